This design comes from an exercise in tuning for small area, a short achievable clock period and few clock cycles on the open sky130 flow, not from production work. The RTL was checked by simulation tests, not by an equivalence proof against the original design. Runs are listed by start time; runs that overlapped did not see each other's results, and the first one shown may already differ from the original design. Some runs may be left out. An edit can pass the tests and still lose a function that they never use.

`design/flow/config.mk`:
```
export PLATFORM = sky130hd
export DESIGN_NAME = partial_order_closure_insert
export DESIGN_NICKNAME = partial_order_closure_insert
export VERILOG_FILES = /design/flow/design.v
export SDC_FILE = /design/flow/constraint.sdc
export NUM_CORES = 4
export LEC_CHECK = 0
export CAP_MARGIN = 20
export CORE_MARGIN = 2
export CORE_UTILIZATION = 20
export SLEW_MARGIN = 20
```
`design/flow/constraint.sdc`:
```
create_clock -name core_clock -period 6.0 [get_ports {clk_i}]
set_input_delay 1.2000 -clock core_clock [delete_from_list [all_inputs] [get_ports {clk_i}]]
set_output_delay 1.2000 -clock core_clock [all_outputs]
set_load 0.01 [all_outputs]
```
`design/flow/design.v`:
```
`timescale 1ns / 1ps
`default_nettype none
package poci_pkg;
  localparam int RANK_W           = 6;
  localparam int EXT_W            = RANK_W + 1;
  localparam int CNT_W            = 6;
  localparam int POP_W            = 64;
  localparam int MAX_ELEMENTS_DEF = 32;
  localparam logic [RANK_W-1:0] ELEM_COUNT_RST = 6'd32;
  typedef enum logic [1:0] {
    OP_CLEAR = 2'd0,
    OP_ADD   = 2'd1,
    OP_COUNT = 2'd2,
    OP_NOP   = 2'd3
  } op_e;
  typedef enum logic [3:0] {
    ST_IDLE,
    ST_CLEAR,
    ST_ADD_RA,
    ST_ADD_RB,
    ST_ADD_WB,
    ST_ADD_DEC,
    ST_SCAN,
    ST_CHECK,
    ST_WRITE,
    ST_CNT_RD,
    ST_CNT_WAIT,
    ST_DONE
  } state_e;
  typedef enum logic [2:0] {
    TAG_NONE,
    TAG_A,
    TAG_B,
    TAG_SCAN,
    TAG_WRITE,
    TAG_COUNT
  } tag_e;
  typedef struct packed {
    logic rd_en;
    tag_e rd_tag;
    logic init_scan;
    logic set_conflict;
    logic clear_all;
    logic clear_count;
    logic done;
  } ctl_t;
  typedef struct packed {
    logic present;
    logic cyc;
    logic overlap;
    logic conflict;
  } sts_t;
  function automatic logic [6:0] popcount64(input logic [POP_W-1:0] v);
    logic [POP_W-1:0] x;
    x = v;
    x = (x & 64'h5555_5555_5555_5555) + ((x >> 1)  & 64'h5555_5555_5555_5555);
    x = (x & 64'h3333_3333_3333_3333) + ((x >> 2)  & 64'h3333_3333_3333_3333);
    x = (x & 64'h0f0f_0f0f_0f0f_0f0f) + ((x >> 4)  & 64'h0f0f_0f0f_0f0f_0f0f);
    x = (x & 64'h00ff_00ff_00ff_00ff) + ((x >> 8)  & 64'h00ff_00ff_00ff_00ff);
    x = (x & 64'h0000_ffff_0000_ffff) + ((x >> 16) & 64'h0000_ffff_0000_ffff);
    x = (x & 64'h0000_0000_ffff_ffff) + ((x >> 32) & 64'h0000_0000_ffff_ffff);
    popcount64 = x[6:0];
  endfunction
endpackage
`default_nettype wire
`timescale 1ns / 1ps
`default_nettype none
module poci_ram #(
  parameter int WIDTH = 32,
  parameter int DEPTH = 32
) (
  input  wire logic                     clk_i,
  input  wire logic                     we_i,
  input  wire logic [$clog2(DEPTH)-1:0] waddr_i,
  input  wire logic [WIDTH-1:0]         wdata_i,
  input  wire logic                     re_i,
  input  wire logic [$clog2(DEPTH)-1:0] raddr_i,
  output logic      [WIDTH-1:0]         rdata_o
);
  logic [WIDTH-1:0] mem_q [DEPTH];
  always_ff @(posedge clk_i) begin
    if (we_i) begin
      mem_q[waddr_i] <= wdata_i;
    end
    if (re_i) begin
      rdata_o <= mem_q[raddr_i];
    end
  end
endmodule
`default_nettype wire
`timescale 1ns / 1ps
`default_nettype none
module poci_row_unit #(
  parameter int MAX_ELEMENTS = poci_pkg::MAX_ELEMENTS_DEF,
  parameter int AW = $clog2(MAX_ELEMENTS),
  parameter int NW = $clog2(MAX_ELEMENTS + 1)
) (
  input  wire logic                      clk_i,
  input  wire logic                      rst_ni,
  input  wire poci_pkg::ctl_t            ctl_i,
  input  wire logic [AW-1:0]             rd_addr_i,
  input  wire logic [AW-1:0]             a_idx_i,
  input  wire logic [AW-1:0]             b_idx_i,
  input  wire logic [NW-1:0]             n_i,
  input  wire logic [MAX_ELEMENTS-1:0]   ram_rdata_i,
  output logic                           ram_we_o,
  output logic      [AW-1:0]             ram_waddr_o,
  output logic      [MAX_ELEMENTS-1:0]   ram_wdata_o,
  output poci_pkg::sts_t                 sts_o,
  output logic      [poci_pkg::CNT_W-1:0] count_o
);
  localparam int M = MAX_ELEMENTS;
  logic [M-1:0]        valid_q;
  logic [AW-1:0]       row_idx_q;
  poci_pkg::tag_e      tag_q;
  logic [M-1:0]        up_q, down_q, dacc_q;
  logic                present_q, cyc_q, conflict_q;
  logic [poci_pkg::CNT_W-1:0] count_q;
  logic [M-1:0] mask, abit, bbit, row;
  logic [6:0]   pop;
  always_comb begin
    for (int i = 0; i < M; i++) begin
      mask[i] = (NW'(i) < n_i);
    end
  end
  assign abit = {{(M-1){1'b0}}, 1'b1} << a_idx_i;
  assign bbit = {{(M-1){1'b0}}, 1'b1} << b_idx_i;
  assign row  = valid_q[row_idx_q] ? ram_rdata_i : '0;
  assign pop  = poci_pkg::popcount64(poci_pkg::POP_W'(row & mask));
  assign ram_we_o    = (tag_q == poci_pkg::TAG_WRITE) && up_q[row_idx_q];
  assign ram_waddr_o = row_idx_q;
  assign ram_wdata_o = row | down_q;
  assign sts_o.present  = present_q;
  assign sts_o.cyc      = cyc_q;
  assign sts_o.overlap  = |(dacc_q & up_q);
  assign sts_o.conflict = conflict_q;
  assign count_o        = count_q;
  always_ff @(posedge clk_i or negedge rst_ni) begin
    if (!rst_ni) begin
      valid_q    <= '0;
      tag_q      <= poci_pkg::TAG_NONE;
      conflict_q <= 1'b0;
      count_q    <= '0;
      present_q  <= 1'b0;
      cyc_q      <= 1'b0;
    end else begin
      tag_q <= ctl_i.rd_en ? ctl_i.rd_tag : poci_pkg::TAG_NONE;
      if (ctl_i.clear_all) begin
        valid_q    <= '0;
        conflict_q <= 1'b0;
      end else begin
        if (ram_we_o) begin
          valid_q[row_idx_q] <= 1'b1;
        end
        if (ctl_i.set_conflict) begin
          conflict_q <= 1'b1;
        end
      end
      if (ctl_i.clear_count) begin
        count_q <= '0;
      end else if (tag_q == poci_pkg::TAG_COUNT) begin
        count_q <= pop[poci_pkg::CNT_W-1:0];
      end
      if (tag_q == poci_pkg::TAG_A) begin
        present_q <= row[b_idx_i];
      end
      if (tag_q == poci_pkg::TAG_B) begin
        cyc_q <= row[a_idx_i];
      end
    end
  end
  always_ff @(posedge clk_i) begin
    row_idx_q <= rd_addr_i;
    if (tag_q == poci_pkg::TAG_B) begin
      down_q <= (bbit | row) & mask;
    end
    if (ctl_i.init_scan) begin
      up_q   <= abit;
      dacc_q <= '0;
    end else if (tag_q == poci_pkg::TAG_SCAN) begin
      if ((row & abit) != '0) begin
        up_q[row_idx_q] <= 1'b1;
      end
      if (down_q[row_idx_q]) begin
        dacc_q <= dacc_q | (row & mask);
      end
    end
  end
endmodule
`default_nettype wire
`timescale 1ns / 1ps
`default_nettype none
module poci_seq #(
  parameter int MAX_ELEMENTS = poci_pkg::MAX_ELEMENTS_DEF,
  parameter int AW = $clog2(MAX_ELEMENTS),
  parameter int NW = $clog2(MAX_ELEMENTS + 1)
) (
  input  wire logic                        clk_i,
  input  wire logic                        rst_ni,
  input  wire logic                        start_i,
  input  wire logic [1:0]                  opcode_i,
  input  wire logic [poci_pkg::RANK_W-1:0] first_rank_i,
  input  wire logic [poci_pkg::RANK_W-1:0] second_rank_i,
  input  wire logic [NW-1:0]               n_i,
  input  wire poci_pkg::sts_t              sts_i,
  output logic                             busy_o,
  output poci_pkg::ctl_t                   ctl_o,
  output logic      [AW-1:0]               rd_addr_o,
  output logic      [AW-1:0]               a_idx_o,
  output logic      [AW-1:0]               b_idx_o
);
  poci_pkg::state_e state_q, state_d;
  logic [poci_pkg::RANK_W-1:0] a_q, a_d, b_q, b_d;
  logic [NW-1:0] ptr_q, ptr_d;
  logic [poci_pkg::RANK_W-1:0] a_m1, b_m1;
  logic [poci_pkg::EXT_W-1:0]  n_ext;
  logic a_ok, b_ok, accept;
  poci_pkg::op_e op_in;
  assign op_in  = poci_pkg::op_e'(opcode_i);
  assign accept = start_i && (state_q == poci_pkg::ST_IDLE);
  assign n_ext  = poci_pkg::EXT_W'(n_i);
  assign a_ok   = (first_rank_i != '0)
               && (poci_pkg::EXT_W'(first_rank_i) <= n_ext);
  assign b_ok   = (second_rank_i != '0)
               && (poci_pkg::EXT_W'(second_rank_i) <= n_ext);
  assign a_m1    = a_q - 6'd1;
  assign b_m1    = b_q - 6'd1;
  assign a_idx_o = a_m1[AW-1:0];
  assign b_idx_o = b_m1[AW-1:0];
  assign busy_o  = (state_q != poci_pkg::ST_IDLE);
  always_comb begin
    state_d = state_q;
    a_d     = a_q;
    b_d     = b_q;
    ptr_d   = ptr_q;
    unique case (state_q)
      poci_pkg::ST_IDLE: begin
        if (accept) begin
          a_d = first_rank_i;
          b_d = second_rank_i;
          unique case (op_in)
            poci_pkg::OP_CLEAR: state_d = poci_pkg::ST_CLEAR;
            poci_pkg::OP_ADD: begin
              if (sts_i.conflict || !a_ok || !b_ok) begin
                state_d = poci_pkg::ST_DONE;
              end else begin
                state_d = poci_pkg::ST_ADD_RA;
              end
            end
            poci_pkg::OP_COUNT: begin
              state_d = a_ok ? poci_pkg::ST_CNT_RD : poci_pkg::ST_DONE;
            end
            poci_pkg::OP_NOP: state_d = poci_pkg::ST_DONE;
          endcase
        end
      end
      poci_pkg::ST_CLEAR:  state_d = poci_pkg::ST_DONE;
      poci_pkg::ST_ADD_RA: state_d = poci_pkg::ST_ADD_RB;
      poci_pkg::ST_ADD_RB: state_d = poci_pkg::ST_ADD_WB;
      poci_pkg::ST_ADD_WB: state_d = poci_pkg::ST_ADD_DEC;
      poci_pkg::ST_ADD_DEC: begin
        ptr_d = '0;
        priority if (sts_i.present) begin
          state_d = poci_pkg::ST_DONE;
        end else if ((a_q == b_q) || sts_i.cyc) begin
          state_d = poci_pkg::ST_DONE;
        end else begin
          state_d = poci_pkg::ST_SCAN;
        end
      end
      poci_pkg::ST_SCAN: begin
        ptr_d = ptr_q + 1'b1;
        if (ptr_q == n_i) begin
          state_d = poci_pkg::ST_CHECK;
        end
      end
      poci_pkg::ST_CHECK: begin
        ptr_d   = '0;
        state_d = sts_i.overlap ? poci_pkg::ST_DONE : poci_pkg::ST_WRITE;
      end
      poci_pkg::ST_WRITE: begin
        ptr_d = ptr_q + 1'b1;
        if (ptr_q == n_i) begin
          state_d = poci_pkg::ST_DONE;
        end
      end
      poci_pkg::ST_CNT_RD:   state_d = poci_pkg::ST_CNT_WAIT;
      poci_pkg::ST_CNT_WAIT: state_d = poci_pkg::ST_DONE;
      poci_pkg::ST_DONE:     state_d = poci_pkg::ST_IDLE;
      default:               state_d = poci_pkg::ST_IDLE;
    endcase
  end
  always_comb begin
    ctl_o     = '0;
    ctl_o.rd_tag = poci_pkg::TAG_NONE;
    rd_addr_o = ptr_q[AW-1:0];
    unique case (state_q)
      poci_pkg::ST_IDLE: begin
        ctl_o.clear_count  = accept;
        ctl_o.set_conflict = accept && (op_in == poci_pkg::OP_ADD)
                          && !sts_i.conflict && (!a_ok || !b_ok);
      end
      poci_pkg::ST_CLEAR: ctl_o.clear_all = 1'b1;
      poci_pkg::ST_ADD_RA: begin
        ctl_o.rd_en  = 1'b1;
        ctl_o.rd_tag = poci_pkg::TAG_A;
        rd_addr_o    = a_idx_o;
      end
      poci_pkg::ST_ADD_RB: begin
        ctl_o.rd_en  = 1'b1;
        ctl_o.rd_tag = poci_pkg::TAG_B;
        rd_addr_o    = b_idx_o;
      end
      poci_pkg::ST_ADD_WB: ctl_o.rd_en = 1'b0;
      poci_pkg::ST_ADD_DEC: begin
        ctl_o.init_scan    = 1'b1;
        ctl_o.set_conflict = !sts_i.present && ((a_q == b_q) || sts_i.cyc);
      end
      poci_pkg::ST_SCAN: begin
        ctl_o.rd_en  = (ptr_q < n_i);
        ctl_o.rd_tag = poci_pkg::TAG_SCAN;
      end
      poci_pkg::ST_CHECK: ctl_o.set_conflict = sts_i.overlap;
      poci_pkg::ST_WRITE: begin
        ctl_o.rd_en  = (ptr_q < n_i);
        ctl_o.rd_tag = poci_pkg::TAG_WRITE;
      end
      poci_pkg::ST_CNT_RD: begin
        ctl_o.rd_en  = 1'b1;
        ctl_o.rd_tag = poci_pkg::TAG_COUNT;
        rd_addr_o    = a_idx_o;
      end
      poci_pkg::ST_CNT_WAIT: ctl_o.rd_en = 1'b0;
      poci_pkg::ST_DONE:     ctl_o.done = 1'b1;
      default:               ctl_o.rd_en = 1'b0;
    endcase
  end
  always_ff @(posedge clk_i or negedge rst_ni) begin
    if (!rst_ni) begin
      state_q <= poci_pkg::ST_IDLE;
      ptr_q   <= '0;
    end else begin
      state_q <= state_d;
      ptr_q   <= ptr_d;
    end
  end
  always_ff @(posedge clk_i) begin
    a_q <= a_d;
    b_q <= b_d;
  end
endmodule
`default_nettype wire
`timescale 1ns / 1ps
`default_nettype none
module partial_order_closure_insert #(
  parameter int MAX_ELEMENTS = poci_pkg::MAX_ELEMENTS_DEF
) (
  input  wire logic                        clk_i,
  input  wire logic                        rst_ni,
  input  wire logic                        start,
  output logic                             busy,
  input  wire logic [1:0]                  opcode_i,
  input  wire logic [poci_pkg::RANK_W-1:0] first_rank_i,
  input  wire logic [poci_pkg::RANK_W-1:0] second_rank_i,
  input  wire logic                        element_count_we_i,
  input  wire logic [poci_pkg::RANK_W-1:0] element_count_i,
  output logic                             done_o,
  output logic                             consistent_o,
  output logic      [poci_pkg::CNT_W-1:0]  successor_count_o
);
  localparam int AW = $clog2(MAX_ELEMENTS);
  localparam int NW = $clog2(MAX_ELEMENTS + 1);
  logic [poci_pkg::RANK_W-1:0] elem_count_q;
  logic [NW-1:0]               n_in_use;
  poci_pkg::ctl_t ctl;
  poci_pkg::sts_t sts;
  logic [AW-1:0]           rd_addr, a_idx, b_idx, waddr;
  logic                    we;
  logic [MAX_ELEMENTS-1:0] wdata, rdata;
  always_ff @(posedge clk_i or negedge rst_ni) begin
    if (!rst_ni) begin
      elem_count_q <= poci_pkg::ELEM_COUNT_RST;
    end else if (element_count_we_i) begin
      elem_count_q <= element_count_i;
    end
  end
  always_comb begin
    if (poci_pkg::EXT_W'(elem_count_q) > poci_pkg::EXT_W'(MAX_ELEMENTS)) begin
      n_in_use = NW'(MAX_ELEMENTS);
    end else begin
      n_in_use = NW'(elem_count_q);
    end
  end
  poci_seq #(
    .MAX_ELEMENTS(MAX_ELEMENTS),
    .AW(AW),
    .NW(NW)
  ) u_seq (
    .clk_i        (clk_i),
    .rst_ni       (rst_ni),
    .start_i      (start),
    .opcode_i     (opcode_i),
    .first_rank_i (first_rank_i),
    .second_rank_i(second_rank_i),
    .n_i          (n_in_use),
    .sts_i        (sts),
    .busy_o       (busy),
    .ctl_o        (ctl),
    .rd_addr_o    (rd_addr),
    .a_idx_o      (a_idx),
    .b_idx_o      (b_idx)
  );
  poci_ram #(
    .WIDTH(MAX_ELEMENTS),
    .DEPTH(MAX_ELEMENTS)
  ) u_matrix (
    .clk_i  (clk_i),
    .we_i   (we),
    .waddr_i(waddr),
    .wdata_i(wdata),
    .re_i   (ctl.rd_en),
    .raddr_i(rd_addr),
    .rdata_o(rdata)
  );
  poci_row_unit #(
    .MAX_ELEMENTS(MAX_ELEMENTS),
    .AW(AW),
    .NW(NW)
  ) u_row (
    .clk_i      (clk_i),
    .rst_ni     (rst_ni),
    .ctl_i      (ctl),
    .rd_addr_i  (rd_addr),
    .a_idx_i    (a_idx),
    .b_idx_i    (b_idx),
    .n_i        (n_in_use),
    .ram_rdata_i(rdata),
    .ram_we_o   (we),
    .ram_waddr_o(waddr),
    .ram_wdata_o(wdata),
    .sts_o      (sts),
    .count_o    (successor_count_o)
  );
  assign done_o       = ctl.done;
  assign consistent_o = !sts.conflict;
endmodule
`default_nettype wire
```
`design/flow/run.sh`:
```
#!/bin/bash
# synth_recipe.tcl (not shown) runs the flow's synth.tcl, then flattens the netlist and writes it again
# the make line also repeats each setting of config.mk as NAME=value (left out here)
make -C /OpenROAD-flow-scripts/flow DESIGN_CONFIG=/design/flow/config.mk WORK_HOME=/design/flow/orfs CLKGATE_MAP_FILE= SYNTH_SCRIPT=/design/flow/synth_recipe.tcl finish
```
==> run summary, run 1 <==
Yosys reg bits=1229; Vias=32.5k; WS Path Type=flip-flop to flip-flop; drt wl/cell=20.8 microns; Data arrival, critical path=6310 ps; worst skew pair latency=780 ps; Worst setup EP type=flip-flop; first-pass GRT wire length=220 mm; routed wire length=150 mm; Final Hold Vio Count=0; DR iter-0 viols=3746; Final Instance Area=0.0626 sq mm; Area Growth Syn to Fin=18.2%; Final Cycle Share=0.951; vias in the first global route=32.0k; Final Skew=45.9 ps; startpoint class of the critical path=flip-flop; IO Pins=33; Post-synth EDFFs=1132; largest net degree at the start of global routing=79; CP cell instances=buf_4 -> mux2i_1 -> o22ai_1 -> a21oi_1 -> nor4b_2 -> a31oi_4 -> buf_4 -> clkbuf_16 -> and3_1 -> ha_1 -> ha_1 -> fa_1 -> inv_1 -> fa_1 -> fa_1 -> inv_1 -> fa_1 -> a21o_1 -> a21oi_1 -> xor2_1 -> nor2_1 -> a21oi_1 -> nor2_1; Layout Nets=3709; Rel. slew slack=0.227; r2r startpoint=u_row.row_idx_q[1]$_DFF_P_; Setup crit start=u_row.row_idx_q[1]$_DFF_P_; Cells after Synth=3519; Max Fanout on Critical Path=29; share of cells above drive strength 1=0.174; Via-to-Cell Ratio=4.50; sequential cell area fraction in the yosys report=0.684; Hold Crit Class=flip-flop to flip-flop; ys flop type=edfxtp_1; Max clock buf depth=3; port bufs=32; HP Start=u_row.dacc_q[20]$_SDFFE_PP0P_; CTS buffer count=133; DRC Markers=0; routability cong.=0.910; core area=0.263 sq mm; clk sink count=1229; setup TNS=0 ps; GRT Overall Usage=0.107; RSZ-0062 raised after global routing=no; area of the multi-input gates=0.0156 sq mm; Worst Path Buf+Inv=5; Clock Root Buffer=clkbuf_16; Tmin final=5710 ps; Die Area=0.269 sq mm; YS warnings=4; final setup fails=0; final antenna-violating net count=0; Max Slew Vio Count=0; GR Overflow Total=0; post-placement cell area=0.0582 sq mm; syn_area_per_cell=15.0 sq um; Max Cap Viol=0; CTS tree=built; slowest stage delay, CP=550 ps; Crit path max-delay family=adder cells; synthesized area=0.0529 sq mm; Die Span Y=519 microns; measured slew at the worst slew-check pin=1160 ps; sequential cell area=0.0362 sq mm; worst reg-to-reg setup slack=290 ps; Die W=519 microns; H-tree depth=4; Yosys cell types=72; fill count=27.1k; DP Wirelength=91.1 mm; clock-pin slew on the worst setup and hold paths=60 ps; Initial Util=0.202; Worst Path Required=6600 ps; status=no timing/DRC/antenna violations; slowest stage cell, crit path=fa_1; Rows=188; asr flop ratio synth=0.0488; initial antenna violation count=2; most frequent CP cell=fa_1; f_max=175 MHz; TritonRoute pass-1 iters=5
-- worst reg2reg max path, delay by kind of cell (launching register included) --
family | cells | cell delay, ps
muxes | 1 | 230
adders and majority gates | 6 | 2510
DFF | 1 | 330
and+or+nand+nor | 4 | 660
xor gates and xnor gates | 1 | 180
buffers and inverters | 5 | 790
AOI/OAI and AO/OA | 6 | 830
-- Yosys cell counts, types with 7 or more instances --
library cell / instances / share of area
edfxtp_1: 1132 / 0.64
nand2_1: 338 / 0.024
a21oi_1: 214 / 0.020
o211ai_1: 187 / 0.027
nor2_1: 174 / 0.012
mux4_2: 165 / 0.070
clkbuf_1: 126 / 0.0089
inv_1: 121 / 0.0086
ha_1: 80 / 0.019
a31oi_1: 74 / 0.0087
buf_2: 73 / 0.0069
mux2_2: 67 / 0.014
dfrtp_1: 59 / 0.028
a22oi_1: 48 / 0.0068
nand3_1: 48 / 0.0045
o22ai_1: 45 / 0.0053
nand2b_1: 40 / 0.0047
a32oi_1: 39 / 0.0065
o21ai_0: 39 / 0.0037
dfxtp_1: 37 / 0.014
a41oi_1: 33 / 0.0055
and4_1: 33 / 0.0055
o2111ai_1: 32 / 0.0053
a21o_1: 27 / 0.0038
mux2i_1: 22 / 0.0042
buf_1: 21 / 0.0015
nor2b_1: 21 / 0.0025
nor3_1: 17 / 0.0016
xnor2_1: 17 / 0.0028
buf_4: 16 / 0.0023
fa_1: 15 / 0.0057
xor2_1: 13 / 0.0022
and3_1: 12 / 0.0014
and2_1: 11 / 0.0013
a21boi_0: 10 / 0.0014
nand4_1: 10 / 0.0012
o31ai_1: 8 / 0.0011
a221oi_1: 7 / 0.0012
a22o_1: 7 / 0.0012
nor3b_1: 7 / 0.00099
-- metal layers --
layer	up-vias	routed length, microns	global-route usage	share of wire
li1	13990	-	-	-
met1	16872	64900	0.147	0.43
met2	1365	69900	0.170	0.47
met3	241	11300	0.0209	0.075
met4	0	4120	0.0335	0.027
met5	-	0	0	0
-- final cells by class --
class                   instances  share of cell area
inverters                     123             0.00754
clock buffers                 170              0.0556
repair buffers                178              0.0260
diodes                          2           0.0000800
well taps                    3515              0.0703
flip-flops and latches       1229               0.579
clock inverters                70              0.0129
multi-input cells            1925               0.249
-- stage by stage --
stage / instances / setup WS, ps / hold slack, ps / util
after floorplan: 3519 / 356 / 440 / -
after global placement: 6968 / 274 / 471 / 0.222
after detailed placement: 6968 / 263 / 475 / 0.222
after CTS: 7208 / 260 / 488 / 0.238
after global routing: 7210 / 26.7 / 510 / 0.238
final: 7212 / 292 / 489 / 0.238
-- registers in the layout (all words and copies together), names as in the netlist --
| register | cells |
|---|---|
| u_matrix.mem_q | 1024 |
| u_matrix.rdata_o | 32 |
| u_row.dacc_q | 32 |
| u_row.down_q | 32 |
| u_row.up_q | 32 |
| u_row.valid_q | 32 |
| elem_count_q | 6 |
| u_row.count_q | 6 |
| u_seq.a_q | 6 |
| u_seq.b_q | 6 |
| u_seq.ptr_q | 6 |
| u_row.row_idx_q | 5 |
| u_seq.state_q | 4 |
| u_row.tag_q | 3 |
| u_row.conflict_q | 1 |
| u_row.cyc_q | 1 |
| u_row.present_q | 1 |
-- kinds of logic (layout without fill, tap and decap cells) --
| family | after synthesis | count (layout) | synth area share |
|---|---|---|---|
| AOI/OAI and AO/OA | 799 | 799 | 0.103 |
| xor gates and xnor gates | 31 | 31 | 0.00527 |
| adders and majority gates | 95 | 95 | 0.0246 |
| buffers and inverters | 365 | 541 | 0.0296 |
| DFF | 1229 | 1229 | 0.684 |
| muxes | 254 | 254 | 0.0886 |
| other | 0 | 2 | 0 |
| and+or+nand+nor | 746 | 746 | 0.0648 |
-- timing repair --
item	4_1_cts	5_1_grt
hold buffers	0	0
setup buffers	0	1
endpoints found under the setup margin	0	2
resized for setup	0	2
-- final timing paths --
check,to,cells after the start
worst max-delay path,u_row.count_q[4]$_DFFE_PN0P_,23
worst min-delay path,u_row.dacc_q[20]$_SDFFE_PP0P_,2
worst max register to register,u_row.count_q[4]$_DFFE_PN0P_,23
worst min register to register,u_row.dacc_q[20]$_SDFFE_PP0P_,2
max in group asynchronous,u_row.valid_q[7]$_DFFE_PN0P_,2
min in group asynchronous,u_row.count_q[1]$_DFFE_PN0P_,2
-- cells in the final DEF, fill, tap and decap left out, types with 21 or more instances in the layout --
master and n:
nand2b_1 28, mux2i_1 22, dfrtp_1 59, and4_1 33, mux4_2 165, o211ai_1 187, nand2_1 338, a31oi_1 72
clkbuf_1 36, clkinv_1 21, nand3_1 48, a41oi_1 32, buf_4 129, o2111ai_1 32, inv_1 120, a32oi_1 39
edfxtp_1 1132, clkbuf_16 134, nor2_4 35, ha_1 80, o22ai_1 45, a22oi_1 48, a21oi_1 214, clkinv_2 23
a21o_1 25, o21ai_0 39, mux2_2 67, dfxtp_1 35, clkdlybuf4s50_1 31, nor2_1 141
Testbench counts, summed over its fixed seeds: cycles 118,529.
Power of run 1 is not shown: the default activity estimate is doubtful for this run.
==> inputs of run 2 (changes only) <==
==> design/flow/design.v (replaced) <==
`timescale 1ns / 1ps
`default_nettype none
package poci_pkg;
  localparam int RANK_W           = 6;
  localparam int EXT_W            = RANK_W + 1;
  localparam int CNT_W            = 6;
  localparam int POP_W            = 64;
  localparam int MAX_ELEMENTS_DEF = 32;
  localparam logic [RANK_W-1:0] ELEM_COUNT_RST = 6'd32;
  typedef enum logic [1:0] {
    OP_CLEAR = 2'd0,
    OP_ADD   = 2'd1,
    OP_COUNT = 2'd2,
    OP_NOP   = 2'd3
  } op_e;
  typedef enum logic [3:0] {
    ST_IDLE,
    ST_CLEAR,
    ST_ADD_RA,
    ST_ADD_RB,
    ST_ADD_WB,
    ST_ADD_DEC,
    ST_SCAN,
    ST_CHECK,
    ST_WRITE,
    ST_CNT_RD,
    ST_CNT_WAIT,
    ST_DONE
  } state_e;
  typedef enum logic [2:0] {
    TAG_NONE,
    TAG_A,
    TAG_B,
    TAG_SCAN,
    TAG_WRITE,
    TAG_COUNT
  } tag_e;
  typedef struct packed {
    logic rd_en;
    tag_e rd_tag;
    logic init_scan;
    logic set_conflict;
    logic clear_all;
    logic clear_count;
    logic done;
  } ctl_t;
  typedef struct packed {
    logic present;
    logic cyc;
    logic overlap;
    logic conflict;
  } sts_t;
  function automatic logic [6:0] popcount64(input logic [POP_W-1:0] v);
    logic [POP_W-1:0] x;
    x = v;
    x = (x & 64'h5555_5555_5555_5555) + ((x >> 1)  & 64'h5555_5555_5555_5555);
    x = (x & 64'h3333_3333_3333_3333) + ((x >> 2)  & 64'h3333_3333_3333_3333);
    x = (x & 64'h0f0f_0f0f_0f0f_0f0f) + ((x >> 4)  & 64'h0f0f_0f0f_0f0f_0f0f);
    x = (x & 64'h00ff_00ff_00ff_00ff) + ((x >> 8)  & 64'h00ff_00ff_00ff_00ff);
    x = (x & 64'h0000_ffff_0000_ffff) + ((x >> 16) & 64'h0000_ffff_0000_ffff);
    x = (x & 64'h0000_0000_ffff_ffff) + ((x >> 32) & 64'h0000_0000_ffff_ffff);
    popcount64 = x[6:0];
  endfunction
endpackage
`default_nettype wire
`timescale 1ns / 1ps
`default_nettype none
module poci_ram #(
  parameter int M = 32
) (
  input  wire logic           clk_i,
  input  wire logic           keep_i,
  input  wire logic [M-1:0]   set_row_i,
  input  wire logic [M-1:0]   set_col_i,
  output logic      [M*M-1:0] r_o
);
  always_ff @(posedge clk_i) begin
    for (int x = 0; x < M; x++) begin
      for (int y = 0; y < M; y++) begin
        r_o[x*M+y] <= (r_o[x*M+y] & keep_i) | (set_row_i[x] & set_col_i[y]);
      end
    end
  end
endmodule
`default_nettype wire
`timescale 1ns / 1ps
`default_nettype none
module poci_row_unit #(
  parameter int M = 32
) (
  input  wire logic [M*M-1:0] r_i,
  input  wire logic [M-1:0]   pick_i,
  output logic      [M-1:0]   row_o
);
  always_comb begin
    for (int y = 0; y < M; y++) begin
      row_o[y] = 1'b0;
      for (int x = 0; x < M; x++) row_o[y] = row_o[y] | (pick_i[x] & r_i[x*M+y]);
    end
  end
endmodule
module poci_col_unit #(
  parameter int M = 32
) (
  input  wire logic [M*M-1:0] r_i,
  input  wire logic [M-1:0]   pick_i,
  output logic      [M-1:0]   col_o
);
  always_comb begin
    for (int x = 0; x < M; x++) col_o[x] = |(r_i[x*M +: M] & pick_i);
  end
endmodule
`default_nettype wire
`timescale 1ns / 1ps
`default_nettype none
module poci_group_count (
  input  wire logic [31:0] v_i,
  output logic      [23:0] grp_o
);
  always_comb begin
    for (int i = 0; i < 8; i++) begin
      grp_o[3*i +: 3] = (3'(v_i[4*i])   + 3'(v_i[4*i+1]))
                      + (3'(v_i[4*i+2]) + 3'(v_i[4*i+3]));
    end
  end
endmodule
module poci_group_sum (
  input  wire logic [23:0] grp_i,
  output logic      [5:0]  cnt_o
);
  always_comb begin
    logic [4:0] s0, s1;
    s0 = (5'(grp_i[2:0])   + 5'(grp_i[5:3]))   + (5'(grp_i[8:6])   + 5'(grp_i[11:9]));
    s1 = (5'(grp_i[14:12]) + 5'(grp_i[17:15])) + (5'(grp_i[20:18]) + 5'(grp_i[23:21]));
    cnt_o = 6'(s0) + 6'(s1);
  end
endmodule
`default_nettype wire
`timescale 1ns / 1ps
`default_nettype none
module partial_order_closure_insert (
  input  wire logic       clk_i,
  input  wire logic       rst_ni,
  input  wire logic       start,
  output logic            busy,
  input  wire logic [1:0] opcode_i,
  input  wire logic [5:0] first_rank_i,
  input  wire logic [5:0] second_rank_i,
  input  wire logic       element_count_we_i,
  input  wire logic [5:0] element_count_i,
  output logic            done_o,
  output logic            consistent_o,
  output logic      [5:0] successor_count_o
);
  localparam int M = poci_pkg::MAX_ELEMENTS_DEF;
  localparam logic [1:0] S_IDLE = 2'd0;
  localparam logic [1:0] S_CHK1 = 2'd1;
  localparam logic [1:0] S_CHK2 = 2'd2;
  localparam logic [1:0] S_CHK3 = 2'd3;
  logic [5:0]     ecnt_q;
  logic           rvalid_q, f_q, clean_q, done_q, ovl_q;
  logic [1:0]     st_q;
  logic [5:0]     a_q, b_q;
  logic [M-1:0]   u_q;
  logic [23:0]    grp_q;
  logic [M*M-1:0] r_q;
  logic [5:0]   n_cur, n_new;
  logic [M-1:0] mask;
  assign n_cur = (ecnt_q > 6'd32) ? 6'd32 : ecnt_q;
  assign n_new = (element_count_i > 6'd32) ? 6'd32 : element_count_i;
  always_comb begin
    for (int i = 0; i < M; i++) mask[i] = (6'(i) < n_cur);
  end
  logic idle, accept, op_clear, op_add, op_count, a_ok, b_ok;
  assign idle     = (st_q == S_IDLE);
  assign busy     = !rvalid_q || !idle;
  assign accept   = start && !busy;
  assign op_clear = (opcode_i == 2'd0);
  assign op_add   = (opcode_i == 2'd1);
  assign op_count = (opcode_i == 2'd2);
  assign a_ok     = (first_rank_i != 6'd0) && (first_rank_i <= n_cur);
  assign b_ok     = (second_rank_i != 6'd0) && (second_rank_i <= n_cur);
  logic [5:0]   v_rank;
  logic [M-1:0] oa, ob, v_oh;
  always_comb begin
    if (idle)                v_rank = opcode_i[0] ? second_rank_i : first_rank_i;
    else if (st_q == S_CHK1) v_rank = a_q;
    else                     v_rank = b_q;
    for (int x = 0; x < M; x++) begin
      oa[x]   = (first_rank_i == 6'(x + 1));
      ob[x]   = (second_rank_i == 6'(x + 1));
      v_oh[x] = (v_rank == 6'(x + 1));
    end
  end
  logic [M-1:0] rowx;
  poci_row_unit #(.M(M)) u_row (.r_i(r_q), .pick_i(v_oh), .row_o(rowx));
  logic [M-1:0] sel, colx;
  assign sel = idle ? oa : u_q;
  poci_col_unit #(.M(M)) u_col (.r_i(r_q), .pick_i(sel), .col_o(colx));
  logic [M-1:0] dvec, uvec;
  assign dvec = (rowx & mask) | v_oh;
  assign uvec = colx | oa;
  logic add_go, cyc_in, fast_wr, fast_set_f, go_chk1;
  assign add_go     = accept && op_add && !f_q && a_ok && b_ok;
  assign cyc_in     = |(uvec & ob);
  assign fast_wr    = add_go && clean_q && !cyc_in;
  assign fast_set_f = accept && op_add && !f_q
                   && (!(a_ok && b_ok) || (clean_q && cyc_in));
  assign go_chk1    = add_go && !clean_q;
  logic present, cyc, overlap, chk3_wr;
  logic [M-1:0] ob_q;
  assign ob_q    = {{(M-1){1'b0}}, 1'b1} << 5'(b_q - 6'd1);
  assign present = |(rowx & ob_q);
  assign cyc     = |(u_q & ob_q);
  assign overlap = |(dvec & colx);
  assign chk3_wr = (st_q == S_CHK3) && !ovl_q;
  logic [M-1:0] svec;
  logic         keep;
  assign svec = fast_wr ? uvec : (chk3_wr ? u_q : '0);
  assign keep = rvalid_q && !(accept && op_clear);
  poci_ram #(.M(M)) u_matrix (
    .clk_i    (clk_i),
    .keep_i   (keep),
    .set_row_i(svec),
    .set_col_i(dvec),
    .r_o      (r_q)
  );
  always_ff @(posedge clk_i) begin
    if (idle) begin
      a_q <= first_rank_i;
      b_q <= second_rank_i;
      u_q <= (colx & mask) | oa;
    end
    ovl_q <= overlap;
  end
  logic [23:0] grp;
  logic        cnt_en;
  poci_group_count u_grp (.v_i(rowx & mask), .grp_o(grp));
  assign cnt_en = accept && op_count && a_ok;
  always_ff @(posedge clk_i) begin
    grp_q <= cnt_en ? grp : '0;
  end
  always_ff @(posedge clk_i or negedge rst_ni) begin
    if (!rst_ni) begin
      ecnt_q   <= poci_pkg::ELEM_COUNT_RST;
      rvalid_q <= 1'b0;
      f_q      <= 1'b0;
      clean_q  <= 1'b1;
      done_q   <= 1'b0;
      st_q     <= S_IDLE;
    end else begin
      rvalid_q <= 1'b1;
      if (element_count_we_i) begin
        ecnt_q <= element_count_i;
      end
      if (accept && op_clear) begin
        clean_q <= 1'b1;
      end else if (element_count_we_i && (n_new < n_cur)) begin
        clean_q <= 1'b0;
      end
      done_q <= 1'b0;
      unique case (st_q)
        S_IDLE: begin
          if (accept && op_clear) begin
            f_q <= 1'b0;
          end else if (fast_set_f) begin
            f_q <= 1'b1;
          end
          if (go_chk1) begin
            st_q <= S_CHK1;
          end else if (accept) begin
            done_q <= 1'b1;
          end
        end
        S_CHK1: begin
          if (present || cyc) begin
            f_q    <= !present || f_q;
            done_q <= 1'b1;
            st_q   <= S_IDLE;
          end else begin
            st_q <= S_CHK2;
          end
        end
        S_CHK2: begin
          st_q <= S_CHK3;
        end
        default: begin
          if (ovl_q) f_q <= 1'b1;
          done_q <= 1'b1;
          st_q   <= S_IDLE;
        end
      endcase
    end
  end
  assign done_o            = done_q;
  assign consistent_o      = !f_q;
  poci_group_sum u_sum (.grp_i(grp_q), .cnt_o(successor_count_o));
endmodule
`default_nettype wire
--- a/design/flow/config.mk
+++ b/design/flow/config.mk
@@ -8,4 +8,5 @@
 export CAP_MARGIN = 20
 export CORE_MARGIN = 2
-export CORE_UTILIZATION = 20
+export CORE_UTILIZATION = 50
 export SLEW_MARGIN = 20
+export SYNTH_HIERARCHICAL = 1
==> run summary, run 2 <==
status=failed layout checks; Fail Reasons=negative setup slack; syn_area_per_cell=10.1 sq um; Final Cycle Share=1.01; IO Pins=33; dominant cells by area after synthesis=dfxtp_1 42%, a22o_1 18%, a22oi_1 15%; met2 global-route usage=0.642; H-tree depth=3; asr flop ratio synth=0.0109; Rel. slew slack=0.306; GRT Overall Usage=0.457; non-filler instance count after layout=6730; largest net degree at the start of global routing=193; Hold Crit Class=flip-flop to flip-flop; DP Wirelength=179 mm; clock-pin slew on the worst setup and hold paths=60 ps; core area=0.0999 sq mm; Worst setup EP type=flip-flop; placed cell count=6493; Yosys cell types=94; first-pass GRT wire length=341 mm; Max clock buf depth=3; Die W=321 microns; fill count=8288; Max Cap Viol=0; CTS buffer count=115; Rows=116; routability cong.=1.11; synthesized area=0.0502 sq mm; most frequent cell after synthesis=dfxtp_1; leading area contributor after synthesis=dfxtp_1; Post-synth EDFFs=44; final setup fails=2; clk sink count=1105; CTS tree=built; worst skew pair latency=760 ps; final worst slack=-80.8 ps; Final Hold Vio Count=0; TritonRoute pass-1 iters=7; Vias=50.1k; sequential cell area=0.0226 sq mm; YS warnings=12; DRC Markers=0; Synth top area share=0.418; GR Overflow Total=0; Top Registers=u_matrix.r_o: 1024 flops, u_q: 32 flops, grp_q: 24 flops; RSZ-0062 raised after global routing=no; measured slew at the worst slew-check pin=1040 ps; share of cells above drive strength 1=0.215; Die Area=0.103 sq mm; Layout Nets=5410; Cells after Synth=4964; Max Slew Vio Count=0; Commonest cells post-synth=1049 x dfxtp_1, 1037 x a22o_1, 1033 x a22oi_1; WS Path Type=input pin to flip-flop; DR iter-0 viols=8738; ys flop type=dfxtp_1; met1 usage=0.602; most frequent cells in the layout=1049 x dfxtp_1, 1037 x a22o_1, 1030 x a22oi_1; met3 GRT Util=0.137; Data arrival, critical path=6710 ps; final antenna-violating net count=0; initial antenna violation count=28; startpoint class of the critical path=input pin; Tmin final=6080 ps; Max Fanout on Critical Path=10; Clock Root Buffer=clkbuf_16; area of the multi-input gates=0.0253 sq mm; f_max=164 MHz; routed wire length=246 mm; sequential cell area fraction in the yosys report=0.450; drt wl/cell=36.5 microns; Largest register FFs=1024; Largest Register=u_matrix.r_o; Area Growth Syn to Fin=23.9%; vias in the first global route=45.3k; Die Span Y=321 microns; Yosys reg bits=1105; most common cell after layout, fill and taps aside=dfxtp_1; port bufs=32; Via-to-Cell Ratio=7.44; Initial Util=0.503; grt peak-use layer=met2; Worst Path Required=6630 ps; Final Skew=54.8 ps
## run 2: metal layers
layer,wire [microns],share of wire,up-vias
li1,-,-,20639
met2,101000,0.41,3932
met1,93800,0.38,24657
met3,31200,0.13,825
met5,149,0.00061,-
met4,19800,0.080,20
## run 2: final cells by class
| type | count | area share |
|---|---|---|
| Timing Repair Buffer | 806 | 0.133 |
| Clock inverter | 48 | 0.00976 |
| Tap cell | 1298 | 0.0261 |
| Multi-Input combinational cell | 3191 | 0.407 |
| Sequential cell | 1105 | 0.363 |
| Antenna cell | 15 | 0.000603 |
| Inverter | 103 | 0.00625 |
| Clock buffer | 164 | 0.0543 |
## run 2: logic make-up (layout without fill, tap and decap cells)
group | after synthesis | in the layout | share of synthesized area
AOI/OAI and AO/OA | 2333 | 2333 | 0.372
xor gates and xnor gates | 1 | 1 | 0.000174
adders and majority gates | 64 | 64 | 0.0197
buffers and inverters | 668 | 1121 | 0.0653
DFF | 1105 | 1105 | 0.450
muxes | 30 | 30 | 0.00690
other | 1 | 16 | 0.0000746
and+or+nand+nor | 762 | 762 | 0.0859
## run 2: final timing paths
path | from | end | slack (ps) | cells past startpoint
setup / recovery | opcode_i[0] | grp_q[16]$_SDFF_PN0_ | -80 | 21
hold / removal | u_matrix.r_o[584]$_DFF_P_ | u_matrix.r_o[584]$_DFF_P_ | 500 | 1
setup reg to reg | st_q[1]$_DFFE_PN0P_ | u_matrix.r_o[931]$_DFF_P_ | 140 | 20
hold reg to reg | u_matrix.r_o[584]$_DFF_P_ | u_matrix.r_o[584]$_DFF_P_ | 500 | 1
max in group asynchronous | rst_ni | ecnt_q[3]$_DFFE_PN0P_ | 4660 | 1
min in group asynchronous | rst_ni | st_q[1]$_DFFE_PN0P_ | 870 | 1
## run 2: per-stage QoR
stage          instance area [sq um]  hold WS (ps)   util  TNS [ps]  setup WS, ps
3_5_place_dp                   57800           479  0.579  -1065670         -1150
6_report                       62300           499  0.624      -120         -80.8
5_1_grt                        62200           509  0.623         0          8.34
4_1_cts                        61900           499  0.620         0          7.52
2_1_floorplan                  50200           463      -         0           662
3_3_place_gp                   57800           477  0.579  -1058730         -1130
## run 2: worst max-delay path, stage by stage
cell and delay, ps:
clkdlybuf4s50_1 510, buf_12 150, mux2_1 350, o211ai_1 420, buf_4 250, nand4_2 220, buf_4 280, nor2_4 520
buf_12 200, buf_4 140, a22oi_1 70, nand4_1 130, or4_1 160, buf_4 170, a21boi_1 580, inv_1 130
fa_1 540, inv_1 50, ha_1 180, ha_1 280, and2_1 140
## run 2: per-module statistics from Yosys (local to each module, per instance), a selection
module,cell area (sq um),cells inside,flops+latches,times used
partial_order_closure_insert,7380,952,81,1
poci_group_count,510,64,0,1
poci_group_sum,554,58,0,1
## run 2: what timing repair did
action                     4_1_cts  5_1_grt
resized for setup               15       37
hold buffers                     0        0
pin swaps                        2       11
setup buffers                    0        4
gates cloned                     0        6
setup endpoints to repair     1025     1029
Testbench counts for the RTL of run 2, summed over its fixed seeds: cycles 2,696.
Power of run 2 is not shown: the default activity estimate is doubtful for this run.
==> inputs of run 3 (changes only) <==
--- a/design/flow/design.v
+++ b/design/flow/design.v
@@ -75,8 +75,12 @@
   output logic      [M*M-1:0] r_o
 );
-  always_ff @(posedge clk_i) begin
-    for (int x = 0; x < M; x++) begin
-      for (int y = 0; y < M; y++) begin
-        r_o[x*M+y] <= (r_o[x*M+y] & keep_i) | (set_row_i[x] & set_col_i[y]);
+  for (genvar x = 0; x < M; x++) begin : g_row
+    for (genvar y = 0; y < M; y++) begin : g_col
+      if (x == y) begin : g_diag
+        assign r_o[x*M+y] = 1'b0;
+      end else begin : g_bit
+        always_ff @(posedge clk_i) begin
+          r_o[x*M+y] <= (r_o[x*M+y] & keep_i) | (set_row_i[x] & set_col_i[y]);
+        end
       end
     end
@@ -159,8 +163,8 @@
   localparam logic [1:0] S_CHK3 = 2'd3;
   logic [5:0]     ecnt_q;
-  logic           rvalid_q, f_q, clean_q, done_q, ovl_q;
+  logic           rvalid_q, f_q, clean_q, done_q, wr_q, pres_q;
   logic [1:0]     st_q;
   logic [5:0]     a_q, b_q;
-  logic [M-1:0]   u_q;
+  logic [M-1:0]   u_q, ps_q, pd_q;
   logic [23:0]    grp_q;
   logic [M*M-1:0] r_q;
@@ -181,24 +185,30 @@
   assign a_ok     = (first_rank_i != 6'd0) && (first_rank_i <= n_cur);
   assign b_ok     = (second_rank_i != 6'd0) && (second_rank_i <= n_cur);
-  logic [5:0]   v_rank;
-  logic [M-1:0] oa, ob, v_oh;
+  logic [M-1:0] oa, ob, oqa, oqb, v_oh;
   always_comb begin
-    if (idle)                v_rank = opcode_i[0] ? second_rank_i : first_rank_i;
-    else if (st_q == S_CHK1) v_rank = a_q;
-    else                     v_rank = b_q;
     for (int x = 0; x < M; x++) begin
-      oa[x]   = (first_rank_i == 6'(x + 1));
-      ob[x]   = (second_rank_i == 6'(x + 1));
-      v_oh[x] = (v_rank == 6'(x + 1));
+      oa[x]  = (first_rank_i == 6'(x + 1));
+      ob[x]  = (second_rank_i == 6'(x + 1));
+      oqa[x] = (a_q == 6'(x + 1));
+      oqb[x] = (b_q == 6'(x + 1));
     end
   end
-  logic [M-1:0] rowx;
+  always_comb begin
+    if (idle)                v_oh = opcode_i[0] ? ob : oa;
+    else if (st_q == S_CHK1) v_oh = oqa;
+    else                     v_oh = oqb;
+  end
+  logic [M-1:0] pset;
+  assign pset = wr_q ? ps_q : '0;
+  logic [M-1:0] rowx, rowf;
   poci_row_unit #(.M(M)) u_row (.r_i(r_q), .pick_i(v_oh), .row_o(rowx));
-  logic [M-1:0] sel, colx;
+  assign rowf = rowx | ((|(v_oh & pset)) ? pd_q : '0);
+  logic [M-1:0] sel, colx, colf;
   assign sel = idle ? oa : u_q;
   poci_col_unit #(.M(M)) u_col (.r_i(r_q), .pick_i(sel), .col_o(colx));
+  assign colf = colx | ((|(sel & pd_q)) ? pset : '0);
   logic [M-1:0] dvec, uvec;
-  assign dvec = (rowx & mask) | v_oh;
-  assign uvec = colx | oa;
+  assign dvec = (rowf & mask) | v_oh;
+  assign uvec = colf | (idle ? oa : '0);
   logic add_go, cyc_in, fast_wr, fast_set_f, go_chk1;
   assign add_go     = accept && op_add && !f_q && a_ok && b_ok;
@@ -208,20 +218,14 @@
                    && (!(a_ok && b_ok) || (clean_q && cyc_in));
   assign go_chk1    = add_go && !clean_q;
-  logic present, cyc, overlap, chk3_wr;
-  logic [M-1:0] ob_q;
-  assign ob_q    = {{(M-1){1'b0}}, 1'b1} << 5'(b_q - 6'd1);
-  assign present = |(rowx & ob_q);
-  assign cyc     = |(u_q & ob_q);
-  assign overlap = |(dvec & colx);
-  assign chk3_wr = (st_q == S_CHK3) && !ovl_q;
-  logic [M-1:0] svec;
-  logic         keep;
-  assign svec = fast_wr ? uvec : (chk3_wr ? u_q : '0);
+  logic cyc, overlap;
+  assign cyc     = |(u_q & oqb);
+  assign overlap = |(ps_q & pd_q);
+  logic keep;
   assign keep = rvalid_q && !(accept && op_clear);
   poci_ram #(.M(M)) u_matrix (
     .clk_i    (clk_i),
     .keep_i   (keep),
-    .set_row_i(svec),
-    .set_col_i(dvec),
+    .set_row_i(keep ? pset : '0),
+    .set_col_i(pd_q),
     .r_o      (r_q)
   );
@@ -230,11 +234,13 @@
       a_q <= first_rank_i;
       b_q <= second_rank_i;
-      u_q <= (colx & mask) | oa;
+      u_q <= (colf & mask) | oa;
     end
-    ovl_q <= overlap;
+    ps_q <= (st_q == S_CHK3) ? u_q : uvec;
+    pd_q <= dvec;
+    pres_q <= |(rowf & oqb);
   end
   logic [23:0] grp;
   logic        cnt_en;
-  poci_group_count u_grp (.v_i(rowx & mask), .grp_o(grp));
+  poci_group_count u_grp (.v_i(rowf & mask), .grp_o(grp));
   assign cnt_en = accept && op_count && a_ok;
   always_ff @(posedge clk_i) begin
@@ -248,4 +254,5 @@
       clean_q  <= 1'b1;
       done_q   <= 1'b0;
+      wr_q     <= 1'b0;
       st_q     <= S_IDLE;
     end else begin
@@ -260,4 +267,5 @@
       end
       done_q <= 1'b0;
+      wr_q   <= 1'b0;
       unique case (st_q)
         S_IDLE: begin
@@ -267,4 +275,5 @@
             f_q <= 1'b1;
           end
+          wr_q <= fast_wr;
           if (go_chk1) begin
             st_q <= S_CHK1;
@@ -274,17 +283,21 @@
         end
         S_CHK1: begin
-          if (present || cyc) begin
-            f_q    <= !present || f_q;
+          st_q <= S_CHK2;
+        end
+        S_CHK2: begin
+          if (pres_q || cyc) begin
+            f_q    <= !pres_q || f_q;
             done_q <= 1'b1;
             st_q   <= S_IDLE;
           end else begin
-            st_q <= S_CHK2;
+            st_q <= S_CHK3;
           end
         end
-        S_CHK2: begin
-          st_q <= S_CHK3;
-        end
         default: begin
-          if (ovl_q) f_q <= 1'b1;
+          if (overlap) begin
+            f_q <= 1'b1;
+          end else begin
+            wr_q <= 1'b1;
+          end
           done_q <= 1'b1;
           st_q   <= S_IDLE;
==> run summary, run 3 <==
status=no timing/DRC/antenna violations; Worst Path Buf+Inv=7; Yosys cell types=85; first-pass GRT wire length=375 mm; Via-to-Cell Ratio=7.77; Worst setup EP type=primary output; Initial Util=0.505; non-filler instance count after layout=6915; Die Span Y=330 microns; vias in the first global route=48.2k; TritonRoute pass-1 iters=19; most frequent cells in the layout=1069 x a22oi_1, 1049 x dfxtp_1, 1001 x a22o_1; ys flop type=dfxtp_1; Max Slew Vio Count=0; synthesized area=0.0532 sq mm; DR iter-0 viols=10.3k; DRC Markers=0; Final Hold Vio Count=0; Layout Nets=5496; CTS buffer count=118; drt wl/cell=39.2 microns; clock-pin slew on the worst setup and hold paths=60 ps; core area=0.105 sq mm; Yosys reg bits=1138; initial antenna violation count=31; syn_area_per_cell=9.83 sq um; startpoint class of the critical path=flip-flop; Data arrival, critical path=4640 ps; Max clock buf depth=3; placed cell count=6678; Max Fanout on Critical Path=2; routed wire length=271 mm; most common cell after layout, fill and taps aside=a22oi_1; Final Instance Area=0.0610 sq mm; CTS tree=built; GRT Overall Usage=0.479; Largest register FFs=992; WS Path Type=flip-flop to primary output; GR Overflow Total=0; f_max=171 MHz; Die Area=0.109 sq mm; share of cells above drive strength 1=0.145; YS warnings=43; IO Pins=33; Tmin final=5840 ps; Hold Crit Class=flip-flop to flip-flop; slowest stage delay, CP=550 ps; CP cell instances=inv_1 -> fa_1 -> inv_1 -> fa_1 -> fa_1 -> inv_1 -> fa_1 -> inv_1 -> ha_1 -> inv_1 -> fa_1 -> inv_1 -> clkdlybuf4s50_1; asr flop ratio synth=0.0114; leading area contributor after synthesis=dfxtp_1; Largest Register=u_matrix.r_o; Commonest cells post-synth=1081 x dfxtp_1, 1069 x a22oi_1, 1001 x a22o_1; port bufs=32; Cells after Synth=5416; measured slew at the worst slew-check pin=1270 ps; Clock Root Buffer=clkbuf_16; worst skew pair latency=760 ps; Worst Path Required=4800 ps; slowest stage cell, crit path=clkdlybuf4s50_1; clk sink count=1138; Final Skew=39.9 ps; Post-synth EDFFs=44; largest net degree at the start of global routing=252; Crit path max-delay family=adder cells; post-placement cell area=0.0569 sq mm; routability cong.=1.11; RSZ-0062 raised after global routing=no; sequential cell area fraction in the yosys report=0.438; most frequent cell after synthesis=dfxtp_1; final antenna-violating net count=0; Rel. slew slack=0.152; DP Wirelength=186 mm; CTS Hold Bufs=0; final setup fails=0; Rows=119; setup TNS=0 ps; Final Cycle Share=0.974; dominant cells by area after synthesis=dfxtp_1 41%, a22o_1 16%, a22oi_1 15%; Setup Buffers After CTS=0; most frequent CP cell=inv_1; Max Cap Viol=0; H-tree depth=3; Die W=330 microns; Vias=53.8k; worst reg-to-reg setup slack=330 ps; Synth top area share=0.407; Area Growth Syn to Fin=14.6%
## run 3: repair_timing
item | CTS | global route
gates resized for setup | 2 | 0
setup endpoints to repair | 1 | 0
hold endpoints to repair | 0 | 0
## run 3: metal layers
metal | vias to the layer above | wire length (microns) | track usage
li1 | 21589 | - | -
met1 | 26335 | 99900 | 0.611
met2 | 4726 | 108000 | 0.666
met3 | 1080 | 38500 | 0.175
met4 | 22 | 24000 | 0.337
met5 | - | 145 | 0
## run 3: final timing paths
kind | start | end | depth (start not counted)
worst min-delay path | u_matrix.r_o[977]$_DFF_P_ | u_matrix.r_o[977]$_DFF_P_ | 1
worst min register to register | u_matrix.r_o[977]$_DFF_P_ | u_matrix.r_o[977]$_DFF_P_ | 1
max in group asynchronous | rst_ni | wr_q$_DFF_PN0_ | 1
worst max register to register | st_q[1]$_DFFE_PN0P_ | wr_q$_DFF_PN0_ | 16
min in group asynchronous | rst_ni | f_q$_DFFE_PN0P_ | 1
worst max-delay path | grp_q[11]$_SDFF_PN0_ | successor_count_o[3] | 13
## run 3: final cells by class
cell class	count	area, sq um
Timing Repair Buffer	485	4920
Antenna cell	17	42.5
Fill cell	9319	44400
Clock buffer	177	3540
Inverter	94	360
Multi-Input combinational cell	3571	26600
Sequential cell	1138	23300
Tap cell	1391	1740
Clock inverter	42	512
## run 3: Yosys stat by module (local to each module, per instance), excerpt
module	copies in the design	flip-flops and latches
poci_group_count	1	0
partial_order_closure_insert	1	146
poci_group_sum	1	0
## run 3: worst reg2reg max path: stages (launching register included)
cell and delay, ps:
dfrtp_1 730, or2_2 550, inv_2 290, nand3_1 420, o21ai_4 380, a22oi_1 460, nand4_1 260, or4_1 700
a21oi_1 180, buf_4 210, o32a_1 160, o221ai_1 90, a2111oi_0 450, buf_4 180, o2111a_1 280, nand3b_1 100
o22ai_1 140
## run 3: per-stage QoR
step | util | setup WS (ps) | hold WS, ps
after global routing | 0.578 | 3.20 | 510
after global placement | 0.539 | -33.1 | 477
after detailed placement | 0.539 | -45.2 | 481
final | 0.579 | 158 | 500
after CTS | 0.578 | 125 | 497
after floorplan | - | 841 | 464
## run 3: cell families (layout without fill, tap and decap cells)
| family | after synthesis | count (layout) | share of synthesized area |
|---|---|---|---|
| AO/OA/AOI/OAI | 2475 | 2475 | 0.366 |
| XOR/XNOR | 2 | 2 | 0.000329 |
| adder cells (fa/ha/maj) | 64 | 64 | 0.0186 |
| buffers and inverters | 738 | 798 | 0.0747 |
| flip-flops | 1138 | 1138 | 0.438 |
| multiplexers | 12 | 12 | 0.00245 |
| other | 2 | 50 | 0.000141 |
| AND/OR/NAND/NOR | 985 | 985 | 0.101 |
Testbench counts for the RTL of run 3, summed over its fixed seeds: cycles 2,696.
Power of run 3 is not shown: the default activity estimate is doubtful for this run.
==> inputs of run 4 (changes only) <==
--- a/design/flow/design.v
+++ b/design/flow/design.v
@@ -163,8 +163,8 @@
   localparam logic [1:0] S_CHK3 = 2'd3;
   logic [5:0]     ecnt_q;
-  logic           rvalid_q, f_q, clean_q, done_q, wr_q, pres_q;
+  logic           rvalid_q, f_q, clean_q, done_q, pres_q, ovl_q;
   logic [1:0]     st_q;
   logic [5:0]     a_q, b_q;
-  logic [M-1:0]   u_q, ps_q, pd_q;
+  logic [M-1:0]   u_q;
   logic [23:0]    grp_q;
   logic [M*M-1:0] r_q;
@@ -194,21 +194,25 @@
     end
   end
+  logic [M-1:0] dplus;
   always_comb begin
-    if (idle)                v_oh = opcode_i[0] ? ob : oa;
+    if (idle)                v_oh = oa | (op_add ? ob : '0);
     else if (st_q == S_CHK1) v_oh = oqa;
     else                     v_oh = oqb;
+    dplus = idle ? ob : oqb;
   end
-  logic [M-1:0] pset;
-  assign pset = wr_q ? ps_q : '0;
-  logic [M-1:0] rowx, rowf;
-  poci_row_unit #(.M(M)) u_row (.r_i(r_q), .pick_i(v_oh), .row_o(rowx));
-  assign rowf = rowx | ((|(v_oh & pset)) ? pd_q : '0);
-  logic [M-1:0] sel, colx, colf;
-  assign sel = idle ? oa : u_q;
-  poci_col_unit #(.M(M)) u_col (.r_i(r_q), .pick_i(sel), .col_o(colx));
-  assign colf = colx | ((|(sel & pd_q)) ? pset : '0);
+  logic [M-1:0] sel, uplus;
+  always_comb begin
+    if (idle)                sel = oa;
+    else if (st_q == S_CHK2) sel = u_q;
+    else                     sel = oqa;
+    uplus = (st_q == S_CHK2) ? '0 : sel;
+  end
+  logic [M-1:0] rowf;
+  poci_row_unit #(.M(M)) u_row (.r_i(r_q), .pick_i(v_oh), .row_o(rowf));
+  logic [M-1:0] colf;
+  poci_col_unit #(.M(M)) u_col (.r_i(r_q), .pick_i(sel), .col_o(colf));
   logic [M-1:0] dvec, uvec;
-  assign dvec = (rowf & mask) | v_oh;
-  assign uvec = colf | (idle ? oa : '0);
+  assign dvec = (rowf & mask) | dplus;
+  assign uvec = (colf & mask) | uplus;
   logic add_go, cyc_in, fast_wr, fast_set_f, go_chk1;
   assign add_go     = accept && op_add && !f_q && a_ok && b_ok;
@@ -218,14 +222,16 @@
                    && (!(a_ok && b_ok) || (clean_q && cyc_in));
   assign go_chk1    = add_go && !clean_q;
-  logic cyc, overlap;
+  logic cyc, chk3_wr;
   assign cyc     = |(u_q & oqb);
-  assign overlap = |(ps_q & pd_q);
-  logic keep;
+  assign chk3_wr = (st_q == S_CHK3) && !ovl_q;
+  logic [M-1:0] svec;
+  logic         keep;
+  assign svec = fast_wr ? uvec : (chk3_wr ? u_q : '0);
   assign keep = rvalid_q && !(accept && op_clear);
   poci_ram #(.M(M)) u_matrix (
     .clk_i    (clk_i),
     .keep_i   (keep),
-    .set_row_i(keep ? pset : '0),
-    .set_col_i(pd_q),
+    .set_row_i(svec),
+    .set_col_i(dvec),
     .r_o      (r_q)
   );
@@ -234,9 +240,10 @@
       a_q <= first_rank_i;
       b_q <= second_rank_i;
-      u_q <= (colf & mask) | oa;
     end
-    ps_q <= (st_q == S_CHK3) ? u_q : uvec;
-    pd_q <= dvec;
+    if (st_q == S_CHK1) begin
+      u_q <= uvec;
+    end
     pres_q <= |(rowf & oqb);
+    ovl_q  <= |(uvec & dvec);
   end
   logic [23:0] grp;
@@ -254,5 +261,4 @@
       clean_q  <= 1'b1;
       done_q   <= 1'b0;
-      wr_q     <= 1'b0;
       st_q     <= S_IDLE;
     end else begin
@@ -267,5 +273,4 @@
       end
       done_q <= 1'b0;
-      wr_q   <= 1'b0;
       unique case (st_q)
         S_IDLE: begin
@@ -275,5 +280,4 @@
             f_q <= 1'b1;
           end
-          wr_q <= fast_wr;
           if (go_chk1) begin
             st_q <= S_CHK1;
@@ -295,9 +299,5 @@
         end
         default: begin
-          if (overlap) begin
-            f_q <= 1'b1;
-          end else begin
-            wr_q <= 1'b1;
-          end
+          if (ovl_q) f_q <= 1'b1;
           done_q <= 1'b1;
           st_q   <= S_IDLE;
--- a/design/flow/config.mk
+++ b/design/flow/config.mk
@@ -8,5 +8,5 @@
 export CAP_MARGIN = 20
 export CORE_MARGIN = 2
-export CORE_UTILIZATION = 50
+export CORE_UTILIZATION = 40
 export SLEW_MARGIN = 20
 export SYNTH_HIERARCHICAL = 1
==> run summary, run 4 <==
status=failed layout checks; Fail Reasons=negative setup slack; Worst setup EP type=flip-flop; Final Cycle Share=1.01; DRC Markers=0; routability cong.=1.08; Die W=358 microns; routed wire length=243 mm; leading area contributor after synthesis=dfxtp_1; most frequent cell after synthesis=a22oi_1; CP cell instances=clkdlybuf4s50_1 -> buf_4 -> nor4b_4 -> buf_4 -> nand2_1 -> buf_4 -> o211ai_1 -> buf_12 -> a22oi_1 -> nand4_1 -> or4_1 -> a21boi_0 -> inv_1 -> fa_1 -> inv_1 -> ha_1 -> ha_1 -> and2_1; hold_ws=497 ps; asr flop ratio synth=0.0112; GR Overflow Total=0; startpoint class of the critical path=input pin; share of cells above drive strength 1=0.202; Worst Path Required=6640 ps; Max Fanout on Critical Path=8; r2r startpoint=st_q[0]$_DFFE_PN0P_; initial antenna violation count=18; Largest Register=u_matrix.r_o; CTS buffer count=116; YS warnings=43; Via-to-Cell Ratio=7.00; Max Cap Viol=0; Yosys reg bits=1074; final setup fails=208; Commonest cells post-synth=1048 x a22oi_1, 1035 x a22o_1, 1018 x dfxtp_1; slowest stage cell, crit path=a21boi_0; setup TNS=-2310 ps; worst skew pair latency=790 ps; post-placement cell area=0.0567 sq mm; Tmin final=6080 ps; Post-synth EDFFs=44; Max Slew Vio Count=0; placed cell count=6790; most frequent CP cell=buf_4; f_max=164 MHz; Yosys cell types=93; Area Growth Syn to Fin=22.1%; Worst R2R End=grp_q[13]$_SDFF_PN0_; TritonRoute pass-1 iters=8; dominant cells by area after synthesis=dfxtp_1 41%, a22o_1 18%, a22oi_1 16%; Worst R2R Path Depth=18; Die Area=0.128 sq mm; IO Pins=33; Rows=129; DR iter-0 viols=7703; ys flop type=dfxtp_1; Die Span Y=358 microns; syn_area_per_cell=10.2 sq um; non-filler instance count after layout=7023; Min-Delay Endpoint=u_matrix.r_o[986]$_DFF_P_; Setup Buffers After CTS=0; drt wl/cell=34.6 microns; Layout Nets=5363; hold depth=1; port bufs=32; synthesized area=0.0501 sq mm; Top Registers=u_matrix.r_o: 992 flops, u_q: 32 flops, grp_q: 24 flops; Final Skew=84.1 ps; sequential cell area fraction in the yosys report=0.439; first-pass GRT wire length=340 mm; GRT Overall Usage=0.365; Data arrival, critical path=6730 ps; core area=0.124 sq mm; WS Path Type=input pin to flip-flop; RSZ-0062 raised after global routing=no; Rel. slew slack=0.226; Vias=49.2k; most common cell after layout, fill and taps aside=a22oi_1; clk sink count=1074; Final Instance Area=0.0612 sq mm; HP Start=u_matrix.r_o[986]$_DFF_P_; Clock Root Buffer=clkbuf_16; clock-pin slew on the worst setup and hold paths=60 ps; Synth top area share=0.407; measured slew at the worst slew-check pin=1150 ps; CTS tree=built; Final Hold Vio Count=0; worst reg-to-reg setup slack=150 ps; DP Wirelength=181 mm; Cells after Synth=4918; vias in the first global route=45.5k; most frequent cells in the layout=1048 x a22oi_1, 1023 x a22o_1, 1018 x dfxtp_1; H-tree depth=3; Initial Util=0.404; final worst slack=-83.9 ps; largest net degree at the start of global routing=152; slowest stage delay, CP=910 ps; Largest register FFs=992; final antenna-violating net count=0; CTS Hold Bufs=0; Max clock buf depth=3; Hold Crit Class=flip-flop to flip-flop
-- run 4: layout make-up --
cell class	count	area [sq um]
fillers	11556	62800
multi-input cells	3176	24900
flip-flops and latches	1074	22000
repair buffers	809	7590
clock buffers	162	3400
well taps	1637	2050
clock inverters	57	806
inverters	98	368
diodes	10	25.0
-- run 4: timing repair --
| item | CTS | global route |
|---|---|---|
| cloned | 0 | 4 |
| pin swaps | 0 | 3 |
| setup endpoints to repair | 992 | 994 |
| endpoints found under the hold margin | 0 | 0 |
| gates resized for setup | 7 | 34 |
-- run 4: per-stage QoR --
| step | utilization | setup slack (ps) |
|---|---|---|
| after floorplan | - | 760 |
| after global placement | 0.457 | -1060 |
| after detailed placement | 0.457 | -1010 |
| after CTS | 0.491 | 3.63 |
| after global routing | 0.493 | 5.79 |
| final | 0.494 | -83.9 |
-- run 4: modules after synthesis (local to each module, per instance), a selection --
module / area (sq um) / copies in the design / cells inside
partial_order_closure_insert: 7630 / 1 / 941
poci_group_sum: 554 / 1 / 58
poci_group_count: 510 / 1 / 64
-- run 4: cells by family after synthesis --
family / Yosys count / synth area share
AO/OA/AOI/OAI: 2358 / 0.379
multiplexers: 8 / 0.00170
AND/OR/NAND/NOR: 712 / 0.0832
other: 2 / 0.000150
adder cells (fa/ha/maj): 64 / 0.0197
flip-flops: 1074 / 0.439
buffers and inverters: 699 / 0.0765
XOR/XNOR: 1 / 0.000175
-- run 4: worst max-delay path by stage --
| stage | startpoint | end | slack, ps | depth (start not counted) |
|---|---|---|---|---|
| after floorplan | first_rank_i[2] | u_matrix.r_o[970]$_DFF_P_ | 760 | 21 |
| after global placement | first_rank_i[0] | u_matrix.r_o[1018]$_DFF_P_ | -1060 | 21 |
| after detailed placement | first_rank_i[0] | u_matrix.r_o[999]$_DFF_P_ | -1010 | 23 |
| after CTS | first_rank_i[2] | u_matrix.r_o[248]$_DFF_P_ | 4 | 23 |
| after global routing | first_rank_i[2] | u_matrix.r_o[605]$_DFF_P_ | 6 | 21 |
| final | first_rank_i[5] | grp_q[13]$_SDFF_PN0_ | -80 | 18 |
-- run 4: worst max-delay path: cells and delay by family --
kind | cells | cell delay [ps]
buffers and inverters | 7 | 1550
AOI/OAI and AO/OA | 3 | 1540
and+or+nand+nor | 5 | 1370
adders and majority gates | 3 | 1030
-- run 4: layer usage --
metal	track usage	share of wire	vias up	routed length [microns]
met3	0.0839	0.10	587	25200
met2	0.546	0.43	3140	104000
met4	0.184	0.060	8	14700
met1	0.493	0.41	24849	99300
met5	0	0.00021	-	50
li1	-	-	20591	-
Testbench counts for the RTL of run 4, summed over its fixed seeds: cycles 2,696.
Power of run 4 is not shown: the default activity estimate is doubtful for this run.
==> inputs of run 5 (changes only) <==
--- a/design/flow/design.v
+++ b/design/flow/design.v
@@ -158,13 +158,10 @@
 );
   localparam int M = poci_pkg::MAX_ELEMENTS_DEF;
-  localparam logic [1:0] S_IDLE = 2'd0;
-  localparam logic [1:0] S_CHK1 = 2'd1;
-  localparam logic [1:0] S_CHK2 = 2'd2;
-  localparam logic [1:0] S_CHK3 = 2'd3;
   logic [5:0]     ecnt_q;
   logic           rvalid_q, f_q, clean_q, done_q, pres_q, ovl_q;
-  logic [1:0]     st_q;
+  logic           idle_q, chk1_q, chk2_q, chk3_q;
   logic [5:0]     a_q, b_q;
-  logic [M-1:0]   u_q;
+  logic [M-1:0]   u_q, ps_q, pd_q;
+  logic           wr_q;
   logic [23:0]    grp_q;
   logic [M*M-1:0] r_q;
@@ -177,5 +174,5 @@
   end
   logic idle, accept, op_clear, op_add, op_count, a_ok, b_ok;
-  assign idle     = (st_q == S_IDLE);
+  assign idle     = idle_q;
   assign busy     = !rvalid_q || !idle;
   assign accept   = start && !busy;
@@ -185,31 +182,26 @@
   assign a_ok     = (first_rank_i != 6'd0) && (first_rank_i <= n_cur);
   assign b_ok     = (second_rank_i != 6'd0) && (second_rank_i <= n_cur);
-  logic [M-1:0] oa, ob, oqa, oqb, v_oh;
+  logic [5:0]   ra, rb;
+  logic [M-1:0] oa, ob, v_oh, dplus, sel, uplus;
+  assign ra = idle_q ? first_rank_i : (chk1_q ? a_q : b_q);
+  assign rb = idle_q ? second_rank_i : b_q;
   always_comb begin
     for (int x = 0; x < M; x++) begin
-      oa[x]  = (first_rank_i == 6'(x + 1));
-      ob[x]  = (second_rank_i == 6'(x + 1));
-      oqa[x] = (a_q == 6'(x + 1));
-      oqb[x] = (b_q == 6'(x + 1));
-    end
-  end
-  logic [M-1:0] dplus;
-  always_comb begin
-    if (idle)                v_oh = oa | (op_add ? ob : '0);
-    else if (st_q == S_CHK1) v_oh = oqa;
-    else                     v_oh = oqb;
-    dplus = idle ? ob : oqb;
-  end
-  logic [M-1:0] sel, uplus;
-  always_comb begin
-    if (idle)                sel = oa;
-    else if (st_q == S_CHK2) sel = u_q;
-    else                     sel = oqa;
-    uplus = (st_q == S_CHK2) ? '0 : sel;
-  end
-  logic [M-1:0] rowf;
-  poci_row_unit #(.M(M)) u_row (.r_i(r_q), .pick_i(v_oh), .row_o(rowf));
-  logic [M-1:0] colf;
-  poci_col_unit #(.M(M)) u_col (.r_i(r_q), .pick_i(sel), .col_o(colf));
+      oa[x] = (ra == 6'(x + 1));
+      ob[x] = (rb == 6'(x + 1));
+    end
+  end
+  assign v_oh  = oa | ((idle_q && op_add) ? ob : '0);
+  assign dplus = ob;
+  assign sel   = chk2_q ? u_q : oa;
+  assign uplus = chk2_q ? '0 : oa;
+  logic [M-1:0] pset;
+  assign pset = wr_q ? ps_q : '0;
+  logic [M-1:0] rowx, rowf;
+  poci_row_unit #(.M(M)) u_row (.r_i(r_q), .pick_i(v_oh), .row_o(rowx));
+  assign rowf = rowx | ((|(v_oh & pset)) ? pd_q : '0);
+  logic [M-1:0] colx, colf;
+  poci_col_unit #(.M(M)) u_col (.r_i(r_q), .pick_i(sel), .col_o(colx));
+  assign colf = colx | ((|(sel & pd_q)) ? pset : '0);
   logic [M-1:0] dvec, uvec;
   assign dvec = (rowf & mask) | dplus;
@@ -223,15 +215,13 @@
   assign go_chk1    = add_go && !clean_q;
   logic cyc, chk3_wr;
-  assign cyc     = |(u_q & oqb);
-  assign chk3_wr = (st_q == S_CHK3) && !ovl_q;
-  logic [M-1:0] svec;
-  logic         keep;
-  assign svec = fast_wr ? uvec : (chk3_wr ? u_q : '0);
+  assign cyc     = |(u_q & ob);
+  assign chk3_wr = chk3_q && !ovl_q;
+  logic keep;
   assign keep = rvalid_q && !(accept && op_clear);
   poci_ram #(.M(M)) u_matrix (
     .clk_i    (clk_i),
     .keep_i   (keep),
-    .set_row_i(svec),
-    .set_col_i(dvec),
+    .set_row_i(keep ? pset : '0),
+    .set_col_i(pd_q),
     .r_o      (r_q)
   );
@@ -241,16 +231,18 @@
       b_q <= second_rank_i;
     end
-    if (st_q == S_CHK1) begin
+    if (chk1_q) begin
       u_q <= uvec;
     end
-    pres_q <= |(rowf & oqb);
+    ps_q   <= chk3_q ? u_q : uvec;
+    pd_q   <= dvec;
+    pres_q <= |(rowf & ob);
     ovl_q  <= |(uvec & dvec);
   end
   logic [23:0] grp;
   logic        cnt_en;
-  poci_group_count u_grp (.v_i(rowf & mask), .grp_o(grp));
   assign cnt_en = accept && op_count && a_ok;
+  poci_group_count u_grp (.v_i(rowf & (cnt_en ? mask : '0)), .grp_o(grp));
   always_ff @(posedge clk_i) begin
-    grp_q <= cnt_en ? grp : '0;
+    grp_q <= grp;
   end
   always_ff @(posedge clk_i or negedge rst_ni) begin
@@ -261,5 +253,9 @@
       clean_q  <= 1'b1;
       done_q   <= 1'b0;
-      st_q     <= S_IDLE;
+      wr_q     <= 1'b0;
+      idle_q   <= 1'b1;
+      chk1_q   <= 1'b0;
+      chk2_q   <= 1'b0;
+      chk3_q   <= 1'b0;
     end else begin
       rvalid_q <= 1'b1;
@@ -272,36 +268,15 @@
         clean_q <= 1'b0;
       end
-      done_q <= 1'b0;
-      unique case (st_q)
-        S_IDLE: begin
-          if (accept && op_clear) begin
-            f_q <= 1'b0;
-          end else if (fast_set_f) begin
-            f_q <= 1'b1;
-          end
-          if (go_chk1) begin
-            st_q <= S_CHK1;
-          end else if (accept) begin
-            done_q <= 1'b1;
-          end
-        end
-        S_CHK1: begin
-          st_q <= S_CHK2;
-        end
-        S_CHK2: begin
-          if (pres_q || cyc) begin
-            f_q    <= !pres_q || f_q;
-            done_q <= 1'b1;
-            st_q   <= S_IDLE;
-          end else begin
-            st_q <= S_CHK3;
-          end
-        end
-        default: begin
-          if (ovl_q) f_q <= 1'b1;
-          done_q <= 1'b1;
-          st_q   <= S_IDLE;
-        end
-      endcase
+      if (accept && op_clear) begin
+        f_q <= 1'b0;
+      end else if (fast_set_f || (chk2_q && !pres_q && cyc) || (chk3_q && ovl_q)) begin
+        f_q <= 1'b1;
+      end
+      wr_q   <= fast_wr || chk3_wr;
+      done_q <= (accept && !go_chk1) || (chk2_q && (pres_q || cyc)) || chk3_q;
+      idle_q <= (idle_q && !go_chk1) || (chk2_q && (pres_q || cyc)) || chk3_q;
+      chk1_q <= go_chk1;
+      chk2_q <= chk1_q;
+      chk3_q <= chk2_q && !(pres_q || cyc);
     end
   end
==> design/flow/flow/run.sh (new file) <==
#!/bin/bash
# Layout: the standard flow (standard.sh) unchanged for synthesis; for the
# layout the port buffers are a stronger cell (buf_4 instead of the default
# delay buffer) and repair may resize a cell to another footprint. Each step's
# full output goes to its own log file here.
set -euo pipefail
sed -e "s|CLKGATE_MAP_FILE= |CLKGATE_MAP_FILE= MATCH_CELL_FOOTPRINT=0 'BUFFER_PORTS_ARGS=-buffer_cell sky130_fd_sc_hd__buf_4' |" \
  standard.sh > own_standard.sh
grep -q 'MATCH_CELL_FOOTPRINT=0' own_standard.sh
bash standard.sh synth > synth.log 2>&1
bash own_standard.sh finish > layout.log 2>&1
test -f out/final.def
==> design/flow/standard.sh (new file) <==
#!/bin/bash
# synth_recipe.tcl (not shown) runs the flow's synth.tcl, then flattens the netlist and writes it again
# the make line also repeats each setting of config.mk as NAME=value (left out here)
make -C /OpenROAD-flow-scripts/flow DESIGN_CONFIG=/design/flow/config.mk WORK_HOME=/design/flow/orfs CLKGATE_MAP_FILE= SYNTH_SCRIPT=/design/flow/synth_recipe.tcl "${@:-finish}"
--- a/design/flow/config.mk
+++ b/design/flow/config.mk
@@ -8,5 +8,7 @@
 export CAP_MARGIN = 20
 export CORE_MARGIN = 2
-export CORE_UTILIZATION = 40
+export CORE_UTILIZATION = 45
+export CTS_BUF_LIST = sky130_fd_sc_hd__clkbuf_8
+export SETUP_SLACK_MARGIN = 0.5
 export SLEW_MARGIN = 20
 export SYNTH_HIERARCHICAL = 1
removed: design/flow/run.sh
==> run summary, run 5 <==
Worst R2R End=f_q$_DFFE_PN0P_; port bufs=32; RSZ-0062 raised after global routing=yes; share of cells above drive strength 1=0.215; dominant cells by area after synthesis=dfxtp_1 41%, a22o_1 17%, a22oi_1 15%; Initial Util=0.454; measured slew at the worst slew-check pin=1270 ps; f_max=180 MHz; CTS tree=built; non-filler instance count after layout=7289; Die Span Y=346 microns; initial antenna violation count=27; worst skew pair latency=970 ps; Commonest cells post-synth=1088 x dfxtp_1, 1045 x a22oi_1, 998 x a22o_1; DRC Markers=0; Largest register FFs=992; Yosys reg bits=1141; Max Slew Vio Count=0; Synth top area share=0.413; Max Cap Viol=0; drt wl/cell=40.5 microns; first-pass GRT wire length=404 mm; Max Fanout on Critical Path=16; leading area contributor after synthesis=dfxtp_1; vias in the first global route=49.7k; worst reg-to-reg setup slack=440 ps; Final Cycle Share=0.926; Final Hold Vio Count=0; Clock Root Buffer=clkbuf_8; startpoint class of the critical path=flip-flop; placed cell count=6914; Data arrival, critical path=6360 ps; clock-pin slew on the worst setup and hold paths=60 ps; Die W=346 microns; H-tree depth=4; Final Skew=55.3 ps; final antenna-violating net count=0; Rel. slew slack=0.154; ys flop type=dfxtp_1; Max clock buf depth=3; Rows=125; hold_ws=111 ps; Cells after Synth=5276; IO Pins=33; synthesized area=0.0527 sq mm; Largest Register=u_matrix.r_o; GR Overflow Total=0; TritonRoute pass-1 iters=6; syn_area_per_cell=10.0 sq um; Setup crit start=chk1_q$_DFF_PN0_; Worst Setup EP=f_q$_DFFE_PN0P_; most frequent cell after synthesis=dfxtp_1; CTS Hold Bufs=0; Area Growth Syn to Fin=18.3%; Hold Crit Class=input pin to asynchronous set/reset pin; core area=0.116 sq mm; largest net degree at the start of global routing=213; CTS buffer count=188; Die Area=0.120 sq mm; routed wire length=295 mm; r2r startpoint=chk1_q$_DFF_PN0_; Tmin final=5560 ps; WS Path Type=flip-flop to flip-flop; Yosys cell types=88; DR iter-0 viols=9779; Post-synth EDFFs=38; most common cell after layout, fill and taps aside=dfxtp_1; Vias=54.5k; Via-to-Cell Ratio=7.48; YS warnings=43; Worst Path Required=6810 ps; routability cong.=1.12; Layout Nets=5697; DP Wirelength=215 mm; clk sink count=1141; Worst setup EP type=flip-flop; GRT Overall Usage=0.474; sequential cell area fraction in the yosys report=0.442; final setup fails=0; status=no timing/DRC/antenna violations; asr flop ratio synth=0.0131; most frequent cells in the layout=1055 x dfxtp_1, 1032 x a22oi_1, 998 x a22o_1; setup TNS=0 ps; Worst R2R Path Depth=22; Post-Route Utilization=0.537
## run 5: timing repair
| action | CTS | global route |
|---|---|---|
| gates cloned | 0 | 2 |
| pin swaps | 13 | 28 |
| gates resized for setup | 35 | 58 |
| setup buffers | 5 | 22 |
| setup endpoints to repair | 18 | 18 |
## run 5: how the worst min path moves through the flow
stage | start | endpoint | cells after the start
floorplan | pres_q$_DFF_P_ | chk3_q$_DFF_PN0_ | 1
global placement | u_matrix.r_o[722]$_DFF_P_ | u_matrix.r_o[722]$_DFF_P_ | 1
global route | rst_ni | chk3_q$_DFF_PN0_ | 1
CTS | rst_ni | chk3_q$_DFF_PN0_ | 1
detailed placement | u_matrix.r_o[927]$_DFF_P_ | u_matrix.r_o[927]$_DFF_P_ | 1
finish | rst_ni | chk3_q$_DFF_PN0_ | 1
## run 5: metrics by stage
| stage | area, sq um | worst slack, ps |
|---|---|---|
| final | 62400 | 444 |
| after global routing | 62400 | 386 |
| after CTS | 61900 | 428 |
| after detailed placement | 57900 | -514 |
| after global placement | 57900 | -490 |
| after floorplan | 52900 | 894 |
## run 5: layout make-up
| cell class | instances | area (sq um) |
|---|---|---|
| multi-input cells | 3467 | 26600 |
| fillers | 10628 | 53800 |
| inverters | 101 | 387 |
| clock inverters | 96 | 541 |
| clock buffers | 236 | 3250 |
| well taps | 1524 | 1910 |
| flip-flops and latches | 1141 | 23300 |
| diodes | 14 | 35.0 |
| repair buffers | 710 | 6280 |
## run 5: worst max-delay path, stage by stage, from the launching register on
cell      delay (ps)
dfrtp_2          400
buf_12           150
mux2i_4          320
o21ai_4          130
buf_4            150
buf_4            130
nand4_1          120
nor2_1           250
a21o_1           290
buf_12           180
buf_4            230
a22oi_1          230
nand4_1          400
or4_4            750
nor2b_1          170
a21oi_1          270
o31ai_1          150
buf_4            200
nand2b_1          70
nand3_1          190
nor4_4           370
buf_4            170
o21ai_0           80
## run 5: cells by family (layout without fill, tap and decap cells)
family / count (synthesis) / in the layout / share of synthesized area
xor gates and xnor gates: 1 / 1 / 0.000166
adders and majority gates: 64 / 64 / 0.0187
other: 2 / 47 / 0.000142
DFF: 1141 / 1141 / 0.442
muxes: 53 / 53 / 0.0109
buffers and inverters: 701 / 1143 / 0.0729
AOI/OAI and AO/OA: 2415 / 2417 / 0.363
and+or+nand+nor: 899 / 899 / 0.0920
## run 5: layer usage
layer  global-route usage  share of wire  vias up
met5                    0        0.00035        -
met4                0.375          0.096       16
met3                0.148           0.13     1100
met2                0.667           0.40     4628
met1                0.597           0.37    26879
li1                     -              -    21895
## run 5: modules after synthesis (local to each module, per instance), excerpt
module,cells,flip-flops and latches
partial_order_closure_insert,1299,149
poci_group_count,64,0
poci_group_sum,58,0
Testbench counts for the RTL of run 5, summed over its fixed seeds: cycles 2,696.
Power of run 5 is not shown: the default activity estimate is doubtful for this run.
==> inputs of run 6 (changes only) <==
--- a/design/flow/config.mk
+++ b/design/flow/config.mk
@@ -9,6 +9,5 @@
 export CORE_MARGIN = 2
 export CORE_UTILIZATION = 45
-export CTS_BUF_LIST = sky130_fd_sc_hd__clkbuf_8
-export SETUP_SLACK_MARGIN = 0.5
+export SETUP_SLACK_MARGIN = 0.25
 export SLEW_MARGIN = 20
 export SYNTH_HIERARCHICAL = 1
==> run summary, run 6 <==
status=no timing/DRC/antenna violations; clock-pin slew on the worst setup and hold paths=60 ps; GR Overflow Total=0; vias in the first global route=48.9k; largest net degree at the start of global routing=213; non-filler instance count after layout=7148; Worst Path Required=6670 ps; Via-to-Cell Ratio=7.51; Max clock buf depth=3; Commonest cells post-synth=1088 x dfxtp_1, 1045 x a22oi_1, 998 x a22o_1; Largest register FFs=992; final setup fails=0; r2r startpoint=idle_q$_DFF_PN1_; leading area contributor after synthesis=dfxtp_1; Post-synth EDFFs=38; Cells after Synth=5276; Hold Crit Class=input pin to asynchronous set/reset pin; syn_area_per_cell=10.0 sq um; asr flop ratio synth=0.0131; Rows=125; placed cell count=6914; Setup crit start=idle_q$_DFF_PN1_; Final Cycle Share=0.976; Yosys cell types=88; Largest Register=u_matrix.r_o; IO Pins=33; Worst Setup EP=wr_q$_DFF_PN0_; Layout Nets=5606; Max Fanout on Critical Path=19; Die Area=0.120 sq mm; most common cell after layout, fill and taps aside=dfxtp_1; Final Hold Vio Count=0; share of cells above drive strength 1=0.196; sequential cell area fraction in the yosys report=0.442; most frequent cells in the layout=1056 x dfxtp_1, 1042 x a22oi_1, 998 x a22o_1; Die W=346 microns; DP Wirelength=215 mm; routed wire length=293 mm; Initial Util=0.454; Synth top area share=0.413; final antenna-violating net count=0; TritonRoute pass-1 iters=7; worst skew pair latency=780 ps; Vias=53.7k; Yosys reg bits=1141; ys flop type=dfxtp_1; Max Slew Vio Count=0; Max Cap Viol=0; clk sink count=1141; drt wl/cell=41.0 microns; Worst setup EP type=flip-flop; Tmin final=5850 ps; measured slew at the worst slew-check pin=1260 ps; Rel. slew slack=0.161; synthesized area=0.0527 sq mm; Data arrival, critical path=6530 ps; CTS buffer count=119; routability cong.=1.12; CTS Hold Bufs=0; GRT Overall Usage=0.471; core area=0.116 sq mm; Die Span Y=346 microns; worst reg-to-reg setup slack=150 ps; most frequent cell after synthesis=dfxtp_1; Final Skew=37.9 ps; H-tree depth=3; first-pass GRT wire length=403 mm; DRC Markers=0; CTS tree=built; f_max=171 MHz; Worst R2R Path Depth=21; Worst R2R End=wr_q$_DFF_PN0_; startpoint class of the critical path=flip-flop; DR iter-0 viols=10.1k; WS Path Type=flip-flop to flip-flop; port bufs=32; Clock Root Buffer=clkbuf_16; dominant cells by area after synthesis=dfxtp_1 41%, a22o_1 17%, a22oi_1 15%; RSZ-0062 raised after global routing=yes; YS warnings=43; initial antenna violation count=30; Area Growth Syn to Fin=17.9%
==> run 6: cell types whose count changed in the layout (fill, tap and decap cells not counted), sizes merged <==
| cell | change |
|---|---|
| clkinv | +3 |
| bufinv | +8 |
| o21ai | -2 |
| clkbuf | -67 |
| inv | -62 |
| buf | -21 |
| clkinvlp | +5 |
| diode | -5 |
==> run 6: how the worst min path moves through the flow <==
stage	start	endpoint	slack [ps]	cells after the start
floorplan	pres_q$_DFF_P_	chk3_q$_DFF_PN0_	410	1
global placement	u_matrix.r_o[722]$_DFF_P_	u_matrix.r_o[722]$_DFF_P_	480	1
detailed placement	u_matrix.r_o[927]$_DFF_P_	u_matrix.r_o[927]$_DFF_P_	480	1
CTS	rst_ni	ecnt_q[1]$_DFFE_PN0P_	310	1
global route	rst_ni	ecnt_q[1]$_DFFE_PN0P_	330	1
finish	rst_ni	chk1_q$_DFF_PN0_	330	1
==> run 6: metrics by stage <==
| step | hold WS, ps | TNS [ps] | utilization | setup WS, ps | instance area, sq um |
|---|---|---|---|---|---|
| finish | 325 | 0 | 0.535 | 145 | 62200 |
| CTS | 307 | 0 | 0.534 | 252 | 62000 |
| floorplan | 405 | 0 | - | 894 | 52900 |
| detailed placement | 479 | -1770 | 0.498 | -514 | 57900 |
| global placement | 476 | -1750 | 0.498 | -490 | 57900 |
| global route | 333 | 0 | 0.535 | 241 | 62200 |
==> run 6: cell families (layout without fill, tap and decap cells) <==
group / count (synthesis) / count (layout) / synth area share
and+or+nand+nor: 899 / 899 / 0.0920
buffers and inverters: 701 / 1009 / 0.0729
muxes: 53 / 53 / 0.0109
AOI/OAI and AO/OA: 2415 / 2415 / 0.363
other: 2 / 42 / 0.000142
xor gates and xnor gates: 1 / 1 / 0.000166
adders and majority gates: 64 / 64 / 0.0187
DFF: 1141 / 1141 / 0.442
==> run 6: worst max-delay path, stage by stage, from the launching register on <==
cell	delay, ps
dfstp_4	530
buf_4	210
buf_6	170
o21a_1	240
nand3_1	200
buf_4	150
buf_4	200
o21ai_4	280
buf_4	280
a22oi_1	290
nand4_1	240
buf_4	200
or4_1	600
nand2_1	190
o22ai_1	100
nor4_2	320
and4b_1	250
o211ai_1	190
a2111o_1	410
nor4_2	350
buf_4	180
a32o_1	160
==> run 6: final cells by class <==
type                            count  area [sq um]
Fill cell                       10502         54000
Multi-Input combinational cell   3465         26400
Sequential cell                  1141         23300
Timing Repair Buffer              690          6060
Clock buffer                      168          3510
Tap cell                         1524          1910
Clock inverter                     50           588
Inverter                          101           387
Antenna cell                        9          22.5
==> run 6: per-module statistics from Yosys (local to each module, per instance), a selection <==
| module | cells inside | times used | area [sq um] |
|---|---|---|---|
| poci_group_count | 64 | 1 | 510 |
| poci_group_sum | 58 | 1 | 554 |
| partial_order_closure_insert | 1299 | 1 | 10300 |
==> run 6: what timing repair did <==
| item | in CTS | in global routing |
|---|---|---|
| setup buffers | 0 | 6 |
| gates resized for setup | 5 | 21 |
| pin swaps | 0 | 8 |
| setup endpoints to repair | 3 | 6 |
==> run 6: routing by layer <==
layer | up-vias | part of all wire | global-route usage
li1 | 21680 | - | -
met1 | 26474 | 0.38 | 0.598
met2 | 4412 | 0.41 | 0.672
met3 | 1111 | 0.12 | 0.137
met4 | 24 | 0.095 | 0.356
met5 | - | 0.00051 | 0
Power of run 6 is not shown: the default activity estimate is doubtful for this run.
==> inputs of run 7 (changes only) <==
--- a/design/flow/config.mk
+++ b/design/flow/config.mk
@@ -8,6 +8,8 @@
 export CAP_MARGIN = 20
 export CORE_MARGIN = 2
-export CORE_UTILIZATION = 45
-export SETUP_SLACK_MARGIN = 0.25
+export CORE_UTILIZATION = 50
+export CTS_CLUSTER_DIAMETER = 90
+export CTS_CLUSTER_SIZE = 22
+export SETUP_SLACK_MARGIN = 0.3
 export SLEW_MARGIN = 20
 export SYNTH_HIERARCHICAL = 1
==> run summary, run 7 <==
status=no timing/DRC/antenna violations; routability cong.=1.16; Post-synth EDFFs=38; Worst R2R Path Depth=18; fill count=9324; complex-gate fraction of the synthesized area=0.363; Area Growth Syn to Fin=13.6%; Max clock buf depth=3; leading area contributor after synthesis=dfxtp_1; Rel. slew slack=0.209; wl on met1=106 mm; routed wire length=281 mm; Worst setup EP type=flip-flop; Tmin final=5860 ps; CTS buffer count=61; Die W=329 microns; slowest stage cell, crit path=or4_1; startpoint class of the critical path=flip-flop; Max Cap Viol=0; YS warnings=43; IO Pins=33; post-synthesis simple-gate area fraction=0.0920; Met3 Wirelength=41.8 mm; most frequent cell after synthesis=dfxtp_1; Die Span Y=329 microns; mux cell area share after synthesis=0.0109; area of the multi-input gates=0.0264 sq mm; port bufs=32; met2 wire length=109 mm; sequential cell area fraction in the yosys report=0.442; Largest register FFs=992; Layout Nets=5559; GR Overflow Total=0; RSZ-0062 raised after global routing=yes; Hold Crit Class=input pin to asynchronous set/reset pin; Die Area=0.108 sq mm; worst reg-to-reg setup slack=140 ps; DP Wirelength=203 mm; ys flop type=dfxtp_1; Final Skew=45.5 ps; Initial Util=0.502; Rows=119; slowest stage delay, CP=890 ps; GRT Overall Usage=0.500; drt wl/cell=40.7 microns; CTS Hold Bufs=0; most frequent cells in the layout=1056 x dfxtp_1, 1044 x a22oi_1, 998 x a22o_1; Cells after Synth=5276; vias in the first global route=48.5k; initial antenna violation count=33; largest net degree at the start of global routing=238; Post-Route Utilization=0.571; Largest Register=u_matrix.r_o; final setup fails=0; Synth top area share=0.413; Max Fanout on Critical Path=33; Clock Root Buffer=clkbuf_16; Yosys cell types=88; DR iter-0 viols=10.7k; Vias=53.9k; clock-pin slew on the worst setup and hold paths=100 ps; sequential cell area=0.0234 sq mm; Yosys reg bits=1141; r2r startpoint=idle_q$_DFF_PN1_; WS Path Type=flip-flop to flip-flop; Via-to-Cell Ratio=7.82; xor and xnor fraction of the mapped netlist area=0.000166; DRC Markers=0; TritonRoute pass-1 iters=7; synthesized area=0.0527 sq mm; syn_area_per_cell=10.0 sq um; most common cell after layout, fill and taps aside=dfxtp_1; first-pass GRT wire length=385 mm; Data arrival, critical path=6510 ps; Final Hold Vio Count=0; Max Slew Vio Count=0; CP cell instances=buf_6 -> buf_4 -> nor3_1 -> a21oi_4 -> o21ai_2 -> buf_12 -> buf_4 -> buf_4 -> a22oi_1 -> nand4_1 -> or4_1 -> nand2_1 -> nand2_1 -> a31o_1 -> nand2_1 -> o2111ai_1 -> or4_1 -> or4_1; share of cells above drive strength 1=0.181; final antenna-violating net count=0; worst skew pair latency=760 ps; Final Cycle Share=0.977; post-synthesis adder-cell area fraction=0.0187; CTS tree=built; Commonest cells post-synth=1088 x dfxtp_1, 1045 x a22oi_1, 998 x a22o_1; Setup crit start=idle_q$_DFF_PN1_; max layer used=met5; largest family of logic cells by synthesized area=compound AO/OA/AOI/OAI gates; clk sink count=1141; Worst Path Required=6650 ps; measured slew at the worst slew-check pin=1190 ps; asr flop ratio synth=0.0131; f_max=171 MHz; H-tree depth=2; core area=0.105 sq mm; dominant cells by area after synthesis=dfxtp_1 41%, a22o_1 17%, a22oi_1 15%
[run 7: cell counts after synthesis]
Identical to the previous run, type by type.
[run 7: cell families (layout without fill, tap and decap cells)]
group / count (synthesis) / in the layout
DFF: 1141 / 1141
xor gates and xnor gates: 1 / 1
adders and majority gates: 64 / 64
muxes: 53 / 53
and+or+nand+nor: 899 / 899
other: 2 / 47
AOI/OAI and AO/OA: 2415 / 2415
buffers and inverters: 701 / 880
[run 7: cell type report]
| type | count | share of cell area |
|---|---|---|
| Multi-Input combinational cell | 3465 | 0.440 |
| Sequential cell | 1141 | 0.390 |
| Timing Repair Buffer | 701 | 0.105 |
| Tap cell | 1391 | 0.0290 |
| Clock buffer | 66 | 0.0261 |
| Inverter | 101 | 0.00645 |
| Clock inverter | 12 | 0.00263 |
| Antenna cell | 14 | 0.000585 |
[run 7: modules after synthesis, one instance, submodules excluded, a selection]
module,times used,flops+latches
partial_order_closure_insert,1,149
poci_group_sum,1,0
poci_group_count,1,0
[run 7: critical path: cells and delay by family, from the launching register on]
| family | cells | cell delay (ps) |
|---|---|---|
| buffers and inverters | 5 | 1010 |
| DFF | 1 | 730 |
| and+or+nand+nor | 8 | 2830 |
| AOI/OAI and AO/OA | 5 | 1140 |
[run 7: final timing paths]
kind                                          to
max                                ovl_q$_DFF_P_
min                           rvalid_q$_DFF_PN0_
max reg2reg                        ovl_q$_DFF_P_
min reg2reg                     chk3_q$_DFF_PN0_
max in group asynchronous  ecnt_q[5]$_DFFE_PN1P_
min in group core_clock         chk3_q$_DFF_PN0_
[run 7: stage by stage]
stage                     setup TNS [ps]  worst slack, ps  hold slack, ps  std cells  cell area, sq um
after detailed placement           -1420             -508             418       6793             58000
after global routing                   0              289             288       6878             59900
after CTS                              0              178             274       6871             59700
final                                  0              140             275       6891             59900
after floorplan                        0              894             405       5307             52900
after global placement             -1100             -461             415       6793             58000
[run 7: timing repair]
item / in CTS / in global routing
endpoints found under the setup margin: 17 / 17
cloned: 0 / 0
setup buffers: 0 / 6
gates resized for setup: 8 / 25
pin swaps: 0 / 9
[run 7: routing by layer]
metal,track usage,vias to the layer above
li1,-,21473
met5,0,-
met1,0.662,26493
met4,0.340,30
met3,0.179,990
met2,0.675,4912
Power of run 7 is not shown: the default activity estimate is doubtful for this run.
==> inputs of run 8 (changes only) <==
--- a/design/flow/design.v
+++ b/design/flow/design.v
@@ -161,5 +161,5 @@
   logic           rvalid_q, f_q, clean_q, done_q, pres_q, ovl_q;
   logic           idle_q, chk1_q, chk2_q, chk3_q;
-  logic [5:0]     a_q, b_q;
+  logic [5:0]     b_q;
   logic [M-1:0]   u_q, ps_q, pd_q;
   logic           wr_q;
@@ -182,18 +182,16 @@
   assign a_ok     = (first_rank_i != 6'd0) && (first_rank_i <= n_cur);
   assign b_ok     = (second_rank_i != 6'd0) && (second_rank_i <= n_cur);
-  logic [5:0]   ra, rb;
-  logic [M-1:0] oa, ob, v_oh, dplus, sel, uplus;
-  assign ra = idle_q ? first_rank_i : (chk1_q ? a_q : b_q);
-  assign rb = idle_q ? second_rank_i : b_q;
+  logic [M-1:0] oa, ob, obq, vq_q, v_oh, dplus, sel, uplus;
   always_comb begin
     for (int x = 0; x < M; x++) begin
-      oa[x] = (ra == 6'(x + 1));
-      ob[x] = (rb == 6'(x + 1));
-    end
-  end
-  assign v_oh  = oa | ((idle_q && op_add) ? ob : '0);
-  assign dplus = ob;
-  assign sel   = chk2_q ? u_q : oa;
-  assign uplus = chk2_q ? '0 : oa;
+      oa[x]  = idle_q && (first_rank_i == 6'(x + 1));
+      ob[x]  = idle_q && (second_rank_i == 6'(x + 1));
+      obq[x] = (b_q == 6'(x + 1));
+    end
+  end
+  assign v_oh  = oa | (op_add ? ob : '0) | vq_q;
+  assign dplus = ob | (idle_q ? '0 : obq);
+  assign uplus = oa | (chk1_q ? vq_q : '0);
+  assign sel   = uplus | (chk2_q ? u_q : '0);
   logic [M-1:0] pset;
   assign pset = wr_q ? ps_q : '0;
@@ -215,5 +213,5 @@
   assign go_chk1    = add_go && !clean_q;
   logic cyc, chk3_wr;
-  assign cyc     = |(u_q & ob);
+  assign cyc     = |(u_q & obq);
   assign chk3_wr = chk3_q && !ovl_q;
   logic keep;
@@ -228,6 +226,12 @@
   always_ff @(posedge clk_i) begin
     if (idle) begin
-      a_q <= first_rank_i;
       b_q <= second_rank_i;
+    end
+    if (go_chk1) begin
+      vq_q <= oa;
+    end else if (chk1_q || (chk2_q && !(pres_q || cyc))) begin
+      vq_q <= obq;
+    end else begin
+      vq_q <= '0;
     end
     if (chk1_q) begin
@@ -236,5 +240,5 @@
     ps_q   <= chk3_q ? u_q : uvec;
     pd_q   <= dvec;
-    pres_q <= |(rowf & ob);
+    pres_q <= |(rowf & obq);
     ovl_q  <= |(uvec & dvec);
   end
--- a/design/flow/config.mk
+++ b/design/flow/config.mk
@@ -8,8 +8,7 @@
 export CAP_MARGIN = 20
 export CORE_MARGIN = 2
-export CORE_UTILIZATION = 50
-export CTS_CLUSTER_DIAMETER = 90
-export CTS_CLUSTER_SIZE = 22
-export SETUP_SLACK_MARGIN = 0.3
+export CORE_UTILIZATION = 45
+export CTS_BUF_LIST = sky130_fd_sc_hd__clkbuf_8
+export SETUP_SLACK_MARGIN = 0.5
 export SLEW_MARGIN = 20
 export SYNTH_HIERARCHICAL = 1
==> run summary, run 8 <==
most frequent CP cell=nand4_1; most frequent cells in the layout=1081 x dfxtp_1, 1065 x a22oi_1, 1024 x a22o_1; Synth top area share=0.407; Max Fanout on Critical Path=32; sequential cell area fraction in the yosys report=0.435; Via-to-Cell Ratio=7.57; Largest Register=u_matrix.r_o; first-pass GRT wire length=410 mm; Max clock buf depth=3; Cells after Synth=5478; synthesized area=0.0547 sq mm; most common cell after layout, fill and taps aside=dfxtp_1; dominant cells by area after synthesis=dfxtp_1 41%, a22o_1 16%, a22oi_1 15%; Final Cycle Share=0.932; Data arrival, critical path=6410 ps; Worst setup EP type=flip-flop; IO Pins=33; status=no timing/DRC/antenna violations; Worst Path Required=6820 ps; DR iter-0 viols=11.2k; leading area contributor after synthesis=dfxtp_1; routed wire length=301 mm; CTS tree=built; Hold Crit Class=input pin to asynchronous set/reset pin; Post-synth EDFFs=38; Rel. slew slack=0.169; CTS buffer count=199; slowest stage delay, CP=680 ps; vias in the first global route=50.0k; sequential cell area=0.0239 sq mm; Area Growth Syn to Fin=14.8%; clock-pin slew on the worst setup and hold paths=60 ps; Yosys reg bits=1167; most frequent cell after synthesis=dfxtp_1; share of cells above drive strength 1=0.180; DP Wirelength=214 mm; Die Area=0.124 sq mm; fill count=11.0k; asr flop ratio synth=0.0129; port bufs=32; Die Span Y=353 microns; routability cong.=1.12; initial antenna violation count=38; largest net degree at the start of global routing=213; syn_area_per_cell=9.99 sq um; Tmin final=5590 ps; CP cell instances=nor4b_1 -> and3_1 -> a221o_2 -> buf_4 -> a22oi_1 -> nand4_1 -> or4_1 -> a221o_1 -> a22oi_1 -> o211ai_1 -> nor4_2 -> nand4_1 -> a2111oi_4 -> buf_4 -> nand4_1 -> and4b_1; Layout Nets=5708; startpoint class of the critical path=flip-flop; RSZ-0062 raised after global routing=yes; worst skew pair latency=950 ps; Rows=127; slowest stage cell, crit path=or4_1; clk sink count=1167; Final Skew=49.3 ps; Final Hold Vio Count=0; Initial Util=0.455; TritonRoute pass-1 iters=8; area of the multi-input gates=0.0273 sq mm; drt wl/cell=40.6 microns; f_max=179 MHz; WS Path Type=flip-flop to flip-flop; GR Overflow Total=0; YS warnings=43; ys flop type=dfxtp_1; Commonest cells post-synth=1114 x dfxtp_1, 1065 x a22oi_1, 1024 x a22o_1; Vias=56.1k; final setup fails=0; GRT Overall Usage=0.462; setup TNS=0 ps; measured slew at the worst slew-check pin=1250 ps; Max Cap Viol=0; core area=0.120 sq mm; DRC Markers=0; H-tree depth=4; Max Slew Vio Count=0; Die W=353 microns; Yosys cell types=92; final antenna-violating net count=0; Clock Root Buffer=clkbuf_8; Largest register FFs=992
[run 8: cell count changes after synthesis, moves of 32 or more]
cell / before / now
nand2_1: 219 / 145
o22ai_1: 60 / 8
a21oi_1: 62 / 95
a221o_1: 1 / 33
clkbuf_1: 325 / 357
[run 8: worst max-delay path, delay by kind of cell (launching register included)]
kind	cells	cell delay [ps]
buf+inv	2	500
compound gates	6	2010
flops	1	600
simple gates	8	2330
[run 8: per-module statistics from Yosys, one instance, submodules excluded, excerpt]
module                        cell area (sq um)  times used  cells  flops+latches
poci_group_count                            510           1     64              0
partial_order_closure_insert              12300           1   1501            175
poci_group_sum                              554           1     58              0
[run 8: metal layers]
metal,share of wire,global-route usage
met5,0.00092,0
met4,0.073,0.285
met3,0.14,0.168
met2,0.39,0.621
met1,0.39,0.622
[run 8: layout make-up]
class	instances	area share
tap	1612	0.0321
antenna	24	0.000956
inverter	102	0.00609
timing repair buffer	546	0.0771
multi-input combinational	3604	0.435
clock inverter	99	0.0131
clock buffer	256	0.0561
sequential	1167	0.380
[run 8: worst paths after layout]
| kind | cells after the start | endpoint | from | slack (ps) |
|---|---|---|---|---|
| min | 1 | ecnt_q[4]$_DFFE_PN0P_ | rst_ni | 120 |
| min reg2reg | 1 | u_matrix.r_o[784]$_DFF_P_ | u_matrix.r_o[784]$_DFF_P_ | 500 |
| min in group core_clock | 3 | ecnt_q[4]$_DFFE_PN0P_ | element_count_i[4] | 490 |
| max reg2reg | 16 | f_q$_DFFE_PN0P_ | idle_q$_DFF_PN1_ | 410 |
| max | 16 | f_q$_DFFE_PN0P_ | idle_q$_DFF_PN1_ | 410 |
| max in group asynchronous | 1 | idle_q$_DFF_PN1_ | rst_ni | 5620 |
[run 8: cell families (layout without fill, tap and decap cells)]
logic type,after synthesis,after routing,synth area share
compound gates,2531,2531,0.367
xor+xnor,1,1,0.000160
fa+ha+maj,64,64,0.0181
buf+inv,738,1003,0.0722
flops,1167,1167,0.435
mux,41,41,0.00860
other cells,2,57,0.000137
simple gates,934,934,0.0989
[run 8: through the flow]
step           worst slack, ps  area, sq um  utilization  hold WS (ps)  cells
5_1_grt                    384        62800        0.522           110   7394
2_1_floorplan             1040        54800            -           408   5509
3_5_place_dp              -794        58400        0.485           479   7030
6_report                   411        62800        0.522           120   7410
4_1_cts                    435        62700        0.522          44.9   7386
3_3_place_gp              -653        58300        0.485           476   7030
[run 8: repair_timing]
action,CTS,global route
resized for setup,10,5
hold endpoints to repair,0,0
setup buffers,1,0
hold buffers,0,0
pin swaps,6,6
endpoints found under the setup margin,4,11
Testbench counts for the RTL of run 8, summed over its fixed seeds: cycles 2,696.
Power of run 8 is not shown: the default activity estimate is doubtful for this run.
==> inputs of run 9 (changes only) <==
--- a/design/flow/config.mk
+++ b/design/flow/config.mk
@@ -9,6 +9,7 @@
 export CORE_MARGIN = 2
 export CORE_UTILIZATION = 45
-export CTS_BUF_LIST = sky130_fd_sc_hd__clkbuf_8
-export SETUP_SLACK_MARGIN = 0.5
+export CTS_CLUSTER_DIAMETER = 90
+export CTS_CLUSTER_SIZE = 22
+export SETUP_SLACK_MARGIN = 0.6
 export SLEW_MARGIN = 20
 export SYNTH_HIERARCHICAL = 1
==> run summary, run 9 <==
status=no timing/DRC/antenna violations; IO Pins=33; Post-synth EDFFs=38; asr flop ratio synth=0.0129; Cells after Synth=5478; dominant cells by area after synthesis=dfxtp_1 41%, a22o_1 16%, a22oi_1 15%; CTS Hold Bufs=0; Hold Crit Class=input pin to asynchronous set/reset pin; Tmin final=5470 ps; Data arrival, critical path=6060 ps; GRT Overall Usage=0.455; Worst setup EP type=flip-flop; clock-pin slew on the worst setup and hold paths=100 ps; Final Skew=36.4 ps; DR iter-0 viols=11.3k; sequential cell area fraction in the yosys report=0.435; measured slew at the worst slew-check pin=1270 ps; leading area contributor after synthesis=dfxtp_1; Worst R2R Path Depth=16; Die Area=0.124 sq mm; Worst Path Buf+Inv=4; CTS tree=built; GR Overflow Total=0; WS Path Type=input pin to flip-flop; f_max=183 MHz; setup TNS=0 ps; port bufs=32; Die W=353 microns; routed wire length=298 mm; most frequent cell after synthesis=dfxtp_1; most frequent CP cell=buf_4; r2r startpoint=chk2_q$_DFF_PN0_; Die Span Y=353 microns; CP cell instances=buf_4 -> nand3b_4 -> nor2_1 -> a221o_2 -> buf_4 -> a22oi_1 -> nand4_1 -> or4_4 -> buf_4 -> a221o_1 -> a32oi_1 -> o211ai_1 -> nor4_2 -> nand4_1 -> a2111oi_4 -> buf_4 -> nand4_1 -> and4b_1; syn_area_per_cell=9.99 sq um; Max Cap Viol=0; most common cell after layout, fill and taps aside=dfxtp_1; core area=0.120 sq mm; Rel. slew slack=0.154; Synth top area share=0.407; vias in the first global route=48.7k; CTS buffer count=67; YS warnings=43; initial antenna violation count=39; ys flop type=dfxtp_1; Rows=127; most frequent cells in the layout=1080 x dfxtp_1, 1063 x a22oi_1, 1024 x a22o_1; TritonRoute pass-1 iters=7; hold_ws=349 ps; slowest stage cell, crit path=or4_4; first-pass GRT wire length=405 mm; share of cells above drive strength 1=0.152; routability cong.=1.12; Yosys cell types=92; H-tree depth=3; Largest register FFs=992; synthesized area=0.0547 sq mm; Initial Util=0.455; Commonest cells post-synth=1114 x dfxtp_1, 1065 x a22oi_1, 1024 x a22o_1; Clock Root Buffer=clkbuf_16; worst skew pair latency=700 ps; Layout Nets=5581; final antenna-violating net count=0; final setup fails=0; startpoint class of the critical path=input pin; Area Growth Syn to Fin=10.6%; Largest Register=u_matrix.r_o; largest net degree at the start of global routing=213; Max clock buf depth=3; RSZ-0062 raised after global routing=yes; fill count=11.1k; Max Slew Vio Count=0; Max Fanout on Critical Path=13; drt wl/cell=41.7 microns; Worst R2R End=f_q$_DFFE_PN0P_; Final Hold Vio Count=0; Crit path max-delay family=simple AND/OR/NAND/NOR gates; Yosys reg bits=1167; slowest stage delay, CP=610 ps; Worst Path Required=6590 ps; worst reg-to-reg setup slack=580 ps; Setup crit start=first_rank_i[5]; clk sink count=1167; Vias=54.3k; DRC Markers=0; Final Cycle Share=0.911; DP Wirelength=214 mm; Via-to-Cell Ratio=7.61
-- run 9: timing repair --
item                       CTS  global route
setup buffers                0             6
setup endpoints to repair    2            14
gates resized for setup      5            32
pin swaps                    0            12
-- run 9: per-module statistics from Yosys, one instance, submodules excluded, excerpt --
module,area [sq um],times used,cells,flops+latches
partial_order_closure_insert,12300,1,1501,175
poci_group_count,510,1,64,0
poci_group_sum,554,1,58,0
-- run 9: stage by stage --
step                      std cells   util  setup slack [ps]  cell area (sq um)
after global placement         7030  0.485              -653              58300
final                          7134  0.503               534              60500
after detailed placement       7030  0.485              -794              58400
after CTS                      7116  0.501               605              60300
after global routing           7125  0.503               573              60500
after floorplan                5509      -              1040              54800
-- run 9: how the worst max path moves through the flow --
stage,end,slack [ps],cells past startpoint
global placement,f_q$_DFFE_PN0P_,-650,19
CTS,ovl_q$_DFF_P_,610,21
finish,f_q$_DFFE_PN0P_,530,18
global route,successor_count_o[3],570,13
detailed placement,f_q$_DFFE_PN0P_,-790,19
floorplan,grp_q[10]$_DFF_P_,1040,17
-- run 9: layout make-up --
| type | count | area (sq um) | area share |
|---|---|---|---|
| Multi-Input combinational cell | 3604 | 27400 | 0.452 |
| Sequential cell | 1167 | 23900 | 0.394 |
| Timing Repair Buffer | 551 | 4930 | 0.0814 |
| Tap cell | 1612 | 2020 | 0.0333 |
| Clock buffer | 74 | 1720 | 0.0285 |
| Inverter | 102 | 383 | 0.00633 |
| Clock inverter | 12 | 194 | 0.00320 |
| Antenna cell | 12 | 30.0 | 0.000496 |
-- run 9: kinds of logic (layout without fill, tap and decap cells) --
kind of cell	count (synthesis)	in the layout	synth area share
flops	1167	1167	0.435
buf+inv	738	739	0.0722
simple gates	934	934	0.0989
fa+ha+maj	64	64	0.0181
mux	41	41	0.00860
xor+xnor	1	1	0.000160
other cells	2	45	0.000137
compound gates	2531	2531	0.367
-- run 9: metal layers --
metal  GRT usage  up-vias  share of wire
met5           0        -        0.00085
met1       0.619    26806           0.39
met3       0.159      861           0.14
met2       0.613     4631           0.39
li1            -    21973              -
met4       0.277       38          0.075
Power of run 9 is not shown: the default activity estimate is doubtful for this run.
==> inputs of run 10 (changes only) <==
--- a/design/flow/config.mk
+++ b/design/flow/config.mk
@@ -11,5 +11,5 @@
 export CTS_CLUSTER_DIAMETER = 90
 export CTS_CLUSTER_SIZE = 22
-export SETUP_SLACK_MARGIN = 0.6
+export SETUP_SLACK_MARGIN = 0.9
 export SLEW_MARGIN = 20
 export SYNTH_HIERARCHICAL = 1
==> run summary, run 10 <==
synthesized area=0.0547 sq mm; TritonRoute pass-1 iters=9; Max clock buf depth=3; WS Path Type=input pin to flip-flop; Setup crit start=first_rank_i[5]; Rel. slew slack=0.195; slowest stage cell, crit path=or4_1; status=no timing/DRC/antenna violations; Clock Root Buffer=clkbuf_16; Vias=55.3k; Yosys cell types=92; startpoint class of the critical path=input pin; Max Slew Vio Count=0; routed wire length=302 mm; most frequent CP cell=buf_4; clock-pin slew on the worst setup and hold paths=100 ps; syn_area_per_cell=9.99 sq um; final antenna-violating net count=0; Hold Crit Class=input pin to asynchronous set/reset pin; Final Hold Vio Count=0; Worst setup EP type=flip-flop; Commonest cells post-synth=1114 x dfxtp_1, 1065 x a22oi_1, 1024 x a22o_1; Max Fanout on Critical Path=13; Die Span Y=353 microns; DR iter-0 viols=11.2k; worst skew pair latency=700 ps; share of cells above drive strength 1=0.165; YS warnings=43; CP cell instances=buf_8 -> nand3b_4 -> buf_12 -> nor2_1 -> a221o_2 -> buf_8 -> buf_4 -> a22oi_1 -> nand4_1 -> or4_1 -> buf_4 -> nand4_1 -> o21ai_0 -> buf_4 -> nor3_1 -> buf_4 -> nand4_1 -> a2111oi_4 -> buf_4 -> nand4_1 -> and4b_1; Final Skew=35.0 ps; IO Pins=33; hold_ws=341 ps; clk sink count=1167; final worst slack=568 ps; leading area contributor after synthesis=dfxtp_1; placed cell count=7030; CTS buffer count=67; setup TNS=0 ps; first-pass GRT wire length=405 mm; core area=0.120 sq mm; DP Wirelength=214 mm; Worst Path Required=6600 ps; Synth top area share=0.407; DRC Markers=0; CTS tree=built; RSZ-0062 raised after global routing=yes; fill count=11.0k; DP Worst Slack=-794 ps; most frequent cell after synthesis=dfxtp_1; initial antenna violation count=38; dominant cells by area after synthesis=dfxtp_1 41%, a22o_1 16%, a22oi_1 15%; Largest register FFs=992; Layout Nets=5622; asr flop ratio synth=0.0129; most frequent cells in the layout=1080 x dfxtp_1, 1047 x a22oi_1, 1023 x a22o_1; Area Growth Syn to Fin=12.1%; Crit path max-delay family=simple AND/OR/NAND/NOR gates; most common cell after layout, fill and taps aside=dfxtp_1; Die Area=0.124 sq mm; f_max=184 MHz; Yosys reg bits=1167; H-tree depth=3; Worst Path Buf+Inv=8; slowest stage delay, CP=600 ps; Tmin final=5430 ps; measured slew at the worst slew-check pin=1200 ps; ys flop type=dfxtp_1; GR Overflow Total=0; vias in the first global route=48.7k; Initial Util=0.455; sequential cell area fraction in the yosys report=0.435; largest net degree at the start of global routing=213; Die W=353 microns; Data arrival, critical path=6030 ps; GRT Overall Usage=0.456; final setup fails=0; Final Cycle Share=0.905; r2r startpoint=chk1_q$_DFF_PN0_; Largest Register=u_matrix.r_o; Post-synth EDFFs=38; CTS Hold Bufs=0; Cells after Synth=5478; Max Cap Viol=0; drt wl/cell=42.1 microns; port bufs=32; Via-to-Cell Ratio=7.70; routability cong.=1.12; non-filler instance count after layout=7178; Rows=127
==> run 10: kinds of logic after synthesis <==
family / Yosys count / synth area share
compound gates: 2531 / 0.367
flops: 1167 / 0.435
simple gates: 934 / 0.0989
buf+inv: 738 / 0.0722
fa+ha+maj: 64 / 0.0181
mux: 41 / 0.00860
other cells: 2 / 0.000137
xor+xnor: 1 / 0.000160
==> run 10: cell type report <==
type | instances | area (sq um) | share of cell area
clock inverters | 12 | 194 | 0.00316
well taps | 1612 | 2020 | 0.0329
inverters | 102 | 383 | 0.00624
multi-input cells | 3605 | 27700 | 0.451
repair buffers | 591 | 5460 | 0.0889
diodes | 15 | 37.5 | 0.000612
flip-flops and latches | 1167 | 23900 | 0.389
clock buffers | 74 | 1720 | 0.0281
==> run 10: through the flow <==
stage | area, sq um | utilization
5_1_grt | 61300 | 0.510
3_5_place_dp | 58400 | 0.485
3_3_place_gp | 58300 | 0.485
6_report | 61300 | 0.510
4_1_cts | 60400 | 0.502
2_1_floorplan | 54800 | -
==> run 10: final timing paths <==
| check | endpoint | slack [ps] | depth (start not counted) |
|---|---|---|---|
| worst max register to register | f_q$_DFFE_PN0P_ | 620 | 18 |
| worst min register to register | u_matrix.r_o[877]$_DFF_P_ | 510 | 1 |
| worst min-delay path | ecnt_q[4]$_DFFE_PN0P_ | 340 | 1 |
| min in group core_clock | u_matrix.r_o[877]$_DFF_P_ | 510 | 1 |
| worst max-delay path | f_q$_DFFE_PN0P_ | 570 | 21 |
| max in group asynchronous | ecnt_q[5]$_DFFE_PN1P_ | 5400 | 1 |
==> run 10: per-layer routing <==
layer  up-vias  global-route usage  part of all wire
li1      22061                   -                 -
met1     27357               0.623              0.39
met2      4894               0.618              0.39
met3       944               0.153              0.14
met4        34               0.267             0.077
met5         -                   0           0.00075
==> run 10: Yosys stat by module, one instance, submodules excluded, a selection <==
module                        cell area [sq um]  flip-flops and latches  times used  cells inside
partial_order_closure_insert              12300                     175           1          1501
poci_group_count                            510                       0           1            64
poci_group_sum                              554                       0           1            58
==> run 10: what timing repair did <==
item,4_1_cts,5_1_grt
endpoints found under the setup margin,17,23
setup buffers,1,41
pin swaps,7,33
gates cloned,0,5
gates resized for setup,22,104
Power of run 10 is not shown: the default activity estimate is doubtful for this run.
==> inputs of run 11 (changes only) <==
--- a/design/flow/config.mk
+++ b/design/flow/config.mk
@@ -6,10 +6,10 @@
 export NUM_CORES = 4
 export LEC_CHECK = 0
-export CAP_MARGIN = 20
+export CAP_MARGIN = 10
 export CORE_MARGIN = 2
 export CORE_UTILIZATION = 45
 export CTS_CLUSTER_DIAMETER = 90
 export CTS_CLUSTER_SIZE = 22
-export SETUP_SLACK_MARGIN = 0.9
-export SLEW_MARGIN = 20
+export SETUP_SLACK_MARGIN = 0.6
+export SLEW_MARGIN = 10
 export SYNTH_HIERARCHICAL = 1
==> run summary, run 11 <==
Worst Path Buf+Inv=3; Via-to-Cell Ratio=7.69; final setup fails=0; worst skew pair latency=720 ps; CP cell instances=buf_4 -> a22oi_1 -> o21ai_4 -> buf_4 -> a22oi_1 -> nand4_1 -> or4_1 -> a221o_1 -> a22oi_1 -> o211ai_1 -> nor4_2 -> nand4_1 -> a2111oi_4 -> buf_4 -> nand4_1 -> and4b_1; asr flop ratio synth=0.0129; Yosys cell types=92; Final Cycle Share=0.918; Final Hold Vio Count=0; Max Cap Viol=0; Die Span Y=353 microns; Max Fanout on Critical Path=35; sequential cell area=0.0239 sq mm; routability cong.=1.12; Post-synth EDFFs=38; f_max=182 MHz; Layout Nets=5582; area of the multi-input gates=0.0274 sq mm; Yosys reg bits=1167; port bufs=32; core area=0.120 sq mm; Rows=127; Worst Path Required=6610 ps; Largest Register=u_matrix.r_o; setup TNS=0 ps; synthesized area=0.0547 sq mm; YS warnings=43; Clock Root Buffer=clkbuf_16; non-filler instance count after layout=7136; ys flop type=dfxtp_1; Die Area=0.124 sq mm; Final Skew=52.3 ps; TritonRoute pass-1 iters=8; clock-pin slew on the worst setup and hold paths=100 ps; Tmin final=5510 ps; most frequent cells in the layout=1081 x dfxtp_1, 1064 x a22oi_1, 1024 x a22o_1; placed cell count=7030; status=no timing/DRC/antenna violations; IO Pins=33; Final Instance Area=0.0605 sq mm; Max clock buf depth=3; final antenna-violating net count=0; Area Growth Syn to Fin=10.6%; most frequent cell after synthesis=dfxtp_1; slowest stage cell, crit path=or4_1; most common cell after layout, fill and taps aside=dfxtp_1; first-pass GRT wire length=406 mm; clk sink count=1167; Crit path max-delay family=compound AO/OA/AOI/OAI gates; Synth top area share=0.407; Rel. slew slack=0.0721; syn_area_per_cell=9.99 sq um; Initial Util=0.455; dominant cells by area after synthesis=dfxtp_1 41%, a22o_1 16%, a22oi_1 15%; Die W=353 microns; GR Overflow Total=0; GRT Overall Usage=0.456; DP Wirelength=214 mm; share of cells above drive strength 1=0.150; RSZ-0062 raised after global routing=no; drt wl/cell=41.8 microns; routed wire length=298 mm; CTS tree=built; Data arrival, critical path=6120 ps; Cells after Synth=5478; WS Path Type=flip-flop to flip-flop; vias in the first global route=48.9k; Max Slew Vio Count=0; fill count=11.2k; DR iter-0 viols=10.7k; Worst setup EP type=flip-flop; Vias=54.8k; Commonest cells post-synth=1114 x dfxtp_1, 1065 x a22oi_1, 1024 x a22o_1; post-placement cell area=0.0583 sq mm; startpoint class of the critical path=flip-flop; Hold Crit Class=input pin to asynchronous set/reset pin; CTS Hold Bufs=0; leading area contributor after synthesis=dfxtp_1; sequential cell area fraction in the yosys report=0.435; Largest register FFs=992; measured slew at the worst slew-check pin=1380 ps; slowest stage delay, CP=740 ps; hold_ws=328 ps; largest net degree at the start of global routing=213; CTS buffer count=67; DRC Markers=0; initial antenna violation count=33; H-tree depth=3
## run 11: area by class of cell
cell class | instances | share of cell area
Multi-Input combinational cell | 3604 | 0.452
Sequential cell | 1167 | 0.394
Timing Repair Buffer | 552 | 0.0814
Tap cell | 1612 | 0.0333
Clock buffer | 76 | 0.0289
Inverter | 102 | 0.00633
Clock inverter | 12 | 0.00308
Antenna cell | 11 | 0.000455
## run 11: timing repair
action | in CTS | in global routing
setup buffers | 0 | 7
resized for setup | 4 | 19
pin swaps | 0 | 7
setup endpoints to repair | 2 | 12
## run 11: cell families (layout without fill, tap and decap cells)
kind of cell             after synthesis  after routing  synth area share
buffers and inverters                738            742            0.0722
XOR/XNOR                               1              1          0.000160
AO/OA/AOI/OAI                       2531           2531             0.367
adder cells (fa/ha/maj)               64             64            0.0181
flip-flops                          1167           1167             0.435
other                                  2             44          0.000137
AND/OR/NAND/NOR                      934            934            0.0989
multiplexers                          41             41           0.00860
## run 11: final timing paths
path	start	end	slack, ps	cells after the start
setup / recovery	chk2_q$_DFF_PN0_	f_q$_DFFE_PN0P_	490	16
hold / removal	rst_ni	done_q$_DFF_PN0_	330	1
setup reg to reg	chk2_q$_DFF_PN0_	f_q$_DFFE_PN0P_	490	16
hold reg to reg	u_matrix.r_o[596]$_DFF_P_	u_matrix.r_o[596]$_DFF_P_	510	1
max in group asynchronous	rst_ni	ecnt_q[5]$_DFFE_PN1P_	5420	1
min in group core_clock	u_matrix.r_o[596]$_DFF_P_	u_matrix.r_o[596]$_DFF_P_	510	1
## run 11: through the flow
step / setup WS [ps] / util
after floorplan: 1040 / -
after global routing: 600 / 0.503
after CTS: 613 / 0.501
final: 491 / 0.503
after detailed placement: -729 / 0.485
after global placement: -653 / 0.485
## run 11: metal layers
layer / wire length (microns) / global-route usage / part of all wire / up-vias
met5: 250 / 0 / 0.00084 / -
met4: 20600 / 0.263 / 0.069 / 36
met3: 43100 / 0.157 / 0.14 / 860
met2: 117000 / 0.618 / 0.39 / 4718
met1: 117000 / 0.623 / 0.39 / 27242
li1: - / - / - / 21986
## run 11: per-module statistics from Yosys, one instance, submodules excluded, a selection
module / cell area [sq um] / times used
poci_group_count: 510 / 1
poci_group_sum: 554 / 1
partial_order_closure_insert: 12300 / 1
Power of run 11 is not shown: the default activity estimate is doubtful for this run.
==> inputs of run 12 (changes only) <==
--- a/design/flow/config.mk
+++ b/design/flow/config.mk
@@ -6,10 +6,10 @@
 export NUM_CORES = 4
 export LEC_CHECK = 0
-export CAP_MARGIN = 10
+export CAP_MARGIN = 20
 export CORE_MARGIN = 2
 export CORE_UTILIZATION = 45
 export CTS_CLUSTER_DIAMETER = 90
 export CTS_CLUSTER_SIZE = 22
-export SETUP_SLACK_MARGIN = 0.6
-export SLEW_MARGIN = 10
+export SETUP_SLACK_MARGIN = 0.75
+export SLEW_MARGIN = 20
 export SYNTH_HIERARCHICAL = 1
==> run summary, run 12 <==
status=no timing/DRC/antenna violations; Crit path max-delay family=simple AND/OR/NAND/NOR gates; Post-synth EDFFs=38; DRC Markers=0; slowest stage delay, CP=500 ps; most frequent cell after synthesis=dfxtp_1; Final Hold Vio Count=0; routability cong.=1.12; RSZ-0062 raised after global routing=yes; routed wire length=300 mm; Commonest cells post-synth=1114 x dfxtp_1, 1065 x a22oi_1, 1024 x a22o_1; Setup crit start=first_rank_i[1]; YS warnings=43; Synth top area share=0.407; Die W=353 microns; Worst Path Buf+Inv=5; Max Fanout on Critical Path=25; GR Overflow Total=0; Die Span Y=353 microns; f_max=187 MHz; startpoint class of the critical path=input pin; Largest Register=u_matrix.r_o; dominant cells by area after synthesis=dfxtp_1 41%, a22o_1 16%, a22oi_1 15%; Yosys reg bits=1167; IO Pins=33; Rows=127; vias in the first global route=48.7k; final setup fails=0; leading area contributor after synthesis=dfxtp_1; Rel. slew slack=0.164; Max Slew Vio Count=0; Largest register FFs=992; TritonRoute pass-1 iters=12; Tmin final=5360 ps; GRT Overall Usage=0.455; Worst R2R End=f_q$_DFFE_PN0P_; Area Growth Syn to Fin=11.9%; CTS tree=built; sequential cell area fraction in the yosys report=0.435; Worst setup EP type=flip-flop; Data arrival, critical path=5950 ps; measured slew at the worst slew-check pin=1250 ps; first-pass GRT wire length=405 mm; most common cell after layout, fill and taps aside=dfxtp_1; clk sink count=1167; core area=0.120 sq mm; clock-pin slew on the worst setup and hold paths=100 ps; initial antenna violation count=40; Worst R2R Path Depth=18; Initial Util=0.455; slowest stage cell, crit path=or4_4; worst reg-to-reg setup slack=680 ps; Worst Path Required=6590 ps; syn_area_per_cell=9.99 sq um; H-tree depth=3; Clock Root Buffer=clkbuf_16; Via-to-Cell Ratio=7.67; Yosys cell types=92; most frequent cells in the layout=1079 x dfxtp_1, 1047 x a22oi_1, 1023 x a22o_1; Max Cap Viol=0; Post-Route Utilization=0.509; CTS buffer count=67; r2r startpoint=chk1_q$_DFF_PN0_; final antenna-violating net count=0; Vias=55.1k; asr flop ratio synth=0.0129; Critical Path Stages=19; CP cell instances=buf_6 -> or3b_4 -> buf_4 -> nor2_2 -> or2_2 -> buf_12 -> a22oi_2 -> nand4_1 -> or4_4 -> buf_6 -> a221o_1 -> a32oi_1 -> o211ai_1 -> nor4_2 -> nand4_1 -> a2111oi_4 -> buf_4 -> nand4_1 -> and4b_1; Final Cycle Share=0.893; fill count=11.1k; Cells after Synth=5478; Max clock buf depth=3; synthesized area=0.0547 sq mm; DR iter-0 viols=11.2k; Final Skew=36.3 ps; Layout Nets=5619; Die Area=0.124 sq mm; most frequent CP cell=nand4_1; WS Path Type=input pin to flip-flop; ys flop type=dfxtp_1; Hold Crit Class=input pin to asynchronous set/reset pin; port bufs=32; worst skew pair latency=710 ps; DP Wirelength=214 mm; drt wl/cell=41.8 microns; largest net degree at the start of global routing=213; share of cells above drive strength 1=0.163
run 12: cells by family after synthesis:
logic type | after synthesis | synth area share
flip-flops | 1167 | 0.435
XOR/XNOR | 1 | 0.000160
buffers and inverters | 738 | 0.0722
other | 2 | 0.000137
AND/OR/NAND/NOR | 934 | 0.0989
AO/OA/AOI/OAI | 2531 | 0.367
adder cells (fa/ha/maj) | 64 | 0.0181
multiplexers | 41 | 0.00860
run 12: per-module statistics from Yosys, one instance, submodules excluded, a selection:
module / flip-flops and latches / times used / cell area (sq um)
partial_order_closure_insert: 175 / 1 / 12300
poci_group_sum: 0 / 1 / 554
poci_group_count: 0 / 1 / 510
run 12: final cells by class:
class | instances | area [sq um] | area share
Multi-Input combinational cell | 3604 | 27600 | 0.450
Antenna cell | 16 | 40.0 | 0.000654
Timing Repair Buffer | 589 | 5430 | 0.0886
Inverter | 102 | 383 | 0.00625
Clock buffer | 74 | 1720 | 0.0281
Sequential cell | 1167 | 23900 | 0.390
Clock inverter | 12 | 194 | 0.00317
Tap cell | 1612 | 2020 | 0.0329
run 12: worst max-delay path by stage:
stage | slack [ps] | end
finish | 640 | f_q$_DFFE_PN0P_
global route | 600 | ovl_q$_DFF_P_
CTS | 730 | successor_count_o[3]
detailed placement | -790 | f_q$_DFFE_PN0P_
global placement | -650 | f_q$_DFFE_PN0P_
floorplan | 1040 | grp_q[10]$_DFF_P_
run 12: repair_timing:
action                     in CTS  in global routing
hold buffers                    0                  0
setup endpoints to repair       7                 13
setup buffers                   1                 41
cloned                          0                  2
resized for setup              19                 90
pin swaps                       5                 25
run 12: through the flow:
step	setup TNS, ps	hold slack (ps)	area (sq um)	cells	setup slack [ps]
3_5_place_dp	-1490	479	58400	7030	-794
5_1_grt	0	358	61200	7165	597
6_report	0	345	61300	7176	641
4_1_cts	0	332	60300	7117	732
2_1_floorplan	0	408	54800	5509	1040
3_3_place_gp	-1160	476	58300	7030	-653
run 12: layer usage:
metal  routed length [microns]  track usage  up-vias
met2                    116000        0.613     4784
met3                     43200        0.159      953
met1                    117000        0.619    27240
met5                       230            0        -
li1                          -            -    22039
met4                     23200        0.275       34
Power of run 12 is not shown: the default activity estimate is doubtful for this run.

## re-timing with driven ports
The flow's constraints put no driver on any port. The routed layouts listed below were extracted and timed again, unchanged, in two steps. Step 1 assumes that a clkbuf_16 drives the clock port and a buf_2 every other input. Step 2 moves the port delays by t, midway between the first and last clock arrival at a register: inputs arrive t later, outputs are due t later. That takes back most of the time a late clock gives input paths. Three values: ideal ports, drivers, drivers and shift; two values: the first two.
| run | shift t [ns] | slack for setup (ns) | slew at the worst register clock pin (ns) |
|---|---|---|---|
| run 1 | 0.849 | 0.292 / 0.292 / 0.292 | 0.07 / 0.07 |
| run 2 | 0.807 | -0.081 / -0.032 / -0.839 | 0.07 / 0.07 |
| run 3 | 0.808 | 0.158 / 0.086 / -0.266 | 0.07 / 0.07 |
| run 4 | 0.829 | -0.084 / -0.044 / -0.873 | 0.07 / 0.07 |
| run 5 | 1.011 | 0.444 / 0.414 / -0.181 | 0.07 / 0.07 |
| run 6 | 0.835 | 0.145 / 0.145 / -0.395 | 0.07 / 0.07 |
| run 7 | 0.818 | 0.140 / 0.140 / -0.295 | 0.10 / 0.10 |
| run 8 | 1.010 | 0.411 / 0.411 / -0.378 | 0.07 / 0.07 |
| run 9 | 0.756 | 0.534 / 0.581 / -0.174 | 0.10 / 0.10 |
| run 10 | 0.757 | 0.568 / 0.591 / -0.166 | 0.11 / 0.11 |
| run 11 | 0.768 | 0.491 / 0.491 / -0.177 | 0.11 / 0.11 |
| run 12 | 0.763 | 0.641 / 0.678 / -0.085 | 0.11 / 0.11 |
With both steps, setup timing fails in 9 of these runs, where it was met with ideal ports.
